From an optimization exercise on the open Yosys and OpenROAD flow, aimed at small area; shortcuts taken in it are not production practice.
Where RTL was checked, it was by simulation tests only, not by an equivalence proof against the original.
Order is by start time. A run may have started before the one above it ended, and the first run may already hold edits.
Not every run is shown, and edits may drop behaviour that the tests do not exercise.
Function not checked in runs 2 and 13: the RTL went through the layout flow alone.
No activity file was given, so power comes from the tool's default toggle rates. The flow treats the clock pin as an ideal source, which a real chip does not have.

**config.mk**
```make
export PLATFORM = sky130hd
export DESIGN_NAME = sample_pack_8
export DESIGN_NICKNAME = sample_pack_8
export VERILOG_FILES = /design/flow/design.v
export SDC_FILE = /design/flow/constraint.sdc
export NUM_CORES = 4
export LEC_CHECK = 0
export CAP_MARGIN = 20
export CORE_MARGIN = 2
export CORE_UTILIZATION = 40
export SLEW_MARGIN = 20
```
**constraint.sdc**
```tcl
create_clock -name core_clock -period 4.0 [get_ports {clk}]
set_input_delay 0.8000 -clock core_clock [delete_from_list [all_inputs] [get_ports {clk}]]
set_output_delay 0.8000 -clock core_clock [all_outputs]
set_load 0.01 [all_outputs]
```
**design.v**
```verilog
module sample_pack_8 #(
    parameter int width       = 48,
    parameter int width_group = 384
) (
    input  logic                   clk,
    input  logic                   rst_n,
    input  logic                   clr,
    input  logic                   in_valid,
    output logic                   in_ready,
    input  logic [width-1:0]       in_data,
    output logic                   out_valid,
    input  logic                   out_ready,
    output logic [width_group-1:0] out_data,
    output logic [2:0]             fill_cnt
);
    typedef enum logic {
        FILL = 1'b0,
        HOLD = 1'b1
    } state_t;
    state_t                 state_q, state_d;
    logic [2:0]             fill_q, fill_d;
    logic [width_group-1:0] asm_q, asm_d;
    logic [width_group-1:0] out_data_q, out_data_d;
    logic                   out_valid_q, out_valid_d;
    logic                   accept;
    logic                   out_free;
    logic [2:0]             slot;
    logic [width_group-1:0] group_w;
    assign in_ready  = rst_n && (state_q == FILL);
    assign accept    = in_valid && in_ready;
    assign out_free  = !out_valid_q || out_ready;
    assign out_valid = out_valid_q;
    assign out_data  = out_data_q;
    assign fill_cnt  = fill_q;
    always_comb begin
        slot = fill_q;
    end
    always_comb begin
        group_w = asm_q;
        for (int s = 0; s < 8; s++) begin
            if (slot == 3'(s)) begin
                group_w[s*width +: width] = in_data;
            end
        end
    end
    always_comb begin
        state_d     = state_q;
        fill_d      = fill_q;
        asm_d       = asm_q;
        out_data_d  = out_data_q;
        out_valid_d = out_valid_q;
        if (out_valid_q && out_ready) begin
            out_valid_d = 1'b0;
        end
        if (clr) begin
            fill_d  = 3'd0;
            state_d = FILL;
        end else begin
            case (state_q)
                FILL: begin
                    if (accept) begin
                        asm_d  = group_w;
                        fill_d = fill_q + 3'd1;
                        if (fill_q == 3'd7) begin
                            if (out_free) begin
                                out_data_d  = group_w;
                                out_valid_d = 1'b1;
                            end else begin
                                state_d = HOLD;
                            end
                        end
                    end
                end
                HOLD: begin
                    if (out_free) begin
                        out_data_d  = asm_q;
                        out_valid_d = 1'b1;
                        state_d     = FILL;
                    end
                end
                default: begin
                    state_d = FILL;
                end
            endcase
        end
    end
    always_ff @(posedge clk) begin
        if (!rst_n) begin
            state_q     <= FILL;
            fill_q      <= 3'd0;
            asm_q       <= '0;
            out_data_q  <= '0;
            out_valid_q <= 1'b0;
        end else begin
            state_q     <= state_d;
            fill_q      <= fill_d;
            asm_q       <= asm_d;
            out_data_q  <= out_data_d;
            out_valid_q <= out_valid_d;
        end
    end
endmodule
```
**run.sh**
```bash
#!/bin/bash
# synth_recipe.tcl (not shown) runs the flow's synth.tcl, then flattens the netlist and writes it again
# the make line also repeats each setting of config.mk as NAME=value (left out here)
make -C /OpenROAD-flow-scripts/flow DESIGN_CONFIG=/design/flow/config.mk WORK_HOME=/design/flow/orfs CLKGATE_MAP_FILE= SYNTH_SCRIPT=/design/flow/synth_recipe.tcl finish
```
==> results of run 1 <==
==> flip-flops by register name (all words and copies together) (netlist names) <==
register	flops
asm_q	384
out_data_q	384
fill_q	3
out_valid_q	1
state_q	1
==> synth_stat cells, types with 3 or more instances <==
cell	n
nand2b_1	3
a21oi_1	96
nand3b_1	4
nor2b_1	5
dfxtp_1	773
ha_1	7
buf_6	40
nand3_1	330
clkbuf_1	353
buf_1	30
a311oi_1	239
inv_1	3
o21ai_0	184
a31oi_1	384
buf_2	52
a211oi_1	146
nor2_1	7
and3_1	3
nor3b_2	3
mux2i_1	346
buf_4	10
clkbuf_4	4
nand2_1	671
==> layout by cell type, fill, tap and decap left out, types with 2 or more instances in the layout <==
| cell type | instances |
|---|---|
| clkinv_16 | 2 |
| nor2_1 | 6 |
| nand3b_1 | 4 |
| clkdlybuf4s50_1 | 440 |
| dfxtp_1 | 773 |
| bufinv_16 | 5 |
| nor3b_4 | 3 |
| buf_12 | 28 |
| clkbuf_8 | 18 |
| a311oi_1 | 239 |
| ha_1 | 4 |
| nand3_1 | 328 |
| nor2b_4 | 3 |
| a21oi_1 | 96 |
| and3_4 | 3 |
| inv_1 | 3 |
| inv_6 | 4 |
| o21ai_0 | 184 |
| a211oi_1 | 146 |
| nand2_1 | 671 |
| nor2b_1 | 2 |
| inv_8 | 2 |
| nand3_4 | 2 |
| mux2i_1 | 346 |
| clkbuf_16 | 86 |
| ha_2 | 3 |
| a31oi_1 | 384 |
| nand2b_2 | 2 |
| and2_2 | 2 |
| buf_4 | 37 |
| clkbuf_1 | 29 |
==> final timing paths <==
kind / to / slack, ns
worst max-delay path: in_ready / 1.13
worst min-delay path: asm_q[77] / 0.45
worst max register to register: out_data_q[62] / 1.25
worst min register to register: asm_q[77] / 0.45
==> cells by family (layout without fill, tap and decap cells) <==
logic type / Yosys count / count (layout) / share of synthesized area
compound gates: 1051 / 1051 / 0.2143
simple gates: 1033 / 1033 / 0.1343
flops: 773 / 773 / 0.4731
buf+inv: 494 / 658 / 0.06947
mux: 346 / 346 / 0.1059
fa+ha+maj: 7 / 7 / 0.002678
xor+xnor: 1 / 1 / 0.0002678
==> routing by layer <==
metal	track usage	up-vias
li1	-	13776
met1	0.3522	14681
met2	0.4480	1093
met3	0.04396	223
met4	0.1160	4
met5	0	-
==> metrics by stage <==
step                std cells  setup slack (ns)  instance area [sq um]  hold slack [ns]
floorplan                3705             1.533                  32710           0.4341
global placement         4781            0.9897                  37160           0.4419
detailed placement       4781            0.9588                  37160           0.4470
CTS                      4928             1.082                  39940           0.4572
global route             4929             1.058                  39960           0.4710
finish                   4929             1.133                  39960           0.4548
==> area by class of cell <==
cell class | instances | area, sq um | share of cell area
clock buffers | 133 | 2509 | 0.06277
clock inverters | 14 | 274.0 | 0.006857
inverters | 5 | 33.78 | 0.0008453
multi-input cells | 2438 | 15090 | 0.3776
flip-flops and latches | 773 | 15470 | 0.3872
well taps | 1060 | 1326 | 0.03319
repair buffers | 506 | 5258 | 0.1316
==> worst min-delay path: stages, from the launching register on <==
cell and delay (ns):
dfxtp_1 0.30, nand2_1 0.05, mux2i_1 0.05
==> report_power, final <==
part	internal, mW	switching (mW)
clock	4.64	3.28
combinational	0.197	0.643
sequential	7.73	0.0174
total	12.6	3.94
==> results.txt, run 1 <==
- The flow ran to the end and the layout has no timing, DRC or antenna violations.
- In this run the cell area of the synthesized design comes to 0.03271 sq mm.
- The number of rows created at floorplan is approximately 100.
- The number of antenna violations at the first check in global routing came to 2.
- The share of the Yosys chip area taken by registers is 0.4731.
- For the pin with the worst max-slew slack, the measured transition is between 1 and 1.5 ns.
- The number of stages on the worst setup path is 2.
- The die is around 290 microns tall.
- The relative area change from synthesis to final layout is 22.18%.
- The detailed router put a total of ~50000 microns of wire on met1.
- In the finished design, the share of the clock period the worst path needs comes to 0.7167.
- The synthesized area divided by synthesized cell count is ~8.8 sq um.
- During I/O placement, the number of pins put on the boundary was approximately 440.
- The maximum number of pins on one net before global-route repair is about 220.
- The number of distinct library cells after synthesis is 34.
- The floorplan step defined a core boundary enclosing just over 0.08 sq mm.
- The repair_antennas step left the layout with diodes totalling 0.
- The number of endpoints failing setup at the final stage is 0.
- The kind of capture point of the worst setup path is a primary output.
- For this design, the sink count on the clock tree is between 700 and 800.
- The number of max-slew violations in the final report was 0.
- The residual DRC count is 0.
- After synthesis, the cell types taking the most area are dfxtp_1 47%, mux2i_1 11%, nand2_1 7.7%, a31oi_1 7.3%, a311oi_1 6.4%.
- The clock period could shrink to ~2.9 ns.
- The core utilization of the finished layout is 0.4953.
- Dividing the detail-routed wire length by the instance count gives 24.31 microns.
- The class of the tightest hold or removal check is flip-flop to flip-flop.
- The worst-case vdd ir drop is 0.2964 mV.
- The H-tree generated during clock tree synthesis spans 3 levels.
- The number of endpoints with negative hold slack in the final report is 0.
- The worst max-slew margin expressed relative to the limit is 0.2294.
- For the worst flop-to-flop path, the logic depth is 5.
- The highest net fanout along the worst path is 10.
- The worst setup path is launched from a flip-flop.
- For this design the ratio of total power to cell area is a little over 400 mW/mm^2.
- The number of vias per cell after detailed routing is about 6.0.
- The starting density of the core is 0.4054.
- After detailed routing, the met3 layer carries ~7300 microns of wire.
- The worst-case clock buffer depth is 3.
- The die footprint is 0.08407 sq mm.
- STA puts the critical path data required time at around 3.2 ns.
- The remaining number of nets flagged by the antenna check after routing is 0.
- For this run, the slowest stage of the critical path takes about 0.74 ns.
- The number of buffers added on ports is between 400 and 500.
- The post-route total power is 16.51 mW.
- By startpoint and endpoint, the worst setup path is classified as flip-flop to primary output.
- Yosys mapped a number of flops with a built-in enable equal to 0.
- dfxtp_1 takes more of the synthesized area than any other cell.
- The count of warnings emitted by yosys is 1.
- The async set-reset flop share out of synthesis is 0.
- The fraction of final layout cells with drive strength greater than 1 is 0.05428.
- The start point of the critical path is state_q.
- The number of global-route vias before repair came to around 28000.
- The worst hold path depth is 2.
- The first TritonRoute pass finished after 5 iterations.
- The critical path goes through nor2_1 > clkdlybuf4s50_1.
- The number of setup buffers added after CTS is 0.
- TritonCTS built the clock tree.
- The maximum clock rate is 348.8 MHz.
- The arrival time of the worst setup path is just over 2 ns.
- The most used flip-flop cell after synthesis is dfxtp_1.
- The TritonCTS buffer count is 85.
- The root buffer cell is clkbuf_16.
- Setup repair after global routing left no endpoint under its margin.
- The worst clock skew is approximately 0.023 ns.
- The detailed router used layers up to and including met5.
- The critical path's top delay family is flip-flops.
- Buffers inserted to repair hold after CTS numbered 0.
- In this run the critical register-to-register path is launched from fill_q[0].
- The number of synthesized register bits is approximately 770.
- Detailed placement ended at an HPWL of 71450 microns.
- The placer congestion estimate is slightly below 0.8.
- The setup TNS after final layout is 0 ns.
- Summed over all cells, the static leakage comes to about 13 nW.
- Summed over all nets, wire length on met2 after detailed routing comes to 57790 microns.
- The total overflow reported by the global router is 0.
- The clock latency reported for the late side of the worst-skew pair is around 0.65 ns.
- Summed over all layers, the routed wires come to between 100000 and 150000 microns.
- Gates resized during post-CTS repair numbered 0.
- Clock-pin slew was measured on the worst setup and hold paths at 0.06 ns.
- The violation count after the first detailed-routing iteration is between 2000 and 3000.
- Across the run, the number of max-cap violations was 0.
- The number of buffers and inverters on the critical path is 1.
- For this design, the slowest cell found on the critical path is dfxtp_1.
- When the netlist entered floorplanning its net count stood at 3765.
- The first global-routing pass estimated approximately 180000 microns of wire.
- The share of the synthesized area in the top cell type is 0.4731.
- The total global-route track usage is 0.2717.
- The number of nets in the layout is slightly below 4000.
- The die width is a little under 300 microns.
- Fill cells in the final layout number ~7600.
- The post-synthesis instance total is about 3700.
- The via count is about 30000.
- The startpoint of the most critical hold path is asm_q[77].
==> run 2, diff against run 1 <==
==> design.v (replaced) <==
module sample_pack_8 #(
    parameter int width       = 48,
    parameter int width_group = 384
) (
    input  logic                   clk,
    input  logic                   rst_n,
    input  logic                   clr,
    input  logic                   in_valid,
    output logic                   in_ready,
    input  logic [width-1:0]       in_data,
    output logic                   out_valid,
    input  logic                   out_ready,
    output logic [width_group-1:0] out_data,
    output logic [2:0]             fill_cnt
);
    logic                   hold_q;
    logic [2:0]             fill_q;
    logic                   out_valid_q;
    logic [width_group-1:0] asm_q;
    logic [width_group-1:0] out_data_q;
    logic                   accept;
    logic                   out_free;
    logic                   last;
    logic [7:0]             load, keep;
    logic                   out_load;
    logic [width_group-1:0] out_src;
    assign in_ready  = rst_n && !hold_q;
    assign accept    = in_valid && in_ready && !clr;
    assign out_free  = !out_valid_q || out_ready;
    assign last      = (fill_q == 3'd7);
    assign out_valid = out_valid_q;
    assign out_data  = out_data_q;
    assign fill_cnt  = fill_q;
    always_comb begin
        for (int s = 0; s < 8; s++) begin
            load[s] = !hold_q && in_valid && fill_q == 3'(s);
            keep[s] = hold_q || fill_q > 3'(s);
        end
    end
    assign out_load = out_free && ((in_valid && !hold_q && last) || hold_q);
    assign out_src = {hold_q ? asm_q[8*width-1:7*width] : in_data, asm_q[7*width-1:0]};
    always_ff @(posedge clk) begin
        if (!rst_n) begin
            hold_q      <= 1'b0;
            fill_q      <= 3'd0;
            out_valid_q <= 1'b0;
        end else begin
            if (clr) begin
                fill_q <= 3'd0;
                hold_q <= 1'b0;
            end else if (accept) begin
                fill_q <= fill_q + 3'd1;
                if (last && !out_free) hold_q <= 1'b1;
            end else if (hold_q && out_free) begin
                hold_q <= 1'b0;
            end
            if ((accept && last) || (hold_q && !clr)) begin
                if (out_free) out_valid_q <= 1'b1;
            end else if (out_ready) begin
                out_valid_q <= 1'b0;
            end
        end
    end
    always_ff @(posedge clk) begin
        for (int s = 0; s < 8; s++) begin
            asm_q[s*width +: width] <= (in_data & {width{load[s]}})
                                     | (asm_q[s*width +: width] & {width{keep[s]}});
        end
    end
    always_ff @(posedge clk) begin
        out_data_q <= (out_src & {width_group{out_load}})
                    | (out_data_q & {width_group{!out_free}});
    end
endmodule
==> flow/run.sh (new file) <==
#!/bin/bash
# Standard ORFS layout with smaller port buffers and no CTS dummy loads.
set -euo pipefail
cd "$(dirname "$0")/.."
export BUFFER_PORTS_ARGS="-buffer_cell sky130_fd_sc_hd__buf_1"
export CTS_ARGS="-sink_clustering_enable -repair_clock_nets -dont_use_dummy_load"
bash standard.sh > flow_make.log 2>&1
==> standard.sh (new file) <==
#!/bin/bash
# synth_recipe.tcl (not shown) runs the flow's synth.tcl, then flattens the netlist and writes it again
# the make line also repeats each setting of config.mk as NAME=value (left out here)
make -C /OpenROAD-flow-scripts/flow DESIGN_CONFIG=/design/flow/config.mk WORK_HOME=/design/flow/orfs CLKGATE_MAP_FILE= SYNTH_SCRIPT=/design/flow/synth_recipe.tcl "${@:-finish}"
removed: run.sh
==> results.txt, run 2 <==
- The required time of the worst setup path is 3.20 ns (about the same).
- The number of max-slew violations in the final report is 0 (unchanged).
- The placer congestion estimate is 0.7697 (was 0.7946).
- The class of the tightest hold or removal check is flip-flop to flip-flop (unchanged).
- The TritonCTS clock tree was built (unchanged).
- The remaining number of nets flagged by the antenna check after routing is 0 (unchanged).
- The number of cells upsized or downsized after cts is 0 (unchanged).
- The number of setup buffers added after CTS is 0 (unchanged).
- The part of the Yosys area used for sequential elements is 0.6575 (was 0.4731).
- The area inside the core boundary came to 0.05792 sq mm (was 0.08068 sq mm).
- The die footprint is 0.06080 sq mm (was 0.08407 sq mm).
- The worst clock skew is 0.04847 ns (was 0.02349 ns).
- The number of rows created at floorplan is 88 (was 104).
- The measured slew at the worst slew-check pin was 1.110 ns (was 1.156 ns).
- The most common flop cell mapped by yosys is dfxtp_1 (unchanged).
- The most frequent standard cell in the layout excluding fill and tap cells was dfxtp_1 (unchanged).
- Unrepaired setup endpoints after global routing: no (unchanged).
- The number of global-route vias before repair is 15818 (was 28069).
- The post-synthesis instance total came to 1799 (was 3705).
- The share of the clock period used by the worst path after layout is 0.6914 (was 0.7167).
- The half-perimeter wire length after placement came to 43380 microns (was 71450 microns).
- The maximum clock rate is 361.6 MHz (was 348.8 MHz).
- The detail-routed net length per standard cell is 24.23 microns (was 24.31 microns).
- The number of distinct library cells after synthesis is 32 (was 34).
- The total global-route track usage is 0.2227 (was 0.2717).
- The highest net fanout along the worst path is 36 (was 10).
- Outcome: complete, no violations (unchanged).
- The number of vias per cell after detailed routing is 5.628 (was 6.041).
- The clock-pin slew on the worst setup and hold paths came to 0.06 ns (about the same).
- The core utilization of the finished layout was 0.4763 (was 0.4953).
- The number of maximum-capacitance violations is 0 (unchanged).
- The clock latency reported for the late side of the worst-skew pair is 0.60 ns (was 0.65 ns).
- The most repeated cell in the gate-level netlist after synthesis was dfxtp_1 (unchanged).
- The first-pass GRT wire length is 102900 microns (was 181100 microns).
- The post-synthesis cell type with the largest combined area is dfxtp_1 (unchanged).
- The total inserted antenna cells is 0 (unchanged).
- The relative area change from synthesis to final layout was 17.21% (was 22.18%).
- The residual DRC count is 0 (unchanged).
- The number of cells after detailed placement is 2821 (was 4781).
- Leading cell types by total area after synthesis: dfxtp_1 66%, a22o_1 27%, mux2_2 2.2%, buf_2 1.6%, clkbuf_1 1.2% (was dfxtp_1 47%, mux2i_1 11%, nand2_1 7.7%, a31oi_1 7.3%, a311oi_1 6.4%).
- The total nets after synthesis is 1858 (was 3765).
- The number of endpoints with negative hold slack in the final report is 0 (unchanged).
- The final cell count without fillers came to 2899 (was 4929).
- The height of the die is 246.6 microns (was 290.0 microns).
- The total clock sinks was 773 (unchanged).
- The worst hold path depth is 1 (was 2).
- The violation count after the first detailed-routing iteration is 974 (was 2708).
- The die width is 246.6 microns (was 290.0 microns).
- The minimum period implied by the final worst setup slack was 2.765 ns (was 2.867 ns).
- The total length of routed wires was 70260 microns (was 119800 microns).
- The kind of capture point of the worst setup path is a primary output (unchanged).
- The arrival time of the worst setup path is 1.97 ns (was 2.07 ns).
- The fraction of final layout cells with drive strength greater than 1 is 0.08060 (was 0.05428).
- The synthesized area divided by synthesized cell count is 13.08 sq um (was 8.828 sq um).
- The number of enable-type register cells in the synthesized netlist is 0 (unchanged).
- The worst max-slew margin expressed relative to the limit is 0.2600 (was 0.2294).
- The maximum number of pins on one net before global-route repair is 171 (was 221).
- Leading cell types in the layout, fill and taps excluded: 772 x dfxtp_1, 719 x a22o_1, 441 x buf_1, 78 x clkbuf_16, 47 x mux2_2 (was 773 x dfxtp_1, 671 x nand2_1, 440 x clkdlybuf4s50_1, 384 x a31oi_1, 346 x mux2i_1).
- The root buffer cell was clkbuf_16 (unchanged).
- The minimum setup slack among reg-to-reg paths is 1.38 ns (was 1.25 ns).
- The setup TNS after final layout is 0 ns (unchanged).
- The total overflow reported by the global router was 0 (unchanged).
- The power density over cell area is 515.8 mW/mm^2 (was 413.1 mW/mm^2).
- The starting density of the core is 0.4064 (was 0.4054).
- The leakage power is 10.58 nW (was 12.53 nW).
- The number of synthesized register bits is 773 (unchanged).
- The number of buffers added on ports is 441 (unchanged).
- The number of nets in the layout is 2195 (was 3869).
- The count of warnings emitted by yosys is 1 (unchanged).
- The final design instance area without fill came to 0.02759 sq mm (was 0.03996 sq mm).
- Leading post-synthesis cells by instance count: 773 x dfxtp_1, 719 x a22o_1, 76 x buf_2 (was 773 x dfxtp_1, 671 x nand2_1, 384 x a31oi_1).
- The via count is 16317 (was 29777).
- The count of TritonRoute iterations in the first routing pass is 5 (unchanged).
- The number of cell instances on the worst register-to-register path is 5 (unchanged).
- The share of the synthesized area in the top cell type is 0.6575 (was 0.4731).
- The type of origin of the critical path is a flip-flop (unchanged).
- The number of top-level design ports is 442 (unchanged).
- The number of endpoints failing setup at the final stage was 0 (unchanged).
- The total standard cell area after synthesis is 0.02354 sq mm (was 0.03271 sq mm).
- The worst-case vdd ir drop is 0.3642 mV (was 0.2964 mV).
- The H-tree depth is 3 (unchanged).
- The number of buffers added to fix hold violations after cts is 0 (unchanged).
- The worst-case clock buffer depth is 3 (unchanged).
- Biggest registers after layout: asm_q: 384 flops, out_data_q: 384 flops, fill_q: 3 flops (unchanged).
- The TritonCTS buffer count is 78 (was 85).
- The async set-reset flop share out of synthesis is 0 (unchanged).
- The category of the most critical setup path was flip-flop to primary output (unchanged).
- The total cell area at the placement stage is 0.02563 sq mm (was 0.03716 sq mm).
- The number of antenna violations at the first check in global routing came to 3 (was 2).
## run 2: logic make-up (layout without fill, tap and decap cells)
kind of cell,count (synthesis),count (layout),share of synthesized area
xor gates and xnor gates,1,1,0.0003722
adders and majority gates,6,6,0.003190
AOI/OAI and AO/OA,729,729,0.2702
buffers and inverters,214,549,0.03897
muxes,48,48,0.02291
and+or+nand+nor,28,28,0.006858
DFF,773,773,0.6575
## run 2: stage by stage
| stage | worst slack [ns] | power (mW) | hold WS, ns |
|---|---|---|---|
| after floorplan | 2.110 | 8.137 | 0.4426 |
| after global placement | 1.436 | 8.280 | 0.4508 |
| after detailed placement | 1.303 | 8.288 | 0.4545 |
| after CTS | 1.196 | 14.36 | 0.4300 |
| after global routing | 1.130 | 14.68 | 0.4529 |
| final | 1.235 | 14.23 | 0.4321 |
## run 2: area by class of cell
cell class | instances | area [sq um]
fillers | 5256 | 30330
flip-flops and latches | 773 | 15480
multi-input cells | 812 | 7252
clock buffers | 78 | 1952
repair buffers | 466 | 1931
well taps | 765 | 957.2
inverters | 5 | 18.77
## run 2: worst max-delay path, stage by stage, from the launching register on
cell and delay, ns:
dfxtp_2 0.87, nor2b_1 0.29, buf_1 0.20
## run 2: power breakdown
group	internal (mW)	switching, mW	leakage [nW]
logic	0.0759	0.230	3.38
registers	7.77	0.0415	6.24
clock network	3.42	2.69	0.961
## run 2: metal layers
layer | share of wire | wire length (microns) | up-vias | global-route usage
met4 | 0.022 | 1555 | 4 | 0.06006
met1 | 0.44 | 31030 | 8179 | 0.2972
met2 | 0.45 | 31920 | 585 | 0.3519
met5 | 0.00036 | 25 | - | 0
li1 | - | - | 7447 | -
met3 | 0.082 | 5727 | 102 | 0.06438
## run 2: path summary, 6_finish.rpt
path	from	end
max	hold_q	in_ready
min reg2reg	asm_q[144]	out_data_q[144]
min	asm_q[144]	out_data_q[144]
max reg2reg	fill_q[1]	asm_q[64]
==> run 3, diff against run 2 <==
--- a/design.v
+++ b/design.v
@@ -18,3 +18,3 @@
     logic                   out_valid_q;
-    logic [width_group-1:0] asm_q;
+    logic [width_group-1:0] asm_q, asm_d;
     logic [width_group-1:0] out_data_q;
@@ -23,5 +23,5 @@
     logic                   last;
-    logic [7:0]             load, keep;
-    logic                   out_load;
-    logic [width_group-1:0] out_src;
+    logic [7:0]             asm_load, asm_keep;
+    logic                   out_load, out_keep;
+    logic                   out_load_direct, out_load_held;
     assign in_ready  = rst_n && !hold_q;
@@ -33,10 +33,2 @@
     assign fill_cnt  = fill_q;
-    always_comb begin
-        for (int s = 0; s < 8; s++) begin
-            load[s] = !hold_q && in_valid && fill_q == 3'(s);
-            keep[s] = hold_q || fill_q > 3'(s);
-        end
-    end
-    assign out_load = out_free && ((in_valid && !hold_q && last) || hold_q);
-    assign out_src = {hold_q ? asm_q[8*width-1:7*width] : in_data, asm_q[7*width-1:0]};
     always_ff @(posedge clk) begin
@@ -63,6 +55,8 @@
     end
-    always_ff @(posedge clk) begin
+    always_comb begin
         for (int s = 0; s < 8; s++) begin
-            asm_q[s*width +: width] <= (in_data & {width{load[s]}})
-                                     | (asm_q[s*width +: width] & {width{keep[s]}});
+            asm_load[s] = !hold_q && in_valid && fill_q == 3'(s);
+            asm_keep[s] = hold_q || fill_q > 3'(s);
+            asm_d[s*width +: width] = (in_data & {width{asm_load[s]}})
+                                    | (asm_q[s*width +: width] & {width{asm_keep[s]}});
         end
@@ -70,4 +64,14 @@
     always_ff @(posedge clk) begin
-        out_data_q <= (out_src & {width_group{out_load}})
-                    | (out_data_q & {width_group{!out_free}});
+        asm_q <= asm_d;
+    end
+    assign out_load = out_free && (hold_q || (in_valid && last));
+    assign out_keep = out_valid_q && !out_ready;
+    assign out_load_direct = out_free && !hold_q && in_valid && last;
+    assign out_load_held   = out_free && hold_q;
+    always_ff @(posedge clk) begin
+        out_data_q[7*width-1:0] <= (asm_q[7*width-1:0] & {(7*width){out_load}})
+                                 | (out_data_q[7*width-1:0] & {(7*width){out_keep}});
+        out_data_q[8*width-1:7*width] <= (in_data & {width{out_load_direct}})
+                                       | (asm_q[8*width-1:7*width] & {width{out_load_held}})
+                                       | (out_data_q[8*width-1:7*width] & {width{out_keep}});
     end
==> flow/run.sh (replaced) <==
#!/bin/bash
# Standard ORFS layout with smaller port buffers and a leaner clock tree.
set -euo pipefail
cd "$(dirname "$0")/.."
export BUFFER_PORTS_ARGS="-buffer_cell sky130_fd_sc_hd__buf_1"
export CTS_ARGS="-sink_clustering_enable -repair_clock_nets -dont_use_dummy_load -buf_list sky130_fd_sc_hd__clkbuf_8 -sink_clustering_size 16 -sink_clustering_max_diameter 50"
bash standard.sh > flow_make.log 2>&1
==> results.txt, run 3 <==
- The total clock sinks came to 773 (unchanged).
- Leading cell types in the layout, fill and taps excluded: 772 x dfxtp_1, 720 x a22o_1, 441 x buf_1, 100 x nor2_1, 69 x clkbuf_8 (was 772 x dfxtp_1, 719 x a22o_1, 441 x buf_1, 78 x clkbuf_16, 47 x mux2_2).
- The part of the total power dissipated in combinational logic is 0.026 (was 0.021).
- The worst clock skew is 0.07635 ns (was 0.04847 ns).
- The total inserted antenna cells is 0 (unchanged).
- The longest individual stage delay on the worst path was 0.62 ns (was 0.87 ns).
- The half-perimeter wire length after placement is 45720 microns (was 43380 microns).
- The residual DRC count is 0 (unchanged).
- The count of warnings emitted by yosys was 1 (unchanged).
- The number of buffers added to fix hold violations after cts is 0 (unchanged).
- The via count is 17095 (was 16317).
- The die footprint is 0.06191 sq mm (was 0.06080 sq mm).
- The number of synthesized register bits is 773 (unchanged).
- The count of TritonRoute iterations in the first routing pass came to 6 (was 5).
- The required time of the worst setup path is 3.20 ns (about the same).
- The number of antenna violations at the first check in global routing is 3 (unchanged).
- The async set-reset flop share out of synthesis was 0 (unchanged).
- The number of global-route vias before repair came to 16266 (was 15818).
- Leading post-synthesis cells by instance count: 773 x dfxtp_1, 720 x a22o_1, 110 x clkbuf_1 (was 773 x dfxtp_1, 719 x a22o_1, 76 x buf_2).
- The type of origin of the critical path is a flip-flop (unchanged).
- The kind of capture point of the worst setup path is a primary output (unchanged).
- The category of the most critical setup path is flip-flop to primary output (unchanged).
- The post-synthesis cell type with the largest combined area is dfxtp_1 (unchanged).
- The number of endpoints failing setup at the final stage is 0 (unchanged).
- The number of max-slew violations in the final report is 0 (unchanged).
- The area inside the core boundary is 0.05913 sq mm (was 0.05792 sq mm).
- The number of fill cells in the layout is 5518 (was 5256).
- The remaining number of nets flagged by the antenna check after routing is 0 (unchanged).
- The TritonCTS buffer count is 69 (was 78).
- The setup TNS after final layout is 0 ns (unchanged).
- The sequential share of power was 0.647 (was 0.549).
- The worst hold margin was 0.4419 ns (was 0.4321 ns).
- Leading cell types by total area after synthesis: dfxtp_1 65%, a22o_1 26%, a221oi_1 1.8%, clkbuf_1 1.7%, nor2_1 1.6% (was dfxtp_1 66%, a22o_1 27%, mux2_2 2.2%, buf_2 1.6%, clkbuf_1 1.2%).
- The class of the tightest hold or removal check is flip-flop to flip-flop (unchanged).
- The first-pass GRT wire length is 106800 microns (was 102900 microns).
- The total overflow reported by the global router was 0 (unchanged).
- The post-route total power is 12.06 mW (was 14.23 mW).
- The number of endpoints with negative hold slack in the final report was 0 (unchanged).
- The number of cells upsized or downsized after cts is 0 (unchanged).
- The net switching share of the total power is 0.2222 (was 0.2083).
- The part of the Yosys area used for sequential elements came to 0.6455 (was 0.6575).
- The number of nets in the layout came to 2282 (was 2195).
- The number of enable-type register cells in the synthesized netlist is 0 (unchanged).
- The highest net fanout along the worst path is 38 (was 36).
- The switching power of the nets was 2.680 mW (was 2.964 mW).
- The master of the slowest instance on the critical path is dfxtp_2 (unchanged).
- The number of maximum-capacitance violations is 0 (unchanged).
- The violation count after the first detailed-routing iteration was 1200 (was 974).
- The placer congestion estimate is 0.7698 (was 0.7697).
- The most frequent standard cell in the layout excluding fill and tap cells was dfxtp_1 (unchanged).
- The internal power is 9.382 mW (was 11.27 mW).
- The worst max-slew margin expressed relative to the limit is 0.3541 (was 0.2600).
- The total nets after synthesis is 1970 (was 1858).
- The relative area change from synthesis to final layout is 12.23% (was 17.21%).
- The power density over cell area was 448.3 mW/mm^2 (was 515.8 mW/mm^2).
- The minimum period implied by the final worst setup slack came to 2.908 ns (was 2.765 ns).
- The clock-pin slew on the worst setup and hold paths is 0.09 ns (was 0.06 ns).
- The total area of sequential cells came to 0.01548 sq mm (unchanged).
- The total standard cell area after synthesis was 0.02397 sq mm (was 0.02354 sq mm).
- The most repeated cell in the gate-level netlist after synthesis is dfxtp_1 (unchanged).
- The measured slew at the worst slew-check pin is 0.9651 ns (was 1.110 ns).
- The TritonCTS clock tree is built (unchanged).
- The worst-case vdd ir drop is 0.2650 mV (was 0.3642 mV).
- The die width is 248.8 microns (was 246.6 microns).
- The H-tree depth is 3 (unchanged).
- The height of the die is 248.8 microns (was 246.6 microns).
- Outcome: complete, no violations (unchanged).
- The worst-case clock buffer depth is 3 (unchanged).
- The area occupied by multi-input gates is 0.007483 sq mm (was 0.007252 sq mm).
- The synthesized area divided by synthesized cell count is 12.54 sq um (was 13.08 sq um).
- The leakage power came to 10.24 nW (was 10.58 nW).
- The maximum clock rate is 343.9 MHz (was 361.6 MHz).
- The number of top-level design ports is 442 (unchanged).
- The share of the synthesized area in the top cell type came to 0.6455 (was 0.6575).
- The number of rows created at floorplan is 89 (was 88).
- The starting density of the core is 0.4054 (was 0.4064).
- The post-synthesis instance total was 1911 (was 1799).
- Unrepaired setup endpoints after global routing: no (unchanged).
- The total global-route track usage is 0.2237 (was 0.2227).
- The root buffer cell is clkbuf_8 (was clkbuf_16).
- The number of distinct library cells after synthesis is 29 (was 32).
- The most common flop cell mapped by yosys is dfxtp_1 (unchanged).
- The arrival time of the worst setup path came to 2.11 ns (was 1.97 ns).
- The number of setup buffers added after CTS is 0 (unchanged).
- The number of buffers added on ports came to 441 (unchanged).
- The detail-routed net length per standard cell is 24.20 microns (was 24.23 microns).
- The fraction of final layout cells with drive strength greater than 1 was 0.05313 (was 0.08060).
- The total length of routed wires is 72470 microns (was 70260 microns).
- The share of the clock period used by the worst path after layout is 0.7271 (was 0.6914).
- Biggest registers after layout: asm_q: 384 flops, out_data_q: 384 flops, fill_q: 3 flops (unchanged).
- CP Cell Sequence: buf_4 > nor2b_1 > buf_1 (was nor2b_1 > buf_1).
- The part of the total power dissipated in the clock network is 0.327 (was 0.429).
- The maximum number of pins on one net before global-route repair is 230 (was 171).
- The number of vias per cell after detailed routing was 5.710 (was 5.628).
- The clock latency reported for the late side of the worst-skew pair is 0.67 ns (was 0.60 ns).
run 3: logic make-up (layout without fill, tap and decap cells):
family | after synthesis | after routing | share of synthesized area
AO/OA/AOI/OAI | 778 | 778 | 0.2831
XOR/XNOR | 1 | 1 | 0.0003654
adder cells (fa/ha/maj) | 6 | 6 | 0.003131
buffers and inverters | 231 | 541 | 0.04614
flip-flops | 773 | 773 | 0.6455
multiplexers | 1 | 1 | 0.0004176
AND/OR/NAND/NOR | 121 | 121 | 0.02135
run 3: worst max-delay path: cells and delay by family, from the launching register on:
kind | cells | cell delay [ns]
AND/OR/NAND/NOR | 1 | 0.15
buffers and inverters | 2 | 0.69
flip-flops | 1 | 0.62
run 3: final cells by class:
cell class / instances / area share
well taps: 773 / 0.03595
clock buffers: 69 / 0.03530
repair buffers: 469 / 0.07501
multi-input cells: 907 / 0.2781
inverters: 3 / 0.0004185
flip-flops and latches: 773 / 0.5752
run 3: layer usage:
layer / routed length, microns / part of all wire / GRT usage
met3: 5691 / 0.079 / 0.06353
met2: 33070 / 0.46 / 0.3489
met4: 1768 / 0.024 / 0.06355
met1: 31920 / 0.44 / 0.3023
met5: 17 / 0.00023 / 0
run 3: final timing paths:
kind	start	to	slack [ns]	cells after the start
worst min register to register	asm_q[207]	out_data_q[207]	0.44	1
worst min-delay path	asm_q[207]	out_data_q[207]	0.44	1
worst max register to register	fill_q[0]	out_data_q[214]	1.25	6
worst max-delay path	hold_q	in_ready	1.09	3
run 3: power groups by stage:
stage / clock [mW] / combinational, mW / sequential, mW
6_report: 3.95 / 0.311 / 7.80
5_1_grt: 4.35 / 0.329 / 7.81
4_1_cts: 4.07 / 0.313 / 7.80
3_5_place_dp: 0 / 0.312 / 7.98
3_3_place_gp: 0 / 0.306 / 7.98
2_1_floorplan: 0 / 0.179 / 7.97
run 3: metrics by stage:
step           std cells    util  area, sq um  setup slack, ns
6_report            2994  0.4550        26910            1.092
5_1_grt             2994  0.4550        26910           0.9325
4_1_cts             2993  0.4546        26880            1.006
3_5_place_dp        2924  0.4385        25930            1.077
3_3_place_gp        2923  0.4380        25900            1.272
2_1_floorplan       1911       -        23970            2.128
==> run 4, diff against run 3 <==
==> flow/run.sh (replaced) <==
#!/bin/bash
# Standard ORFS layout with smaller port buffers and a leaner clock tree.
set -euo pipefail
cd "$(dirname "$0")/.."
export BUFFER_PORTS_ARGS="-buffer_cell sky130_fd_sc_hd__buf_1"
export CTS_ARGS="-sink_clustering_enable -repair_clock_nets -dont_use_dummy_load -buf_list sky130_fd_sc_hd__clkbuf_16 -sink_clustering_size 32 -sink_clustering_max_diameter 60"
bash standard.sh > flow_make.log 2>&1
==> results.txt, run 4 <==
- The via count is 17058 (was 17095).
- The total global-route track usage was 0.2217 (was 0.2237).
- The most frequent standard cell in the layout excluding fill and tap cells is dfxtp_1 (unchanged).
- The half-perimeter wire length after placement is 45720 microns (unchanged).
- The height of the die is 248.8 microns (unchanged).
- The area occupied by multi-input gates came to 0.007483 sq mm (unchanged).
- The number of enable-type register cells in the synthesized netlist came to 0 (unchanged).
- The number of synthesized register bits is 773 (unchanged).
- The async set-reset flop share out of synthesis is 0 (unchanged).
- The power density over cell area is 464.2 mW/mm^2 (was 448.3 mW/mm^2).
- The post-synthesis cell type with the largest combined area is dfxtp_1 (unchanged).
- The maximum number of pins on one net before global-route repair is 230 (unchanged).
- The count of TritonRoute iterations in the first routing pass is 5 (was 6).
- The share of the clock period used by the worst path after layout was 0.7231 (was 0.7271).
- The total nets after synthesis came to 1970 (unchanged).
- The H-tree depth was 2 (was 3).
- The number of maximum-capacitance violations is 0 (unchanged).
- The minimum period implied by the final worst setup slack was 2.892 ns (was 2.908 ns).
- The maximum clock rate is 345.7 MHz (was 343.9 MHz).
- The part of the Yosys area used for sequential elements is 0.6455 (unchanged).
- The share of the synthesized area in the top cell type is 0.6455 (unchanged).
- The synthesized area divided by synthesized cell count is 12.54 sq um (unchanged).
- The fraction of final layout cells with drive strength greater than 1 is 0.04322 (was 0.05313).
- The first-pass GRT wire length is 106300 microns (was 106800 microns).
- The detail-routed net length per standard cell was 24.30 microns (was 24.20 microns).
- The area inside the core boundary came to 0.05913 sq mm (unchanged).
- The worst max-slew margin expressed relative to the limit came to 0.3610 (was 0.3541).
- The starting density of the core is 0.4054 (unchanged).
- The TritonCTS buffer count is 46 (was 69).
- Outcome: complete, no violations (unchanged).
- The clock-pin slew on the worst setup and hold paths was 0.08 ns (was 0.09 ns).
- The type of origin of the critical path is a flip-flop (unchanged).
- The post-synthesis instance total is 1911 (unchanged).
- The number of endpoints with negative hold slack in the final report is 0 (unchanged).
- The total length of routed wires was 72200 microns (was 72470 microns).
- The number of distinct library cells after synthesis is 29 (unchanged).
- The number of setup buffers added after CTS is 0 (unchanged).
- The category of the most critical setup path is flip-flop to primary output (unchanged).
- Leading cell types by total area after synthesis: dfxtp_1 65%, a22o_1 26%, a221oi_1 1.8%, clkbuf_1 1.7%, nor2_1 1.6% (unchanged).
- The required time of the worst setup path is 3.20 ns (about the same).
- The relative area change from synthesis to final layout is 13.07% (was 12.23%).
- Leading cell types in the layout, fill and taps excluded: 772 x dfxtp_1, 720 x a22o_1, 441 x buf_1, 100 x nor2_1, 48 x a221oi_1 (was 772 x dfxtp_1, 720 x a22o_1, 441 x buf_1, 100 x nor2_1, 69 x clkbuf_8).
- The placer congestion estimate is 0.7698 (unchanged).
- The setup TNS after final layout is 0 ns (unchanged).
- The number of global-route vias before repair was 16097 (was 16266).
- The worst-case clock buffer depth was 3 (unchanged).
- The arrival time of the worst setup path is 2.09 ns (was 2.11 ns).
- Unrepaired setup endpoints after global routing: no (unchanged).
- The most repeated cell in the gate-level netlist after synthesis is dfxtp_1 (unchanged).
- The TritonCTS clock tree was built (unchanged).
- The total area of sequential cells is 0.01548 sq mm (unchanged).
- The worst-case vdd ir drop is 0.3064 mV (was 0.2650 mV).
- The total standard cell area after synthesis is 0.02397 sq mm (unchanged).
- The most common flop cell mapped by yosys is dfxtp_1 (unchanged).
- The remaining number of nets flagged by the antenna check after routing is 0 (unchanged).
- The number of endpoints failing setup at the final stage came to 0 (unchanged).
- The measured slew at the worst slew-check pin is 0.9548 ns (was 0.9651 ns).
- The count of warnings emitted by yosys is 1 (unchanged).
- The total inserted antenna cells is 0 (unchanged).
- The clock latency reported for the late side of the worst-skew pair came to 0.62 ns (was 0.67 ns).
- The residual DRC count is 0 (unchanged).
- The violation count after the first detailed-routing iteration was 1231 (was 1200).
- The highest net fanout along the worst path is 38 (unchanged).
- The worst clock skew came to 0.07212 ns (was 0.07635 ns).
- The number of buffers added to fix hold violations after cts is 0 (unchanged).
- The total clock sinks is 773 (unchanged).
- The number of buffers added on ports is 441 (unchanged).
- The leakage power was 10.31 nW (was 10.24 nW).
- The kind of capture point of the worst setup path is a primary output (unchanged).
- The number of vias per cell after detailed routing came to 5.742 (was 5.710).
- The number of fill cells in the layout is 5494 (was 5518).
- The number of nets in the layout was 2259 (was 2282).
- Biggest registers after layout: asm_q: 384 flops, out_data_q: 384 flops, fill_q: 3 flops (unchanged).
- The number of rows created at floorplan was 89 (unchanged).
- The root buffer cell is clkbuf_16 (was clkbuf_8).
- Leading post-synthesis cells by instance count: 773 x dfxtp_1, 720 x a22o_1, 110 x clkbuf_1 (unchanged).
- The total cell area at the placement stage is 0.02593 sq mm (unchanged).
- The total overflow reported by the global router is 0 (unchanged).
- The number of top-level design ports came to 442 (unchanged).
- The class of the tightest hold or removal check was flip-flop to flip-flop (unchanged).
- The final design instance area without fill is 0.02711 sq mm (was 0.02691 sq mm).
- The number of antenna violations at the first check in global routing is 3 (unchanged).
- The die width was 248.8 microns (unchanged).
- The die footprint is 0.06191 sq mm (unchanged).
- The number of cells upsized or downsized after cts is 0 (unchanged).
- The number of max-slew violations in the final report is 0 (unchanged).
## run 4: changes by cell type in the layout (fill, tap and decap cells not counted), sizes merged
| cell | before | now |
|---|---|---|
| clkbuf | 69 | 46 |
## run 4: path summary, 6_finish.rpt
path | slack [ns] | cells after the start | end | startpoint
max | 1.11 | 3 | in_ready | hold_q
min | 0.42 | 1 | out_data_q[321] | asm_q[321]
max reg2reg | 1.22 | 6 | out_data_q[221] | fill_q[0]
min reg2reg | 0.42 | 1 | out_data_q[321] | asm_q[321]
## run 4: report_power, final
group          internal [mW]  leakage (nW)  switching (mW)  total (mW)
registers               7.76          6.24          0.0409        7.80
logic                 0.0767          3.51           0.234       0.311
clock network           2.04         0.567            2.43        4.47
total                   9.88          10.3            2.71        12.6
## run 4: metrics by stage
stage	worst slack, ns	instances	utilization	power, mW	hold WS [ns]
finish	1.108	2971	0.4584	12.58	0.4234
global route	0.9829	2971	0.4584	12.99	0.4449
CTS	1.059	2970	0.4580	12.69	0.4206
detailed placement	1.077	2924	0.4385	8.292	0.4507
global placement	1.272	2923	0.4380	8.282	0.4504
floorplan	2.128	1911	-	8.147	0.4425
## run 4: worst max-delay path, cell delays in order (launching register included)
cell and delay, ns:
dfxtp_2 0.63, buf_4 0.53, nor2b_1 0.14, buf_1 0.17
## run 4: cell families after synthesis
family | count (synthesis) | share of synthesized area
adders and majority gates | 6 | 0.003131
DFF | 773 | 0.6455
muxes | 1 | 0.0004176
buffers and inverters | 231 | 0.04614
and+or+nand+nor | 121 | 0.02135
xor gates and xnor gates | 1 | 0.0003654
AOI/OAI and AO/OA | 778 | 0.2831
## run 4: area by class of cell
| type | count | area share |
|---|---|---|
| Timing Repair Buffer | 469 | 0.07445 |
| Clock buffer | 46 | 0.04246 |
| Inverter | 3 | 0.0004154 |
| Sequential cell | 773 | 0.5709 |
| Multi-Input combinational cell | 907 | 0.2761 |
| Tap cell | 773 | 0.03568 |
## run 4: metal layers
layer / track usage / wire [microns] / vias to the layer above
met5: 0 / 17 / -
met4: 0.05212 / 1404 / 2
met3: 0.06249 / 5908 / 83
met2: 0.3492 / 33110 / 588
met1: 0.3013 / 31760 / 8623
li1: - / - / 7762
==> run 5, diff against run 4 <==
==> flow/run.sh (replaced) <==
#!/bin/bash
# Standard ORFS layout with smaller port buffers and a leaner clock tree.
set -euo pipefail
cd "$(dirname "$0")/.."
export BUFFER_PORTS_ARGS="-buffer_cell sky130_fd_sc_hd__buf_1"
export CTS_ARGS="-sink_clustering_enable -repair_clock_nets -dont_use_dummy_load -buf_list sky130_fd_sc_hd__clkbuf_8 -sink_clustering_size 20 -sink_clustering_max_diameter 60"
bash standard.sh > flow_make.log 2>&1
--- a/config.mk
+++ b/config.mk
@@ -9,3 +9,4 @@
 export CORE_MARGIN = 2
-export CORE_UTILIZATION = 40
+export CORE_UTILIZATION = 70
+export PLACE_DENSITY = 0.85
 export SLEW_MARGIN = 20
==> results.txt, run 5 <==
- The top routing layer in use is met4 (was met5).
- The first-pass GRT wire length is 96110 microns (was 106300 microns).
- The height of the die is 189.1 microns (was 248.8 microns).
- The post-route total power is 11.29 mW (was 12.58 mW).
- The most frequent standard cell in the layout excluding fill and tap cells is dfxtp_1 (unchanged).
- The part of the Yosys area used for sequential elements is 0.6455 (unchanged).
- The TritonCTS buffer count is 45 (was 46).
- The endpoint of the worst hold-timing path is out_data_q[299] (was out_data_q[321]).
- The reg-to-reg critical path startpoint was fill_q[0] (unchanged).
- The maximum number of pins on one net before global-route repair is 238 (was 230).
- The detail-routed net length per standard cell is 24.02 microns (was 24.30 microns).
- The fraction of final layout cells with drive strength greater than 1 is 0.03973 (was 0.04322).
- The number of cells upsized or downsized after cts came to 0 (unchanged).
- The async set-reset flop share out of synthesis came to 0 (unchanged).
- The number of enable-type register cells in the synthesized netlist is 0 (unchanged).
- The maximum clock rate came to 340.2 MHz (was 345.7 MHz).
- The TritonCTS clock tree is built (unchanged).
- The worst-case clock buffer depth is 3 (unchanged).
- The met2 routed wirelength is 28870 microns (was 33110 microns).
- The leakage power was 10.02 nW (was 10.31 nW).
- The die width is 189.1 microns (was 248.8 microns).
- The startpoint of the most critical hold path is asm_q[299] (was asm_q[321]).
- The violation count after the first detailed-routing iteration was 1625 (was 1231).
- Leading post-synthesis cells by instance count: 773 x dfxtp_1, 720 x a22o_1, 110 x clkbuf_1 (unchanged).
- The via count was 17356 (was 17058).
- The number of setup buffers added after CTS is 0 (unchanged).
- The die footprint came to 0.03574 sq mm (was 0.06191 sq mm).
- Outcome: complete, no violations (unchanged).
- The clock-pin slew on the worst setup and hold paths was 0.11 ns (was 0.08 ns).
- The number of cell instances on the worst register-to-register path is 7 (was 6).
- The category of the most critical setup path is flip-flop to primary output (unchanged).
- The share of the clock period used by the worst path after layout is 0.7348 (was 0.7231).
- The root buffer cell is clkbuf_8 (was clkbuf_16).
- The number of vias per cell after detailed routing was 6.577 (was 5.742).
- The placer congestion estimate was 0.8306 (was 0.7698).
- The required time of the worst setup path was 3.20 ns (about the same).
- The number of maximum-capacitance violations is 0 (unchanged).
- The met3 wire length is 5598 microns (was 5908 microns).
- The total length of routed wires was 63390 microns (was 72200 microns).
- The power density over cell area was 433.0 mW/mm^2 (was 464.2 mW/mm^2).
- The worst clock skew is 0.04906 ns (was 0.07212 ns).
- The routed metal-1 wirelength is 26350 microns (was 31760 microns).
- The number of buffers and inverters on the critical path came to 2 (unchanged).
- CP Cell Sequence: buf_4 > nor2b_1 > buf_1 (unchanged).
- The half-perimeter wire length after placement is 39330 microns (was 45720 microns).
- Leading cell types in the layout, fill and taps excluded: 772 x dfxtp_1, 720 x a22o_1, 441 x buf_1, 100 x nor2_1, 48 x a221oi_1 (unchanged).
- The area inside the core boundary is 0.03362 sq mm (was 0.05913 sq mm).
- The residual DRC count was 0 (unchanged).
- The total nets after synthesis is 1970 (unchanged).
- The longest individual stage delay on the worst path is 0.83 ns (was 0.63 ns).
- The capture instance of the worst register-to-register path is out_data_q[4] (was out_data_q[221]).
- The starting density of the core is 0.7131 (was 0.4054).
- The kind of capture point of the worst setup path is a primary output (unchanged).
- The number of buffers added to fix hold violations after cts came to 0 (unchanged).
- The synthesized area divided by synthesized cell count came to 12.54 sq um (unchanged).
- The critical path's top delay family was flip-flops (was buffers and inverters).
- The H-tree depth is 2 (unchanged).
- The number of max-slew violations in the final report is 0 (unchanged).
- The minimum setup slack among reg-to-reg paths is 1.19 ns (was 1.22 ns).
- The relative area change from synthesis to final layout came to 8.795% (was 13.07%).
- The post-synthesis cell type with the largest combined area is dfxtp_1 (unchanged).
- The number of endpoints with negative hold slack in the final report came to 0 (unchanged).
- Unrepaired setup endpoints after global routing: no (unchanged).
- The total clock sinks is 773 (unchanged).
- The type of origin of the critical path is a flip-flop (unchanged).
- The number of synthesized register bits is 773 (unchanged).
- The worst-case vdd ir drop came to 0.3532 mV (was 0.3064 mV).
- The total global-route track usage is 0.3405 (was 0.2217).
- The total overflow reported by the global router is 0 (unchanged).
- The highest net fanout along the worst path is 35 (was 38).
- The number of top-level design ports is 442 (unchanged).
- The most repeated cell in the gate-level netlist after synthesis was dfxtp_1 (unchanged).
- The number of buffers added on ports is 441 (unchanged).
- The number of nets in the layout came to 2251 (was 2259).
- The number of antenna violations at the first check in global routing is 1 (was 3).
- The measured slew at the worst slew-check pin came to 1.122 ns (was 0.9548 ns).
- The arrival time of the worst setup path is 2.14 ns (was 2.09 ns).
- The number of endpoints failing setup at the final stage is 0 (unchanged).
- The worst max-slew margin expressed relative to the limit is 0.2522 (was 0.3610).
- The count of warnings emitted by yosys is 1 (unchanged).
- The master of the slowest instance on the critical path was dfxtp_2 (unchanged).
- The share of the synthesized area in the top cell type is 0.6455 (unchanged).
- The number of rows created at floorplan was 67 (was 89).
- The minimum period implied by the final worst setup slack came to 2.939 ns (was 2.892 ns).
- The total standard cell area after synthesis is 0.02397 sq mm (unchanged).
- The number of distinct library cells after synthesis is 29 (unchanged).
- The remaining number of nets flagged by the antenna check after routing is 0 (unchanged).
- The most common flop cell mapped by yosys is dfxtp_1 (unchanged).
- The setup TNS after final layout is 0 ns (unchanged).
- Leading cell types by total area after synthesis: dfxtp_1 65%, a22o_1 26%, a221oi_1 1.8%, clkbuf_1 1.7%, nor2_1 1.6% (unchanged).
- The post-synthesis instance total is 1911 (unchanged).
- The number of global-route vias before repair is 16212 (was 16097).
- The class of the tightest hold or removal check is flip-flop to flip-flop (unchanged).
- Biggest registers after layout: asm_q: 384 flops, out_data_q: 384 flops, fill_q: 3 flops (unchanged).
- The clock latency reported for the late side of the worst-skew pair is 0.60 ns (was 0.62 ns).
- The count of TritonRoute iterations in the first routing pass is 5 (unchanged).
- The worst hold path depth was 1 (unchanged).
run 5: kinds of logic (layout without fill, tap and decap cells):
logic type	count (synthesis)	in the layout	share of synthesized area
mux	1	1	0.0004176
other cells	0	1	0
compound gates	778	778	0.2831
flops	773	773	0.6455
buf+inv	231	510	0.04614
xor+xnor	1	1	0.0003654
fa+ha+maj	6	6	0.003131
simple gates	121	121	0.02135
run 5: how the worst max path moves through the flow:
stage | slack [ns] | startpoint | endpoint | cells after the start
floorplan | 2.13 | fill_q[0] | out_data_q[195] | 8
global placement | 1.35 | in_valid | asm_q[330] | 5
detailed placement | 1.19 | in_valid | asm_q[160] | 4
CTS | 1.06 | hold_q | in_ready | 3
global route | 0.97 | hold_q | in_ready | 3
finish | 1.06 | hold_q | in_ready | 3
run 5: final cells by class:
class | instances | area [sq um]
multi-input cells | 907 | 7496
diodes | 1 | 2.502
inverters | 3 | 11.26
clock buffers | 45 | 619.3
repair buffers | 462 | 1916
fillers | 2225 | 7535
flip-flops and latches | 773 | 15480
well taps | 448 | 560.5
run 5: metal layers:
metal,vias to the layer above,global-route usage
met5,-,0
met4,0,0.1322
met3,147,0.07377
met2,872,0.5332
met1,8588,0.4647
li1,7749,-
run 5: stage by stage:
step	instance area, sq um	hold slack, ns	std cells	worst slack [ns]	util
2_1_floorplan	23970	0.4425	1911	2.128	-
3_3_place_gp	25370	0.4503	2590	1.349	0.7548
3_5_place_dp	25410	0.4523	2591	1.191	0.7559
4_1_cts	26030	0.4315	2636	1.060	0.7744
5_1_grt	26080	0.4566	2639	0.9728	0.7759
6_report	26080	0.4295	2639	1.061	0.7759
run 5: power breakdown:
group	total (mW)	internal, mW	switching [mW]
clock network	3.19	1.02	2.17
registers	7.81	7.76	0.0424
logic	0.295	0.0747	0.220
==> run 6, diff against run 5 <==
--- a/config.mk
+++ b/config.mk
@@ -9,4 +9,3 @@
 export CORE_MARGIN = 2
-export CORE_UTILIZATION = 70
-export PLACE_DENSITY = 0.85
+export CORE_UTILIZATION = 40
 export SLEW_MARGIN = 20
==> results.txt, run 6 <==
- Biggest registers after layout: asm_q: 384 flops, out_data_q: 384 flops, fill_q: 3 flops (unchanged).
- The placer congestion estimate was 0.7698 (was 0.8306).
- The die width is 248.8 microns (was 189.1 microns).
- The number of top-level design ports is 442 (unchanged).
- The most repeated cell in the gate-level netlist after synthesis is dfxtp_1 (unchanged).
- Leading cell types by total area after synthesis: dfxtp_1 65%, a22o_1 26%, a221oi_1 1.8%, clkbuf_1 1.7%, nor2_1 1.6% (unchanged).
- The count of TritonRoute iterations in the first routing pass came to 7 (was 5).
- The total standard cell area after synthesis is 0.02397 sq mm (unchanged).
- The highest net fanout along the worst path came to 38 (was 35).
- The total global-route track usage is 0.2217 (was 0.3405).
- The post-synthesis cell type with the largest combined area is dfxtp_1 (unchanged).
- The number of distinct library cells after synthesis is 29 (unchanged).
- The count of warnings emitted by yosys is 1 (unchanged).
- The number of global-route vias before repair is 16054 (was 16212).
- The height of the die is 248.8 microns (was 189.1 microns).
- The fraction of final layout cells with drive strength greater than 1 was 0.04539 (was 0.03973).
- The number of antenna violations at the first check in global routing is 3 (was 1).
- The clock-pin slew on the worst setup and hold paths is 0.11 ns (about the same).
- The area inside the core boundary came to 0.05913 sq mm (was 0.03362 sq mm).
- The total overflow reported by the global router is 0 (unchanged).
- The number of setup buffers added after CTS came to 0 (unchanged).
- The worst-case clock buffer depth is 3 (unchanged).
- The total clock sinks is 773 (unchanged).
- Outcome: complete, no violations (unchanged).
- The residual DRC count was 0 (unchanged).
- The first-pass GRT wire length is 106400 microns (was 96110 microns).
- The number of rows created at floorplan is 89 (was 67).
- Unrepaired setup endpoints after global routing: no (unchanged).
- The die footprint was 0.06191 sq mm (was 0.03574 sq mm).
- The worst-case setup slack after placement is 1.077 ns (was 1.191 ns).
- The most common flop cell mapped by yosys is dfxtp_1 (unchanged).
- The synthesized area divided by synthesized cell count was 12.54 sq um (unchanged).
- The relative area change from synthesis to final layout is 11.22% (was 8.795%).
- The violation count after the first detailed-routing iteration is 1246 (was 1625).
- The arrival time of the worst setup path came to 2.21 ns (was 2.14 ns).
- The total length of routed wires is 72290 microns (was 63390 microns).
- The H-tree depth is 2 (unchanged).
- The detail-routed net length per standard cell came to 24.27 microns (was 24.02 microns).
- The async set-reset flop share out of synthesis is 0 (unchanged).
- The core utilization of the finished layout is 0.4509 (was 0.7759).
- Leading cell types in the layout, fill and taps excluded: 772 x dfxtp_1, 720 x a22o_1, 441 x buf_1, 100 x nor2_1, 51 x clkbuf_8 (was 772 x dfxtp_1, 720 x a22o_1, 441 x buf_1, 100 x nor2_1, 48 x a221oi_1).
- The post-synthesis instance total was 1911 (unchanged).
- The starting density of the core came to 0.4054 (was 0.7131).
- The clock latency reported for the late side of the worst-skew pair is 0.68 ns (was 0.60 ns).
- The share of the clock period used by the worst path after layout was 0.7520 (was 0.7348).
- The final critical-path setup slack is 0.9919 ns (was 1.061 ns).
- The worst-case vdd ir drop was 0.2991 mV (was 0.3532 mV).
- The number of endpoints failing setup at the final stage is 0 (unchanged).
- The worst hold margin was 0.4304 ns (was 0.4295 ns).
- The remaining number of nets flagged by the antenna check after routing is 0 (unchanged).
- The setup TNS after final layout is 0 ns (unchanged).
- The via count is 17012 (was 17356).
- The TritonCTS buffer count was 51 (was 45).
- The worst clock skew is 0.1034 ns (was 0.04906 ns).
- The number of synthesized register bits came to 773 (unchanged).
- The number of vias per cell after detailed routing is 5.713 (was 6.577).
- The number of enable-type register cells in the synthesized netlist is 0 (unchanged).
- The final design instance area without fill is 0.02666 sq mm (was 0.02608 sq mm).
- The total cell area at the placement stage is 0.02593 sq mm (was 0.02541 sq mm).
- The total nets after synthesis is 1970 (unchanged).
- The number of maximum-capacitance violations is 0 (unchanged).
- The number of buffers added to fix hold violations after cts is 0 (unchanged).
- The part of the Yosys area used for sequential elements came to 0.6455 (unchanged).
- The leakage power is 10.11 nW (was 10.02 nW).
- The half-perimeter wire length after placement was 45720 microns (was 39330 microns).
- The TritonCTS clock tree is built (unchanged).
- The maximum number of pins on one net before global-route repair is 230 (was 238).
- The required time of the worst setup path is 3.20 ns (about the same).
- The worst max-slew margin expressed relative to the limit is 0.3703 (was 0.2522).
- The number of endpoints with negative hold slack in the final report is 0 (unchanged).
- The category of the most critical setup path is flip-flop to primary output (unchanged).
- The number of buffers added on ports came to 441 (unchanged).
- The kind of capture point of the worst setup path is a primary output (unchanged).
- The type of origin of the critical path is a flip-flop (unchanged).
- The power density over cell area is 434.3 mW/mm^2 (was 433.0 mW/mm^2).
- The root buffer cell is clkbuf_8 (unchanged).
- The maximum clock rate is 332.4 MHz (was 340.2 MHz).
- Leading post-synthesis cells by instance count: 773 x dfxtp_1, 720 x a22o_1, 110 x clkbuf_1 (unchanged).
- The share of the synthesized area in the top cell type is 0.6455 (unchanged).
- The most frequent standard cell in the layout excluding fill and tap cells is dfxtp_1 (unchanged).
- The number of nets in the layout was 2264 (was 2251).
- The class of the tightest hold or removal check is flip-flop to flip-flop (unchanged).
- The number of max-slew violations in the final report came to 0 (unchanged).
- The measured slew at the worst slew-check pin was 0.9410 ns (was 1.122 ns).
- The number of cells upsized or downsized after cts came to 0 (unchanged).
- The minimum period implied by the final worst setup slack is 3.008 ns (was 2.939 ns).
==> run 6: cell counts after synthesis <==
No cell type changed its count.
==> run 6: metrics by stage <==
stage | total power [mW] | instances
floorplan | 8.147 | 1911
global placement | 8.282 | 2923
detailed placement | 8.292 | 2924
CTS | 11.69 | 2975
global route | 12.00 | 2976
finish | 11.58 | 2978
==> run 6: final timing paths <==
kind                   from               to  slack (ns)  cells after the start
hold / removal     asm_q[3]    out_data_q[3]        0.43                      1
setup / recovery     hold_q         in_ready        0.99                      3
hold reg to reg    asm_q[3]    out_data_q[3]        0.43                      1
setup reg to reg  fill_q[0]  out_data_q[221]        1.20                      6
==> run 6: power by group <==
| group | leakage, nW | switching [mW] | internal (mW) |
|---|---|---|---|
| combinational | 3.51 | 0.234 | 0.0767 |
| sequential | 6.24 | 0.0409 | 7.76 |
| clock | 0.367 | 2.32 | 1.14 |
==> run 6: final cells by class <==
cell class,count,area [sq um]
inverter,3,11.26
clock buffer,51,701.9
fill,5538,32470
timing repair buffer,469,2018
antenna,2,5.005
multi-input combinational,907,7483
sequential,773,15480
tap,773,967.2
==> run 6: routing by layer <==
| layer | vias up | share of wire | track usage |
|---|---|---|---|
| met1 | 8583 | 0.45 | 0.3035 |
| met4 | 2 | 0.020 | 0.05247 |
| met3 | 83 | 0.078 | 0.06102 |
| met2 | 581 | 0.45 | 0.3477 |
| li1 | 7763 | - | - |
| met5 | - | 0.00019 | 0 |
==> run 6: critical path: stages, from the launching register on <==
cell and delay, ns:
dfxtp_2 0.64, buf_4 0.54, nor2b_1 0.14, buf_1 0.17
==> run 6: cell families (layout without fill, tap and decap cells) <==
logic type,Yosys count,in the layout,synth area share
other,0,2,0
flip-flops,773,773,0.6455
XOR/XNOR,1,1,0.0003654
multiplexers,1,1,0.0004176
adder cells (fa/ha/maj),6,6,0.003131
buffers and inverters,231,523,0.04614
AND/OR/NAND/NOR,121,121,0.02135
AO/OA/AOI/OAI,778,778,0.2831
==> run 7, diff against run 6 <==
--- a/config.mk
+++ b/config.mk
@@ -7,5 +7,6 @@
 export LEC_CHECK = 0
-export CAP_MARGIN = 20
+export CAP_MARGIN = 0
 export CORE_MARGIN = 2
-export CORE_UTILIZATION = 40
-export SLEW_MARGIN = 20
+export CORE_UTILIZATION = 70
+export PLACE_DENSITY = 0.85
+export SLEW_MARGIN = 0
==> results.txt, run 7 <==
- The number of buffers added on ports was 441 (unchanged).
- The setup TNS after final layout is 0 ns (unchanged).
- Outcome: complete, no violations (unchanged).
- The TritonCTS buffer count is 45 (was 51).
- The synthesized area divided by synthesized cell count came to 12.54 sq um (unchanged).
- The worst-case vdd ir drop was 0.3757 mV (was 0.2991 mV).
- The highest net fanout along the worst path is 35 (was 38).
- The half-perimeter wire length after placement is 39140 microns (was 45720 microns).
- Leading cell types by total area after synthesis: dfxtp_1 65%, a22o_1 26%, a221oi_1 1.8%, clkbuf_1 1.7%, nor2_1 1.6% (unchanged).
- The post-synthesis instance total is 1911 (unchanged).
- The number of maximum-capacitance violations is 0 (unchanged).
- The fraction of final layout cells with drive strength greater than 1 came to 0.03841 (was 0.04539).
- The total standard cell area after synthesis is 0.02397 sq mm (unchanged).
- The violation count after the first detailed-routing iteration was 1569 (was 1246).
- The number of top-level design ports is 442 (unchanged).
- The count of warnings emitted by yosys was 1 (unchanged).
- The number of global-route vias before repair is 16199 (was 16054).
- The clock-pin slew on the worst setup and hold paths is 0.12 ns (was 0.11 ns).
- The relative area change from synthesis to final layout is 8.429% (was 11.22%).
- Leading post-synthesis cells by instance count: 773 x dfxtp_1, 720 x a22o_1, 110 x clkbuf_1 (unchanged).
- Unrepaired setup endpoints after global routing: no (unchanged).
- The via count was 17349 (was 17012).
- The class of the tightest hold or removal check is flip-flop to flip-flop (unchanged).
- The height of the die was 189.1 microns (was 248.8 microns).
- The remaining number of nets flagged by the antenna check after routing came to 0 (unchanged).
- The placer congestion estimate is 0.8306 (was 0.7698).
- The category of the most critical setup path is flip-flop to primary output (unchanged).
- The first-pass GRT wire length is 95960 microns (was 106400 microns).
- The type of origin of the critical path is a flip-flop (unchanged).
- The total length of routed wires came to 63460 microns (was 72290 microns).
- The total overflow reported by the global router is 0 (unchanged).
- The number of distinct library cells after synthesis is 29 (unchanged).
- The share of the synthesized area in the top cell type is 0.6455 (unchanged).
- The minimum period implied by the final worst setup slack is 2.976 ns (was 3.008 ns).
- The worst-case setup slack after placement is 1.239 ns (was 1.077 ns).
- The number of endpoints failing setup at the final stage is 0 (unchanged).
- The area inside the core boundary is 0.03362 sq mm (was 0.05913 sq mm).
- The number of cells after detailed placement was 2590 (was 2924).
- The total nets after synthesis came to 1970 (unchanged).
- The power density over cell area is 434.7 mW/mm^2 (was 434.3 mW/mm^2).
- The number of setup buffers added after CTS is 0 (unchanged).
- The number of buffers added to fix hold violations after cts is 0 (unchanged).
- The maximum clock rate is 336.0 MHz (was 332.4 MHz).
- The clock latency reported for the late side of the worst-skew pair came to 0.63 ns (was 0.68 ns).
- The post-synthesis cell type with the largest combined area is dfxtp_1 (unchanged).
- The number of antenna violations at the first check in global routing is 2 (was 3).
- The number of cells upsized or downsized after cts was 0 (unchanged).
- Biggest registers after layout: asm_q: 384 flops, out_data_q: 384 flops, fill_q: 3 flops (unchanged).
- The share of the clock period used by the worst path after layout is 0.7440 (was 0.7520).
- The die width is 189.1 microns (was 248.8 microns).
- The post-route total power is 11.30 mW (was 11.58 mW).
- The most common flop cell mapped by yosys is dfxtp_1 (unchanged).
- The number of synthesized register bits is 773 (unchanged).
- The number of enable-type register cells in the synthesized netlist is 0 (unchanged).
- The number of endpoints with negative hold slack in the final report is 0 (unchanged).
- The TritonCTS clock tree is built (unchanged).
- The count of TritonRoute iterations in the first routing pass is 5 (was 7).
- The maximum number of pins on one net before global-route repair is 238 (was 230).
- The kind of capture point of the worst setup path is a primary output (unchanged).
- The root buffer cell is clkbuf_8 (unchanged).
- The most frequent standard cell in the layout excluding fill and tap cells was dfxtp_1 (unchanged).
- Leading cell types in the layout, fill and taps excluded: 772 x dfxtp_1, 720 x a22o_1, 441 x buf_1, 100 x nor2_1, 48 x a221oi_1 (was 772 x dfxtp_1, 720 x a22o_1, 441 x buf_1, 100 x nor2_1, 51 x clkbuf_8).
- The number of max-slew violations in the final report came to 0 (unchanged).
- The worst-case clock buffer depth is 3 (unchanged).
- The final cell count without fillers came to 2636 (was 2978).
- The part of the Yosys area used for sequential elements is 0.6455 (unchanged).
- The total clock sinks is 773 (unchanged).
- The async set-reset flop share out of synthesis came to 0 (unchanged).
- The number of rows created at floorplan was 67 (was 89).
- The arrival time of the worst setup path is 2.18 ns (was 2.21 ns).
- The number of vias per cell after detailed routing was 6.582 (was 5.713).
- The die footprint is 0.03574 sq mm (was 0.06191 sq mm).
- The required time of the worst setup path is 3.20 ns (about the same).
- The total global-route track usage is 0.3411 (was 0.2217).
- The final critical-path setup slack is 1.024 ns (was 0.9919 ns).
- The worst hold margin is 0.4713 ns (was 0.4304 ns).
- The residual DRC count is 0 (unchanged).
- The H-tree depth was 2 (unchanged).
- The number of nets in the layout is 2248 (was 2264).
- The starting density of the core came to 0.7131 (was 0.4054).
- The most repeated cell in the gate-level netlist after synthesis is dfxtp_1 (unchanged).
- The leakage power is 9.990 nW (was 10.11 nW).
- The worst max-slew margin expressed relative to the limit was 0.1279 (was 0.3703).
- The measured slew at the worst slew-check pin is 1.305 ns (was 0.9410 ns).
- The worst clock skew came to 0.03611 ns (was 0.1034 ns).
- The detail-routed net length per standard cell is 24.07 microns (was 24.27 microns).
==> run 7: cell counts after synthesis <==
Identical to the previous run, type by type.
==> run 7: cells by family after synthesis <==
kind of cell | count (synthesis) | share of synthesized area
fa+ha+maj | 6 | 0.003131
mux | 1 | 0.0004176
flops | 773 | 0.6455
buf+inv | 231 | 0.04614
simple gates | 121 | 0.02135
compound gates | 778 | 0.2831
xor+xnor | 1 | 0.0003654
==> run 7: report_power, final <==
part	internal [mW]	total, mW	switching (mW)
Clock	1.02	3.20	2.18
Sequential	7.76	7.81	0.0422
Combinational	0.0731	0.292	0.219
Total	8.86	11.3	2.44
==> run 7: worst paths after layout <==
path                                      start         endpoint  slack [ns]  cells past startpoint
worst min-delay path            out_data_q[383]  out_data_q[383]        0.47                      2
worst min register to register  out_data_q[383]  out_data_q[383]        0.47                      2
worst max register to register        fill_q[1]  out_data_q[166]        1.23                      6
worst max-delay path                     hold_q         in_ready        1.02                      3
==> run 7: layer usage <==
layer	up-vias	global-route usage	share of wire
met5	-	0	0.00019
met3	162	0.07804	0.097
met1	8598	0.4670	0.41
met2	871	0.5256	0.45
met4	2	0.1406	0.045
li1	7716	-	-
==> run 7: stage by stage <==
stage,utilization,cell area (sq um)
2_1_floorplan,-,23970
3_3_place_gp,0.7548,25370
3_5_place_dp,0.7548,25370
4_1_cts,0.7732,25990
5_1_grt,0.7733,25990
6_report,0.7733,25990
==> run 7: critical path: stages, from the launching register on <==
cell,delay (ns)
dfxtp_2,0.83
buf_4,0.43
nor2b_1,0.12
buf_1,0.15
==> run 7: cell type report <==
| class | instances | area [sq um] |
|---|---|---|
| Antenna cell | 1 | 2.502 |
| Clock buffer | 45 | 619.3 |
| Fill cell | 2200 | 7622 |
| Inverter | 3 | 11.26 |
| Multi-Input combinational cell | 907 | 7483 |
| Sequential cell | 773 | 15480 |
| Tap cell | 448 | 560.5 |
| Timing Repair Buffer | 459 | 1841 |
==> run 8, diff against run 7 <==
--- a/design.v
+++ b/design.v
@@ -18,3 +18,4 @@
     logic                   out_valid_q;
-    logic [width_group-1:0] asm_q, asm_d;
+    logic [width_group-1:0] asm_q;
+    wire  [width_group-1:0] asm_d;
     logic [width_group-1:0] out_data_q;
@@ -25,3 +26,3 @@
     logic                   out_load, out_keep;
-    logic                   out_load_direct, out_load_held;
+    wire  [width_group-1:0] out_d;
     assign in_ready  = rst_n && !hold_q;
@@ -59,6 +60,19 @@
             asm_keep[s] = hold_q || fill_q > 3'(s);
-            asm_d[s*width +: width] = (in_data & {width{asm_load[s]}})
-                                    | (asm_q[s*width +: width] & {width{asm_keep[s]}});
         end
     end
+    genvar g;
+    generate
+    for (g = 0; g < 8; g++) begin : g_slot
+        sample_pack_8_sel #(.width(width)) u_asm (
+            .a(in_data), .a_en(asm_load[g]),
+            .b(asm_q[g*width +: width]), .b_en(asm_keep[g]),
+            .y(asm_d[g*width +: width])
+        );
+        sample_pack_8_sel #(.width(width)) u_out (
+            .a(g == 7 ? asm_d[g*width +: width] : asm_q[g*width +: width]), .a_en(out_load),
+            .b(out_data_q[g*width +: width]), .b_en(out_keep),
+            .y(out_d[g*width +: width])
+        );
+    end
+    endgenerate
     always_ff @(posedge clk) begin
@@ -68,11 +82,16 @@
     assign out_keep = out_valid_q && !out_ready;
-    assign out_load_direct = out_free && !hold_q && in_valid && last;
-    assign out_load_held   = out_free && hold_q;
     always_ff @(posedge clk) begin
-        out_data_q[7*width-1:0] <= (asm_q[7*width-1:0] & {(7*width){out_load}})
-                                 | (out_data_q[7*width-1:0] & {(7*width){out_keep}});
-        out_data_q[8*width-1:7*width] <= (in_data & {width{out_load_direct}})
-                                       | (asm_q[8*width-1:7*width] & {width{out_load_held}})
-                                       | (out_data_q[8*width-1:7*width] & {width{out_keep}});
+        out_data_q <= out_d;
     end
 endmodule
+module sample_pack_8_sel #(
+    parameter int width = 48
+) (
+    input  logic [width-1:0] a,
+    input  logic             a_en,
+    input  logic [width-1:0] b,
+    input  logic             b_en,
+    output logic [width-1:0] y
+);
+    assign y = (a & {width{a_en}}) | (b & {width{b_en}});
+endmodule
--- a/config.mk
+++ b/config.mk
@@ -12 +12,3 @@
 export SLEW_MARGIN = 0
+export SYNTH_HIERARCHICAL = 1
+export SYNTH_MINIMUM_KEEP_SIZE = 0
==> results.txt, run 8 <==
- The area inside the core boundary is 0.03362 sq mm (unchanged).
- The H-tree depth is 2 (unchanged).
- The post-synthesis cell type with the largest combined area is dfxtp_1 (unchanged).
- The endpoint of the worst hold-timing path was out_data_q[152] (was out_data_q[383]).
- The core utilization of the finished layout came to 0.7633 (was 0.7733).
- The capture instance of the worst register-to-register path is asm_q[95] (was out_data_q[166]).
- The maximum clock rate is 380.6 MHz (was 336.0 MHz).
- The residual DRC count was 0 (unchanged).
- The total overflow reported by the global router is 0 (unchanged).
- The count of warnings emitted by yosys came to 7 (was 1).
- The share of the clock period used by the worst path after layout is 0.6568 (was 0.7440).
- Leading post-synthesis cells by instance count: 773 x dfxtp_1, 768 x a22o_1, 96 x buf_6 (was 773 x dfxtp_1, 720 x a22o_1, 110 x clkbuf_1).
- The number of top-level design ports is 442 (unchanged).
- The setup TNS after final layout is 0 ns (unchanged).
- The relative area change from synthesis to final layout is 7.220% (was 8.429%).
- The measured slew at the worst slew-check pin is 1.311 ns (was 1.305 ns).
- The post-synthesis instance total is 1752 (was 1911).
- The number of antenna violations at the first check in global routing is 1 (was 2).
- The worst max-slew margin expressed relative to the limit was 0.1259 (was 0.1279).
- The final design instance area without fill came to 0.02566 sq mm (was 0.02599 sq mm).
- The total length of routed wires is 63170 microns (was 63460 microns).
- The fraction of final layout cells with drive strength greater than 1 is 0.04010 (was 0.03841).
- The highest net fanout along the worst path is 48 (was 35).
- The number of cells upsized or downsized after cts is 0 (unchanged).
- The leakage power is 9.736 nW (was 9.990 nW).
- The most repeated cell in the gate-level netlist after synthesis is dfxtp_1 (unchanged).
- The clock-pin slew on the worst setup and hold paths is 0.10 ns (was 0.12 ns).
- The number of rows created at floorplan was 67 (unchanged).
- The die width came to 188.9 microns (was 189.1 microns).
- The required time of the worst setup path is 4.52 ns (was 3.20 ns).
- The number of maximum-capacitance violations is 0 (unchanged).
- The async set-reset flop share out of synthesis came to 0 (unchanged).
- The class of the tightest hold or removal check is flip-flop to flip-flop (unchanged).
- The number of buffers added to fix hold violations after cts is 0 (unchanged).
- The number of vias per cell after detailed routing is 6.610 (was 6.582).
- The count of TritonRoute iterations in the first routing pass was 5 (unchanged).
- The total clock sinks is 773 (unchanged).
- The total cell area at the placement stage is 0.02504 sq mm (was 0.02537 sq mm).
- The worst-case clock buffer depth is 3 (unchanged).
- The number of setup buffers added after CTS is 0 (unchanged).
- The TritonCTS clock tree is built (unchanged).
- The most frequent standard cell in the layout excluding fill and tap cells is dfxtp_1 (unchanged).
- The via count is 16808 (was 17349).
- The number of max-slew violations in the final report is 0 (unchanged).
- The violation count after the first detailed-routing iteration came to 1668 (was 1569).
- The arrival time of the worst setup path is 3.14 ns (was 2.18 ns).
- The remaining number of nets flagged by the antenna check after routing was 0 (unchanged).
- The number of cell instances on the worst register-to-register path is 4 (was 6).
- The number of synthesized register bits is 773 (unchanged).
- The kind of capture point of the worst setup path is a flip-flop (was primary output).
- The most common flop cell mapped by yosys is dfxtp_1 (unchanged).
- The total inserted antenna cells is 0 (was 1).
- The internal power is 8.860 mW (was 8.858 mW).
- The worst hold margin is 0.4741 ns (was 0.4713 ns).
- The worst clock skew came to 0.03549 ns (was 0.03611 ns).
- The root buffer cell was clkbuf_8 (unchanged).
- The number of global-route vias before repair is 16216 (was 16199).
- The switching power of the nets is 2.424 mW (was 2.443 mW).
- The part of the total power dissipated in combinational logic is 0.026 (about the same).
- The number of endpoints failing setup at the final stage is 0 (unchanged).
- Leading cell types by total area after synthesis: dfxtp_1 65%, a22o_1 28%, buf_6 4.5%, buf_2 1.4%, ha_1 0.37% (was dfxtp_1 65%, a22o_1 26%, a221oi_1 1.8%, clkbuf_1 1.7%, nor2_1 1.6%).
- The sequential share of power is 0.692 (was 0.691).
- The worst hold path depth came to 1 (was 2).
- The half-perimeter wire length after placement is 38960 microns (was 39140 microns).
- The part of the total power dissipated in the clock network was 0.282 (was 0.283).
- The category of the most critical setup path is flip-flop to flip-flop (was flip-flop to primary output).
- The die footprint is 0.03568 sq mm (was 0.03574 sq mm).
- The total nets after synthesis is 1812 (was 1970).
- The number of buffers added on ports is 441 (unchanged).
- Leading cell types in the layout, fill and taps excluded: 773 x dfxtp_1, 768 x a22o_1, 441 x buf_1, 45 x clkbuf_8, 14 x buf_4 (was 772 x dfxtp_1, 720 x a22o_1, 441 x buf_1, 100 x nor2_1, 48 x a221oi_1).
- The number of endpoints with negative hold slack in the final report was 0 (unchanged).
- The number of enable-type register cells in the synthesized netlist is 0 (unchanged).
- The worst-case vdd ir drop came to 0.3465 mV (was 0.3757 mV).
- The part of the Yosys area used for sequential elements is 0.6466 (was 0.6455).
- The detail-routed net length per standard cell was 24.84 microns (was 24.07 microns).
- The placer congestion estimate is 0.8068 (was 0.8306).
- Unrepaired setup endpoints after global routing: no (unchanged).
- The starting density of the core is 0.7119 (was 0.7131).
- The TritonCTS buffer count was 45 (unchanged).
- The reg-to-reg critical path startpoint is fill_q[1] (unchanged).
- Outcome: complete, no violations (unchanged).
- The startpoint of the most critical hold path is out_data_q[152] (was out_data_q[383]).
- Biggest registers after layout: asm_q: 384 flops, out_data_q: 384 flops, fill_q: 3 flops (unchanged).
- The first-pass GRT wire length is 95140 microns (was 95960 microns).
- The height of the die came to 188.9 microns (was 189.1 microns).
- The type of origin of the critical path is a flip-flop (unchanged).
- The maximum number of pins on one net before global-route repair is 196 (was 238).
- The number of distinct library cells after synthesis is 23 (was 29).
- The number of nets in the layout is 2157 (was 2248).
- The minimum period implied by the final worst setup slack was 2.627 ns (was 2.976 ns).
- The synthesized area divided by synthesized cell count was 13.66 sq um (was 12.54 sq um).
- The total global-route track usage is 0.3397 (was 0.3411).
- The share of the synthesized area in the top cell type is 0.6466 (was 0.6455).
- The minimum setup slack among reg-to-reg paths came to 1.37 ns (was 1.23 ns).
- The total standard cell area after synthesis is 0.02393 sq mm (was 0.02397 sq mm).
- The power density over cell area is 439.8 mW/mm^2 (was 434.7 mW/mm^2).
- The net switching share of the total power is 0.2148 (was 0.2162).
- The clock latency reported for the late side of the worst-skew pair is 0.61 ns (was 0.63 ns).
-- run 8: layout make-up --
class,instances,area [sq um]
repair buffers,460,1861
well taps,448,560.5
clock buffers,45,619.3
fillers,2201,7956
flip-flops and latches,773,15470
multi-input cells,812,7118
inverters,5,26.28
-- run 8: through the flow --
stage / instances / total power, mW / setup WS (ns)
after floorplan: 1752 / 8.114 / 1.329
after global placement: 2498 / 8.255 / 1.263
after detailed placement: 2498 / 8.265 / 1.150
after CTS: 2543 / 11.28 / 1.434
after global routing: 2543 / 11.60 / 1.311
final: 2543 / 11.28 / 1.373
-- run 8: per-layer routing --
metal / vias up / global-route usage / part of all wire / wire, microns
met2: 929 / 0.5077 / 0.44 / 27620
met4: 2 / 0.1463 / 0.044 / 2748
met1: 8323 / 0.4665 / 0.41 / 25900
met3: 157 / 0.09361 / 0.11 / 6883
met5: - / 0 / 0.00021 / 13
li1: 7397 / - / - / -
-- run 8: power by group through the flow --
stage	clock (mW)	combinational, mW	sequential (mW)
after global routing	3.48	0.303	7.82
after global placement	0	0.278	7.98
after floorplan	0	0.146	7.97
after CTS	3.19	0.284	7.81
after detailed placement	0	0.283	7.98
final	3.18	0.292	7.81
-- run 8: worst max-delay path by stage --
stage	from	endpoint
3_3_place_gp	in_valid	out_data_q[380]
2_1_floorplan	out_ready	out_data_q[123]
6_report	fill_q[1]	asm_q[95]
3_5_place_dp	in_valid	out_data_q[375]
4_1_cts	fill_q[1]	asm_q[264]
5_1_grt	fill_q[1]	asm_q[263]
-- run 8: logic make-up after synthesis --
family | share of synthesized area
mux | 0.0004183
fa+ha+maj | 0.003660
simple gates | 0.004967
compound gates | 0.2841
xor+xnor | 0.0003660
buf+inv | 0.05986
flops | 0.6466
-- run 8: worst max-delay path, stage by stage (launching register included) --
cell and delay, ns:
dfxtp_1 0.42, inv_1 0.29, ha_1 0.39, and3_2 1.14
a22o_1 0.30
==> run 9, diff against run 8 <==
==> flow/run.sh (replaced) <==
#!/bin/bash
# Standard ORFS layout with smaller port buffers and a leaner clock tree.
set -euo pipefail
cd "$(dirname "$0")/.."
export BUFFER_PORTS_ARGS="-buffer_cell sky130_fd_sc_hd__buf_1"
export CTS_ARGS="-sink_clustering_enable -repair_clock_nets -dont_use_dummy_load -buf_list sky130_fd_sc_hd__clkbuf_8 -sink_clustering_size 18 -sink_clustering_max_diameter 60"
bash standard.sh > flow_make.log 2>&1
==> results.txt, run 9 <==
- The height of the die is 188.9 microns (unchanged).
- Outcome: complete, no violations (unchanged).
- The most repeated cell in the gate-level netlist after synthesis is dfxtp_1 (unchanged).
- The net switching share of the total power is 0.2155 (was 0.2148).
- The number of endpoints with negative hold slack in the final report is 0 (unchanged).
- Leading cell types by total area after synthesis: dfxtp_1 65%, a22o_1 28%, buf_6 4.5%, buf_2 1.4%, ha_1 0.37% (unchanged).
- The starting density of the core is 0.7119 (unchanged).
- The number of maximum-capacitance violations is 0 (unchanged).
- The H-tree depth is 2 (unchanged).
- The most common flop cell mapped by yosys is dfxtp_1 (unchanged).
- The total overflow reported by the global router is 0 (unchanged).
- The highest net fanout along the worst path was 28 (was 48).
- The number of max-slew violations in the final report is 0 (unchanged).
- CP Cell Sequence: inv_1 > ha_1 > o21ai_4 > buf_4 > a22o_1 (was inv_1 > ha_1 > and3_2 > a22o_1).
- The relative area change from synthesis to final layout was 7.450% (was 7.220%).
- The synthesized area divided by synthesized cell count is 13.66 sq um (unchanged).
- The violation count after the first detailed-routing iteration is 1803 (was 1668).
- The arrival time of the worst setup path was 3.13 ns (was 3.14 ns).
- The total clock sinks was 773 (unchanged).
- The fraction of final layout cells with drive strength greater than 1 is 0.04192 (was 0.04010).
- The async set-reset flop share out of synthesis came to 0 (unchanged).
- The master of the slowest instance on the critical path is o21ai_4 (was and3_2).
- The switching power of the nets is 2.456 mW (was 2.424 mW).
- The sequential share of power is 0.685 (was 0.692).
- The leakage power came to 9.765 nW (was 9.736 nW).
- The number of cells upsized or downsized after cts is 0 (unchanged).
- The category of the most critical setup path is flip-flop to flip-flop (unchanged).
- The clock-pin slew on the worst setup and hold paths was 0.10 ns (about the same).
- The start point of the critical path is fill_q[1] (unchanged).
- The count of TritonRoute iterations in the first routing pass is 5 (unchanged).
- The total length of routed wires is 63190 microns (was 63170 microns).
- The worst max-slew margin expressed relative to the limit came to 0.1707 (was 0.1259).
- The power density over cell area was 443.2 mW/mm^2 (was 439.8 mW/mm^2).
- The number of enable-type register cells in the synthesized netlist is 0 (unchanged).
- The worst clock skew is 0.04490 ns (was 0.03549 ns).
- The number of endpoints failing setup at the final stage came to 0 (unchanged).
- The startpoint of the most critical hold path was asm_q[154] (was out_data_q[152]).
- The minimum period implied by the final worst setup slack was 2.592 ns (was 2.627 ns).
- The maximum number of pins on one net before global-route repair is 196 (unchanged).
- The number of buffers added on ports came to 441 (unchanged).
- The total nets after synthesis is 1812 (unchanged).
- The remaining number of nets flagged by the antenna check after routing is 0 (unchanged).
- The area inside the core boundary is 0.03362 sq mm (unchanged).
- The maximum clock rate is 385.8 MHz (was 380.6 MHz).
- The share of the synthesized area in the top cell type is 0.6466 (unchanged).
- The kind of capture point of the worst setup path is a flip-flop (unchanged).
- The share of the clock period used by the worst path after layout is 0.6480 (was 0.6568).
- The setup TNS after final layout was 0 ns (unchanged).
- The total global-route track usage is 0.3399 (was 0.3397).
- The total standard cell area after synthesis came to 0.02393 sq mm (unchanged).
- The die width came to 188.9 microns (unchanged).
- Biggest registers after layout: asm_q: 384 flops, out_data_q: 384 flops, fill_q: 3 flops (unchanged).
- The first-pass GRT wire length is 95280 microns (was 95140 microns).
- The worst-case clock buffer depth is 3 (unchanged).
- The clock latency reported for the late side of the worst-skew pair is 0.60 ns (was 0.61 ns).
- The placer congestion estimate is 0.8068 (unchanged).
- The post-synthesis instance total was 1752 (unchanged).
- The worst hold path depth is 1 (unchanged).
- The part of the total power dissipated in the clock network is 0.289 (was 0.282).
- Leading cell types in the layout, fill and taps excluded: 773 x dfxtp_1, 768 x a22o_1, 441 x buf_1, 49 x clkbuf_8, 14 x buf_4 (was 773 x dfxtp_1, 768 x a22o_1, 441 x buf_1, 45 x clkbuf_8, 14 x buf_4).
- The number of setup buffers added after CTS is 0 (unchanged).
- The post-synthesis cell type with the largest combined area is dfxtp_1 (unchanged).
- The critical path's top delay family is compound AO/OA/AOI/OAI gates (was simple AND/OR/NAND/NOR gates).
- The core utilization of the finished layout is 0.7650 (was 0.7633).
- The number of cell instances on the worst register-to-register path is 5 (was 4).
- The TritonCTS buffer count is 49 (was 45).
- The required time of the worst setup path is 4.54 ns (was 4.52 ns).
- The measured slew at the worst slew-check pin is 1.244 ns (was 1.311 ns).
- The capture instance of the worst register-to-register path was asm_q[56] (was asm_q[95]).
- The residual DRC count is 0 (unchanged).
- The number of nets in the layout came to 2161 (was 2157).
- The minimum setup slack among reg-to-reg paths is 1.41 ns (was 1.37 ns).
- The via count came to 16818 (was 16808).
- The endpoint of the worst hold-timing path is out_data_q[154] (was out_data_q[152]).
- The half-perimeter wire length after placement is 38960 microns (unchanged).
- Unrepaired setup endpoints after global routing: no (unchanged).
- The number of synthesized register bits was 773 (unchanged).
- The longest individual stage delay on the worst path was 0.68 ns (was 1.14 ns).
- The post-route total power is 11.40 mW (was 11.28 mW).
- The part of the total power dissipated in combinational logic is 0.026 (about the same).
- The worst-case vdd ir drop is 0.3522 mV (was 0.3465 mV).
- Leading post-synthesis cells by instance count: 773 x dfxtp_1, 768 x a22o_1, 96 x buf_6 (unchanged).
- The die footprint came to 0.03568 sq mm (unchanged).
- The type of origin of the critical path is a flip-flop (unchanged).
- The detail-routed net length per standard cell was 24.81 microns (was 24.84 microns).
- The number of top-level design ports is 442 (unchanged).
- The number of buffers and inverters on the critical path is 2 (was 1).
- The internal power was 8.941 mW (was 8.860 mW).
- The part of the Yosys area used for sequential elements is 0.6466 (unchanged).
- The most frequent standard cell in the layout excluding fill and tap cells is dfxtp_1 (unchanged).
- The reg-to-reg critical path startpoint is fill_q[1] (unchanged).
- The number of buffers added to fix hold violations after cts is 0 (unchanged).
- The number of distinct library cells after synthesis is 23 (unchanged).
- The number of antenna violations at the first check in global routing is 0 (was 1).
- The class of the tightest hold or removal check is flip-flop to flip-flop (unchanged).
- The TritonCTS clock tree is built (unchanged).
- The number of vias per cell after detailed routing is 6.603 (was 6.610).
- The number of global-route vias before repair came to 16194 (was 16216).
- The number of rows created at floorplan was 67 (unchanged).
- The total inserted antenna cells is 0 (unchanged).
- The root buffer cell is clkbuf_8 (unchanged).
- The count of warnings emitted by yosys came to 7 (unchanged).
-- run 9: cells by family after synthesis --
group / Yosys count / share of synthesized area
buf+inv: 167 / 0.05986
flops: 773 / 0.6466
mux: 1 / 0.0004183
fa+ha+maj: 7 / 0.003660
simple gates: 23 / 0.004967
xor+xnor: 1 / 0.0003660
compound gates: 780 / 0.2841
-- run 9: worst max path at each step --
| stage | end | slack, ns | depth (start not counted) |
|---|---|---|---|
| floorplan | out_data_q[123] | 1.33 | 6 |
| global placement | out_data_q[380] | 1.26 | 5 |
| detailed placement | out_data_q[375] | 1.15 | 5 |
| CTS | asm_q[258] | 1.42 | 5 |
| global route | asm_q[258] | 1.32 | 5 |
| finish | asm_q[56] | 1.41 | 5 |
-- run 9: layout make-up --
type / count / area, sq um
Clock buffer: 49 / 674.4
Multi-Input combinational cell: 812 / 7118
Fill cell: 2215 / 7901
Timing Repair Buffer: 460 / 1861
Inverter: 5 / 26.28
Sequential cell: 773 / 15470
Tap cell: 448 / 560.5
-- run 9: routing by layer --
metal | vias up | global-route usage | part of all wire
li1 | 7406 | - | -
met4 | 0 | 0.1430 | 0.044
met1 | 8335 | 0.4716 | 0.41
met5 | - | 0 | 0
met3 | 156 | 0.08767 | 0.10
met2 | 921 | 0.5086 | 0.44
-- run 9: per-stage QoR --
stage	hold WS (ns)	setup WS (ns)	instances	area, sq um
2_1_floorplan	0.4404	1.329	1752	23930
3_3_place_gp	0.4495	1.263	2498	25040
3_5_place_dp	0.4506	1.150	2498	25040
4_1_cts	0.4334	1.422	2547	25710
5_1_grt	0.4442	1.318	2547	25710
6_report	0.4412	1.408	2547	25710
-- run 9: power by group through the flow --
stage / Clock (mW) / Sequential (mW) / Combinational (mW)
detailed placement: 0 / 7.98 / 0.283
finish: 3.30 / 7.81 / 0.291
CTS: 3.30 / 7.81 / 0.284
global placement: 0 / 7.98 / 0.278
floorplan: 0 / 7.97 / 0.146
global route: 3.58 / 7.82 / 0.303
==> run 10, diff against run 9 <==
--- a/config.mk
+++ b/config.mk
@@ -9,4 +9,4 @@
 export CORE_MARGIN = 2
-export CORE_UTILIZATION = 70
-export PLACE_DENSITY = 0.85
+export CORE_UTILIZATION = 80
+export PLACE_DENSITY = 0.9
 export SLEW_MARGIN = 0
==> results.txt, run 10 <==
- The total nets after synthesis is 1812 (unchanged).
- The required time of the worst setup path was 4.56 ns (was 4.54 ns).
- The share of the synthesized area in the top cell type came to 0.6466 (unchanged).
- The worst-case setup slack after placement is 0.9473 ns (was 1.150 ns).
- Unrepaired setup endpoints after global routing: no (unchanged).
- The synthesized area divided by synthesized cell count is 13.66 sq um (unchanged).
- The via count is 17168 (was 16818).
- The number of max-slew violations in the final report is 0 (unchanged).
- The number of top-level design ports is 442 (unchanged).
- Leading post-synthesis cells by instance count: 773 x dfxtp_1, 768 x a22o_1, 96 x buf_6 (unchanged).
- The number of antenna violations at the first check in global routing is 0 (unchanged).
- The final critical-path setup slack is 1.183 ns (was 1.408 ns).
- The post-synthesis cell type with the largest combined area is dfxtp_1 (unchanged).
- The total cell area at the placement stage is 0.02495 sq mm (was 0.02504 sq mm).
- The measured slew at the worst slew-check pin came to 1.197 ns (was 1.244 ns).
- The number of global-route vias before repair came to 16479 (was 16194).
- The die width is 177.0 microns (was 188.9 microns).
- The maximum clock rate was 355.0 MHz (was 385.8 MHz).
- The most common flop cell mapped by yosys is dfxtp_1 (unchanged).
- The total standard cell area after synthesis came to 0.02393 sq mm (unchanged).
- Leading cell types by total area after synthesis: dfxtp_1 65%, a22o_1 28%, buf_6 4.5%, buf_2 1.4%, ha_1 0.37% (unchanged).
- The worst-case vdd ir drop was 0.3799 mV (was 0.3522 mV).
- The root buffer cell is clkbuf_8 (unchanged).
- The number of rows created at floorplan is 63 (was 67).
- Biggest registers after layout: asm_q: 384 flops, out_data_q: 384 flops, fill_q: 3 flops (unchanged).
- The count of TritonRoute iterations in the first routing pass is 5 (unchanged).
- The clock latency reported for the late side of the worst-skew pair was 0.61 ns (was 0.60 ns).
- The worst-case clock buffer depth was 3 (unchanged).
- The total overflow reported by the global router is 0 (unchanged).
- The number of synthesized register bits is 773 (unchanged).
- The die footprint is 0.03131 sq mm (was 0.03568 sq mm).
- The part of the Yosys area used for sequential elements is 0.6466 (unchanged).
- The clock-pin slew on the worst setup and hold paths is 0.11 ns (was 0.10 ns).
- The remaining number of nets flagged by the antenna check after routing was 0 (unchanged).
- The number of cells after detailed placement was 2437 (was 2498).
- The half-perimeter wire length after placement is 39280 microns (was 38960 microns).
- The placer congestion estimate is 0.8284 (was 0.8068).
- The highest net fanout along the worst path is 164 (was 28).
- The share of the clock period used by the worst path after layout is 0.7043 (was 0.6480).
- The maximum number of pins on one net before global-route repair is 220 (was 196).
- The post-synthesis instance total was 1752 (unchanged).
- The total global-route track usage is 0.3958 (was 0.3399).
- The H-tree depth came to 2 (unchanged).
- The worst hold margin came to 0.4648 ns (was 0.4412 ns).
- The leakage power was 9.741 nW (was 9.765 nW).
- The type of origin of the critical path is a flip-flop (unchanged).
- The most frequent standard cell in the layout excluding fill and tap cells was dfxtp_1 (unchanged).
- The final cell count without fillers is 2485 (was 2547).
- The reg-to-reg critical path startpoint is fill_q[0] (was fill_q[1]).
- The starting density of the core is 0.8096 (was 0.7119).
- The arrival time of the worst setup path was 3.37 ns (was 3.13 ns).
- The worst hold path depth is 2 (was 1).
- The worst max-slew margin expressed relative to the limit is 0.1992 (was 0.1707).
- The total clock sinks is 773 (unchanged).
- The core utilization of the finished layout is 0.8662 (was 0.7650).
- The number of buffers added to fix hold violations after cts is 0 (unchanged).
- The kind of capture point of the worst setup path is a flip-flop (unchanged).
- The height of the die is 177.0 microns (was 188.9 microns).
- The fraction of final layout cells with drive strength greater than 1 came to 0.04010 (was 0.04192).
- The most repeated cell in the gate-level netlist after synthesis was dfxtp_1 (unchanged).
- The number of setup buffers added after CTS came to 0 (unchanged).
- The minimum setup slack among reg-to-reg paths is 1.18 ns (was 1.41 ns).
- The post-route total power is 11.40 mW (about the same).
- The detail-routed net length per standard cell is 26.10 microns (was 24.81 microns).
- The power density over cell area came to 445.3 mW/mm^2 (was 443.2 mW/mm^2).
- The number of endpoints failing setup at the final stage is 0 (unchanged).
- The violation count after the first detailed-routing iteration is 1798 (was 1803).
- The total length of routed wires was 64850 microns (was 63190 microns).
- The area inside the core boundary is 0.02956 sq mm (was 0.03362 sq mm).
- The count of warnings emitted by yosys came to 7 (unchanged).
- The final design instance area without fill is 0.02561 sq mm (was 0.02571 sq mm).
- The capture instance of the worst register-to-register path is out_data_q[133] (was asm_q[56]).
- The number of endpoints with negative hold slack in the final report is 0 (unchanged).
- The number of enable-type register cells in the synthesized netlist was 0 (unchanged).
- The total inserted antenna cells came to 0 (unchanged).
- The residual DRC count is 0 (unchanged).
- The number of vias per cell after detailed routing came to 6.909 (was 6.603).
- The relative area change from synthesis to final layout came to 6.995% (was 7.450%).
- The number of maximum-capacitance violations is 0 (unchanged).
- The worst clock skew is 0.03463 ns (was 0.04490 ns).
- The number of buffers added on ports is 441 (unchanged).
- The async set-reset flop share out of synthesis is 0 (unchanged).
- The number of distinct library cells after synthesis is 23 (unchanged).
- The TritonCTS clock tree is built (unchanged).
- The startpoint of the most critical hold path is rst_n (was asm_q[154]).
- Outcome: complete, no violations (unchanged).
- The TritonCTS buffer count came to 48 (was 49).
- Leading cell types in the layout, fill and taps excluded: 773 x dfxtp_1, 768 x a22o_1, 441 x buf_1, 48 x clkbuf_8, 11 x buf_4 (was 773 x dfxtp_1, 768 x a22o_1, 441 x buf_1, 49 x clkbuf_8, 14 x buf_4).
- The number of nets in the layout is 2157 (was 2161).
- The setup TNS after final layout was 0 ns (unchanged).
- The minimum period implied by the final worst setup slack was 2.817 ns (was 2.592 ns).
- The category of the most critical setup path is flip-flop to flip-flop (unchanged).
- The number of cells upsized or downsized after cts is 0 (unchanged).
- The class of the tightest hold or removal check is input port to flip-flop (was flip-flop to flip-flop).
- The number of cell instances on the worst register-to-register path is 6 (was 5).
- The first-pass GRT wire length is 96570 microns (was 95280 microns).
- The endpoint of the worst hold-timing path is out_valid_q (was out_data_q[154]).
run 10: cell counts after synthesis:
No cell type changed its count.
run 10: worst max-delay path by stage:
stage / from / end
floorplan: out_ready / out_data_q[123]
finish: fill_q[0] / out_data_q[133]
global placement: in_valid / out_data_q[367]
global route: fill_q[0] / out_data_q[256]
CTS: fill_q[0] / out_data_q[26]
detailed placement: in_valid / out_data_q[367]
run 10: layout make-up:
cell class	instances	area (sq um)
Sequential cell	773	15470
Multi-Input combinational cell	812	7118
Tap cell	390	488.0
Timing Repair Buffer	457	1838
Inverter	5	26.28
Clock buffer	48	660.6
Fill cell	1507	3954
run 10: report_power, final:
part           leakage (nW)  internal [mW]  switching [mW]  total, mW
Sequential             6.24           7.76          0.0459       7.81
Clock                 0.345           1.09            2.22       3.30
Combinational          3.16         0.0742           0.216      0.290
run 10: kinds of logic after synthesis:
kind of cell	Yosys count	synth area share
AOI/OAI and AO/OA	780	0.2841
xor gates and xnor gates	1	0.0003660
adders and majority gates	7	0.003660
buffers and inverters	167	0.05986
DFF	773	0.6466
muxes	1	0.0004183
and+or+nand+nor	23	0.004967
run 10: worst max-delay path, stage by stage, from the launching register on:
cell	delay (ns)
dfxtp_1	0.62
ha_1	0.29
ha_1	0.18
a21oi_1	0.17
nor2_4	0.50
buf_12	0.56
a22o_1	0.29
run 10: layer usage:
metal  GRT usage  share of wire
met3      0.1104           0.10
met2      0.6099           0.46
met4      0.1911          0.049
met1      0.5174           0.39
met5           0              0
==> run 11, diff against run 10 <==
==> flow/run.sh (replaced) <==
#!/bin/bash
# Standard ORFS layout with smaller port buffers and a leaner clock tree.
set -euo pipefail
cd "$(dirname "$0")/.."
export BUFFER_PORTS_ARGS="-buffer_cell sky130_fd_sc_hd__buf_1"
export CTS_ARGS="-sink_clustering_enable -repair_clock_nets -dont_use_dummy_load -buf_list sky130_fd_sc_hd__clkbuf_16 -sink_clustering_buffer sky130_fd_sc_hd__clkbuf_8 -sink_clustering_size 19 -sink_clustering_max_diameter 60"
bash standard.sh > flow_make.log 2>&1
--- a/config.mk
+++ b/config.mk
@@ -9,4 +9,4 @@
 export CORE_MARGIN = 2
-export CORE_UTILIZATION = 80
-export PLACE_DENSITY = 0.9
+export CORE_UTILIZATION = 70
+export PLACE_DENSITY = 0.85
 export SLEW_MARGIN = 0
==> results.txt, run 11 <==
- Outcome: complete, no violations (unchanged).
- The remaining number of nets flagged by the antenna check after routing was 0 (unchanged).
- The number of rows created at floorplan is 67 (was 63).
- The worst max-slew margin expressed relative to the limit is 0.1500 (was 0.1992).
- The setup TNS after final layout is 0 ns (unchanged).
- The clock-pin slew on the worst setup and hold paths is 0.11 ns (about the same).
- The post-synthesis cell type with the largest combined area is dfxtp_1 (unchanged).
- The number of global-route vias before repair is 16150 (was 16479).
- The number of top-level design ports is 442 (unchanged).
- The power density over cell area is 445.5 mW/mm^2 (was 445.3 mW/mm^2).
- The total length of routed wires is 63430 microns (was 64850 microns).
- The residual DRC count came to 0 (unchanged).
- The clock latency reported for the late side of the worst-skew pair is 0.55 ns (was 0.61 ns).
- The minimum period implied by the final worst setup slack came to 2.593 ns (was 2.817 ns).
- The highest net fanout along the worst path is 48 (was 164).
- The total standard cell area after synthesis is 0.02393 sq mm (unchanged).
- Leading cell types by total area after synthesis: dfxtp_1 65%, a22o_1 28%, buf_6 4.5%, buf_2 1.4%, ha_1 0.37% (unchanged).
- Leading cell types in the layout, fill and taps excluded: 773 x dfxtp_1, 768 x a22o_1, 441 x buf_1, 41 x clkbuf_8, 14 x buf_4 (was 773 x dfxtp_1, 768 x a22o_1, 441 x buf_1, 48 x clkbuf_8, 11 x buf_4).
- The H-tree depth is 2 (unchanged).
- The total clock sinks is 773 (unchanged).
- The relative area change from synthesis to final layout was 7.513% (was 6.995%).
- The type of origin of the critical path is a flip-flop (unchanged).
- The root buffer cell is clkbuf_16 (was clkbuf_8).
- The maximum number of pins on one net before global-route repair was 196 (was 220).
- The first-pass GRT wire length is 95680 microns (was 96570 microns).
- The share of the clock period used by the worst path after layout is 0.6484 (was 0.7043).
- The worst clock skew was 0.02213 ns (was 0.03463 ns).
- The number of buffers added on ports is 441 (unchanged).
- The switching power of the nets is 2.462 mW (was 2.480 mW).
- The number of antenna violations at the first check in global routing was 0 (unchanged).
- The core utilization of the finished layout was 0.7654 (was 0.8662).
- The violation count after the first detailed-routing iteration was 1765 (was 1798).
- The part of the Yosys area used for sequential elements is 0.6466 (unchanged).
- The total area of sequential cells is 0.01547 sq mm (unchanged).
- The number of cells upsized or downsized after cts is 0 (unchanged).
- The area inside the core boundary is 0.03362 sq mm (was 0.02956 sq mm).
- The total cell area at the placement stage is 0.02504 sq mm (was 0.02495 sq mm).
- The number of nets in the layout is 2158 (was 2157).
- Leading post-synthesis cells by instance count: 773 x dfxtp_1, 768 x a22o_1, 96 x buf_6 (unchanged).
- The number of distinct library cells after synthesis came to 23 (unchanged).
- The most repeated cell in the gate-level netlist after synthesis is dfxtp_1 (unchanged).
- The half-perimeter wire length after placement was 38960 microns (was 39280 microns).
- The number of cell instances on the worst register-to-register path was 4 (was 6).
- The measured slew at the worst slew-check pin is 1.275 ns (was 1.197 ns).
- The leakage power is 9.769 nW (was 9.741 nW).
- The number of fill cells in the layout came to 2205 (was 1507).
- The async set-reset flop share out of synthesis was 0 (unchanged).
- The share of the synthesized area in the top cell type is 0.6466 (unchanged).
- The count of TritonRoute iterations in the first routing pass is 5 (unchanged).
- The number of cells after detailed placement was 2498 (was 2437).
- The die width is 188.9 microns (was 177.0 microns).
- The maximum clock rate is 385.6 MHz (was 355.0 MHz).
- The post-synthesis instance total is 1752 (unchanged).
- The number of endpoints with negative hold slack in the final report is 0 (unchanged).
- The number of vias per cell after detailed routing came to 6.575 (was 6.909).
- The most common flop cell mapped by yosys is dfxtp_1 (unchanged).
- The count of warnings emitted by yosys is 7 (unchanged).
- The category of the most critical setup path is flip-flop to flip-flop (unchanged).
- The area occupied by multi-input gates was 0.007118 sq mm (unchanged).
- The net switching share of the total power is 0.2148 (was 0.2175).
- The height of the die is 188.9 microns (was 177.0 microns).
- The part of the total power dissipated in the clock network is 0.293 (was 0.290).
- The die footprint is 0.03568 sq mm (was 0.03131 sq mm).
- The final cell count without fillers came to 2544 (was 2485).
- The total inserted antenna cells is 0 (unchanged).
- The number of endpoints failing setup at the final stage was 0 (unchanged).
- The worst-case clock buffer depth came to 3 (unchanged).
- Unrepaired setup endpoints after global routing: no (unchanged).
- The required time of the worst setup path came to 4.48 ns (was 4.56 ns).
- The number of maximum-capacitance violations is 0 (unchanged).
- The starting density of the core is 0.7119 (was 0.8096).
- The total overflow reported by the global router is 0 (unchanged).
- The number of buffers added to fix hold violations after cts was 0 (unchanged).
- The number of synthesized register bits is 773 (unchanged).
- The number of max-slew violations in the final report is 0 (unchanged).
- The worst hold path depth was 1 (was 2).
- The total global-route track usage is 0.3426 (was 0.3958).
- The sequential share of power came to 0.681 (was 0.685).
- Biggest registers after layout: asm_q: 384 flops, out_data_q: 384 flops, fill_q: 3 flops (unchanged).
- The class of the tightest hold or removal check is flip-flop to flip-flop (was input port to flip-flop).
- The via count is 16727 (was 17168).
- The placer congestion estimate is 0.8068 (was 0.8284).
- The synthesized area divided by synthesized cell count is 13.66 sq um (unchanged).
- The detail-routed net length per standard cell is 24.93 microns (was 26.10 microns).
- The number of setup buffers added after CTS is 0 (unchanged).
- The kind of capture point of the worst setup path is a flip-flop (unchanged).
- The internal power was 9.000 mW (was 8.922 mW).
- The part of the total power dissipated in combinational logic is 0.025 (about the same).
- The number of enable-type register cells in the synthesized netlist is 0 (unchanged).
- The TritonCTS buffer count is 46 (was 48).
- The fraction of final layout cells with drive strength greater than 1 came to 0.04055 (was 0.04010).
- The total nets after synthesis is 1812 (unchanged).
- The final design instance area without fill is 0.02573 sq mm (was 0.02561 sq mm).
- The most frequent standard cell in the layout excluding fill and tap cells is dfxtp_1 (unchanged).
- The worst-case vdd ir drop is 0.3377 mV (was 0.3799 mV).
- The arrival time of the worst setup path came to 3.08 ns (was 3.37 ns).
- The TritonCTS clock tree is built (unchanged).
## run 11: path summary, 6_finish.rpt
check,slack [ns],end,startpoint
setup / recovery,1.41,asm_q[94],fill_q[1]
hold / removal,0.48,out_data_q[86],out_data_q[86]
setup reg to reg,1.41,asm_q[94],fill_q[1]
hold reg to reg,0.48,out_data_q[86],out_data_q[86]
## run 11: metrics by stage
step	power [mW]	setup slack, ns	hold slack (ns)
finish	11.46	1.407	0.4778
global route	11.79	1.311	0.4884
CTS	11.47	1.424	0.4812
detailed placement	8.265	1.150	0.4506
global placement	8.255	1.263	0.4495
floorplan	8.114	1.329	0.4404
## run 11: layout make-up
cell class              instances  area share
inverters                       5    0.001021
multi-input cells             812      0.2766
well taps                     448     0.02179
repair buffers                460     0.07231
clock buffers                  46     0.02679
flip-flops and latches        773      0.6014
## run 11: metal layers
metal / up-vias / track usage / routed length (microns)
li1: 7396 / - / -
met1: 8299 / 0.4723 / 26240
met2: 875 / 0.5152 / 28010
met3: 157 / 0.09268 / 6582
met4: 0 / 0.1391 / 2600
met5: - / 0 / 0
## run 11: logic make-up (layout without fill, tap and decap cells)
logic type / count (synthesis) / after routing / synth area share
AO/OA/AOI/OAI: 780 / 780 / 0.2841
multiplexers: 1 / 1 / 0.0004183
adder cells (fa/ha/maj): 7 / 7 / 0.003660
buffers and inverters: 167 / 511 / 0.05986
XOR/XNOR: 1 / 1 / 0.0003660
flip-flops: 773 / 773 / 0.6466
AND/OR/NAND/NOR: 23 / 23 / 0.004967
## run 11: power groups by stage
stage               clock network, mW  logic, mW  registers [mW]
finish                           3.36      0.291            7.81
global placement                    0      0.278            7.98
floorplan                           0      0.146            7.97
CTS                              3.38      0.284            7.81
detailed placement                  0      0.283            7.98
global route                     3.67      0.303            7.82
## run 11: worst max-delay path: stages (launching register included)
cell and delay, ns:
dfxtp_1 0.42, inv_1 0.29, ha_1 0.39, and3_2 1.11, a22o_1 0.29
==> run 12, diff against run 11 <==
==> flow/run.sh (replaced) <==
#!/bin/bash
# Standard ORFS layout with smaller port buffers and a leaner clock tree.
set -euo pipefail
cd "$(dirname "$0")/.."
export BUFFER_PORTS_ARGS="-buffer_cell sky130_fd_sc_hd__buf_1"
export CTS_ARGS="-sink_clustering_enable -repair_clock_nets -dont_use_dummy_load -buf_list sky130_fd_sc_hd__clkbuf_16 -sink_clustering_size 36 -sink_clustering_max_diameter 80"
bash standard.sh > flow_make.log 2>&1
==> results.txt, run 12 <==
- The half-perimeter wire length after placement was 38960 microns (unchanged).
- The starting density of the core is 0.7119 (unchanged).
- The number of antenna violations at the first check in global routing is 0 (unchanged).
- The number of fill cells in the layout is 2191 (was 2205).
- The TritonCTS clock tree was built (unchanged).
- The count of warnings emitted by yosys was 7 (unchanged).
- The met1 global-route usage was 0.4657 (was 0.4723).
- The synthesized area divided by synthesized cell count is 13.66 sq um (unchanged).
- The required time of the worst setup path is 4.50 ns (was 4.48 ns).
- The number of buffers added to fix hold violations after cts is 0 (unchanged).
- The number of setup buffers added after CTS was 0 (unchanged).
- The clock latency reported for the late side of the worst-skew pair is 0.59 ns (was 0.55 ns).
- The count of TritonRoute iterations in the first routing pass is 5 (unchanged).
- Biggest registers after layout: asm_q: 384 flops, out_data_q: 384 flops, fill_q: 3 flops (unchanged).
- Leading cell types by total area after synthesis: dfxtp_1 65%, a22o_1 28%, buf_6 4.5%, buf_2 1.4%, ha_1 0.37% (unchanged).
- The post-route total power is 11.40 mW (was 11.46 mW).
- The total length of routed wires came to 62930 microns (was 63430 microns).
- The maximum clock rate was 378.6 MHz (was 385.6 MHz).
- The most common flop cell mapped by yosys is dfxtp_1 (unchanged).
- The die footprint came to 0.03568 sq mm (unchanged).
- The measured slew at the worst slew-check pin is 1.286 ns (was 1.275 ns).
- The post-synthesis instance total came to 1752 (unchanged).
- The via count was 16721 (was 16727).
- The worst max-slew margin expressed relative to the limit was 0.1429 (was 0.1500).
- The number of endpoints failing setup at the final stage was 0 (unchanged).
- The async set-reset flop share out of synthesis is 0 (unchanged).
- The share of the synthesized area in the top cell type is 0.6466 (unchanged).
- The global-route met3 utilization is 0.08638 (was 0.09268).
- The number of top-level design ports is 442 (unchanged).
- The number of cells upsized or downsized after cts was 0 (unchanged).
- The worst clock skew is 0.03362 ns (was 0.02213 ns).
- The most repeated cell in the gate-level netlist after synthesis is dfxtp_1 (unchanged).
- The clock-pin slew on the worst setup and hold paths is 0.13 ns (was 0.11 ns).
- The category of the most critical setup path is flip-flop to flip-flop (unchanged).
- The total overflow reported by the global router is 0 (unchanged).
- The fraction of final layout cells with drive strength greater than 1 was 0.03131 (was 0.04055).
- The detail-routed net length per standard cell is 24.93 microns (about the same).
- Unrepaired setup endpoints after global routing: no (unchanged).
- The TritonCTS buffer count is 26 (was 46).
- The number of vias per cell after detailed routing is 6.625 (was 6.575).
- The first-pass GRT wire length is 95000 microns (was 95680 microns).
- The worst-case vdd ir drop is 0.3526 mV (was 0.3377 mV).
- The number of buffers added on ports was 441 (unchanged).
- The area inside the core boundary is 0.03362 sq mm (unchanged).
- The class of the tightest hold or removal check is flip-flop to flip-flop (unchanged).
- The leakage power is 9.733 nW (was 9.769 nW).
- The number of nets in the layout came to 2138 (was 2158).
- The power density over cell area is 443.7 mW/mm^2 (was 445.5 mW/mm^2).
- The placer congestion estimate was 0.8068 (unchanged).
- The type of origin of the critical path is a flip-flop (unchanged).
- The root buffer cell is clkbuf_16 (unchanged).
- The setup TNS after final layout is 0 ns (unchanged).
- The H-tree depth is 1 (was 2).
- The height of the die was 188.9 microns (unchanged).
- Leading cell types in the layout, fill and taps excluded: 773 x dfxtp_1, 768 x a22o_1, 441 x buf_1, 26 x clkbuf_16, 14 x buf_4 (was 773 x dfxtp_1, 768 x a22o_1, 441 x buf_1, 41 x clkbuf_8, 14 x buf_4).
- The worst-case clock buffer depth is 3 (unchanged).
- The number of distinct library cells after synthesis was 23 (unchanged).
- The met2 global-route usage was 0.5144 (was 0.5152).
- The number of max-slew violations in the final report is 0 (unchanged).
- The total global-route track usage is 0.3377 (was 0.3426).
- The part of the Yosys area used for sequential elements came to 0.6466 (unchanged).
- The violation count after the first detailed-routing iteration is 1659 (was 1765).
- The die width is 188.9 microns (unchanged).
- The number of synthesized register bits is 773 (unchanged).
- The minimum period implied by the final worst setup slack came to 2.641 ns (was 2.593 ns).
- The number of maximum-capacitance violations is 0 (unchanged).
- The total standard cell area after synthesis is 0.02393 sq mm (unchanged).
- Outcome: complete, no violations (unchanged).
- The total inserted antenna cells is 0 (unchanged).
- The residual DRC count came to 0 (unchanged).
- The share of the clock period used by the worst path after layout is 0.6603 (was 0.6484).
- The final design instance area without fill is 0.02569 sq mm (was 0.02573 sq mm).
- The most frequent standard cell in the layout excluding fill and tap cells was dfxtp_1 (unchanged).
- The total cell area at the placement stage was 0.02504 sq mm (unchanged).
- The layer carrying the most global-route usage is met2 (unchanged).
- The kind of capture point of the worst setup path is a flip-flop (unchanged).
- The relative area change from synthesis to final layout was 7.351% (was 7.513%).
- The number of rows created at floorplan is 67 (unchanged).
- The number of global-route vias before repair came to 16069 (was 16150).
- The post-synthesis cell type with the largest combined area is dfxtp_1 (unchanged).
- The remaining number of nets flagged by the antenna check after routing is 0 (unchanged).
- The number of endpoints with negative hold slack in the final report is 0 (unchanged).
- The arrival time of the worst setup path came to 3.14 ns (was 3.08 ns).
- The maximum number of pins on one net before global-route repair came to 196 (unchanged).
- The number of enable-type register cells in the synthesized netlist is 0 (unchanged).
- Leading post-synthesis cells by instance count: 773 x dfxtp_1, 768 x a22o_1, 96 x buf_6 (unchanged).
- The highest net fanout along the worst path came to 48 (unchanged).
- The total clock sinks is 773 (unchanged).
- The total nets after synthesis came to 1812 (unchanged).
[run 12: cell counts after synthesis]
Identical to the previous run, type by type.
[run 12: kinds of logic after synthesis]
family          after synthesis  synth area share
compound gates              780            0.2841
flops                       773            0.6466
buf+inv                     167           0.05986
simple gates                 23          0.004967
fa+ha+maj                     7          0.003660
xor+xnor                      1         0.0003660
mux                           1         0.0004183
[run 12: worst max-delay path: stages (launching register included)]
cell and delay [ns]:
dfxtp_1 0.43, inv_1 0.29, ha_1 0.39, and3_2 1.11
a22o_1 0.31
[run 12: layout make-up]
type | instances | area, sq um | share of cell area
multi-input combinational | 812 | 7118 | 0.2771
clock buffer | 26 | 650.6 | 0.02533
timing repair buffer | 460 | 1861 | 0.07242
sequential | 773 | 15470 | 0.6023
inverter | 5 | 26.28 | 0.001023
tap | 448 | 560.5 | 0.02182
[run 12: routing by layer]
layer,up-vias,part of all wire
li1,7378,-
met1,8318,0.41
met2,883,0.44
met3,142,0.11
met4,0,0.041
met5,-,0
[run 12: final timing paths]
| path | startpoint | to | slack (ns) | cells past startpoint |
|---|---|---|---|---|
| max reg2reg | fill_q[1] | asm_q[58] | 1.36 | 4 |
| min reg2reg | asm_q[154] | out_data_q[154] | 0.46 | 1 |
| min | asm_q[154] | out_data_q[154] | 0.46 | 1 |
| max | fill_q[1] | asm_q[58] | 1.36 | 4 |
[run 12: metrics by stage]
stage / hold slack [ns] / std cells / setup WS (ns) / util
2_1_floorplan: 0.4404 / 1752 / 1.329 / -
3_3_place_gp: 0.4495 / 2498 / 1.263 / 0.7449
3_5_place_dp: 0.4506 / 2498 / 1.150 / 0.7449
4_1_cts: 0.4423 / 2524 / 1.402 / 0.7642
5_1_grt: 0.4495 / 2524 / 1.267 / 0.7642
6_report: 0.4628 / 2524 / 1.359 / 0.7642
[run 12: report_power, final]
group	total [mW]	internal (mW)	leakage (nW)	switching, mW
sequential	7.81	7.77	6.24	0.0445
combinational	0.292	0.0738	3.17	0.218
clock	3.30	1.18	0.320	2.12
total	11.4	9.02	9.73	2.38
==> run 13, diff against run 12 <==
--- a/design.v
+++ b/design.v
@@ -25,3 +25,2 @@
     logic [7:0]             asm_load, asm_keep;
-    logic                   out_load, out_keep;
     wire  [width_group-1:0] out_d;
@@ -70,5 +69,11 @@
         );
+        logic out_load_s, out_keep_s;
+        sample_pack_8_outctl u_ctl (
+            .out_valid_q(out_valid_q), .out_ready(out_ready), .hold_q(hold_q),
+            .in_valid(in_valid), .last(last),
+            .out_load(out_load_s), .out_keep(out_keep_s)
+        );
         sample_pack_8_sel #(.width(width)) u_out (
-            .a(g == 7 ? asm_d[g*width +: width] : asm_q[g*width +: width]), .a_en(out_load),
-            .b(out_data_q[g*width +: width]), .b_en(out_keep),
+            .a(g == 7 ? asm_d[g*width +: width] : asm_q[g*width +: width]), .a_en(out_load_s),
+            .b(out_data_q[g*width +: width]), .b_en(out_keep_s),
             .y(out_d[g*width +: width])
@@ -80,4 +85,2 @@
     end
-    assign out_load = out_free && (hold_q || (in_valid && last));
-    assign out_keep = out_valid_q && !out_ready;
     always_ff @(posedge clk) begin
@@ -97 +100,13 @@
 endmodule
+module sample_pack_8_outctl (
+    input  logic out_valid_q,
+    input  logic out_ready,
+    input  logic hold_q,
+    input  logic in_valid,
+    input  logic last,
+    output logic out_load,
+    output logic out_keep
+);
+    assign out_load = (!out_valid_q || out_ready) && (hold_q || (in_valid && last));
+    assign out_keep = out_valid_q && !out_ready;
+endmodule
==> flow/run.sh (replaced) <==
#!/bin/bash
# Standard ORFS layout with smaller port buffers and a leaner clock tree.
set -euo pipefail
cd "$(dirname "$0")/.."
export BUFFER_PORTS_ARGS="-buffer_cell sky130_fd_sc_hd__buf_1"
export CTS_ARGS="-sink_clustering_enable -repair_clock_nets -dont_use_dummy_load -buf_list sky130_fd_sc_hd__clkbuf_8 -sink_clustering_size 18 -sink_clustering_max_diameter 60"
bash standard.sh > flow_make.log 2>&1
==> results.txt, run 13 <==
- The residual DRC count is 0 (unchanged).
- The met2 routed wirelength is 30710 microns (was 27910 microns).
- The setup TNS after final layout was 0 ns (unchanged).
- The number of max-slew violations in the final report is 0 (unchanged).
- The height of the die came to 189.6 microns (was 188.9 microns).
- The detail-routed net length per standard cell came to 26.56 microns (was 24.93 microns).
- Leading cell types by total area after synthesis: dfxtp_1 64%, a22o_1 28%, buf_6 4.5%, buf_2 1.3%, nor2b_4 0.46% (was dfxtp_1 65%, a22o_1 28%, buf_6 4.5%, buf_2 1.4%, ha_1 0.37%).
- The number of top-level design ports is 442 (unchanged).
- The final design instance area without fill is 0.02593 sq mm (was 0.02569 sq mm).
- The kind of capture point of the worst setup path is a flip-flop (unchanged).
- The part of the Yosys area used for sequential elements was 0.6417 (was 0.6466).
- Outcome: complete, no violations (unchanged).
- The number of distinct library cells after synthesis is 27 (was 23).
- The worst-case vdd ir drop is 0.3524 mV (was 0.3526 mV).
- The area inside the core boundary came to 0.03370 sq mm (was 0.03362 sq mm).
- The worst-case clock buffer depth came to 3 (unchanged).
- The number of buffers added on ports came to 441 (unchanged).
- The total global-route track usage is 0.3678 (was 0.3377).
- The total area of sequential cells came to 0.01547 sq mm (unchanged).
- The number of synthesized register bits came to 773 (unchanged).
- The leakage power is 9.828 nW (was 9.733 nW).
- The starting density of the core is 0.7156 (was 0.7119).
- The share of the synthesized area in the top cell type was 0.6417 (was 0.6466).
- The power density over cell area came to 440.0 mW/mm^2 (was 443.7 mW/mm^2).
- The count of TritonRoute iterations in the first routing pass is 6 (was 5).
- The number of rows created at floorplan is 67 (unchanged).
- The number of buffers added to fix hold violations after cts came to 0 (unchanged).
- The final critical-path setup slack is 1.136 ns (was 1.359 ns).
- The worst-case setup slack after placement is 0.9623 ns (was 1.150 ns).
- The number of fill cells in the layout came to 2208 (was 2191).
- The root buffer cell is clkbuf_8 (was clkbuf_16).
- The total clock sinks is 773 (unchanged).
- The area occupied by multi-input gates came to 0.007328 sq mm (was 0.007118 sq mm).
- The clock-pin slew on the worst setup and hold paths came to 0.11 ns (was 0.13 ns).
- The die footprint is 0.03595 sq mm (was 0.03568 sq mm).
- The top routing layer in use is met4 (unchanged).
- The total standard cell area after synthesis was 0.02411 sq mm (was 0.02393 sq mm).
- The H-tree depth is 2 (was 1).
- The fraction of final layout cells with drive strength greater than 1 is 0.05172 (was 0.03131).
- The number of endpoints failing setup at the final stage is 0 (unchanged).
- The worst clock skew came to 0.04653 ns (was 0.03362 ns).
- The maximum clock rate is 349.2 MHz (was 378.6 MHz).
- The die width is 189.6 microns (was 188.9 microns).
- The total cell area at the placement stage came to 0.02524 sq mm (was 0.02504 sq mm).
- The half-perimeter wire length after placement is 43460 microns (was 38960 microns).
- The number of endpoints with negative hold slack in the final report is 0 (unchanged).
- The violation count after the first detailed-routing iteration came to 1715 (was 1659).
- The clock latency reported for the late side of the worst-skew pair is 0.61 ns (was 0.59 ns).
- The via count is 17265 (was 16721).
- The minimum period implied by the final worst setup slack is 2.864 ns (was 2.641 ns).
- The relative area change from synthesis to final layout is 7.513% (was 7.351%).
- The number of enable-type register cells in the synthesized netlist is 0 (unchanged).
- The total nets after synthesis is 1830 (was 1812).
- The category of the most critical setup path is flip-flop to flip-flop (unchanged).
- The placer congestion estimate came to 0.8492 (was 0.8068).
- The most frequent standard cell in the layout excluding fill and tap cells is dfxtp_1 (unchanged).
- Leading cell types in the layout, fill and taps excluded: 773 x dfxtp_1, 768 x a22o_1, 441 x buf_1, 49 x clkbuf_8, 28 x buf_4 (was 773 x dfxtp_1, 768 x a22o_1, 441 x buf_1, 26 x clkbuf_16, 14 x buf_4).
- The post-synthesis cell type with the largest combined area was dfxtp_1 (unchanged).
- The worst max-slew margin expressed relative to the limit is 0.1088 (was 0.1429).
- The TritonCTS buffer count is 49 (was 26).
- The TritonCTS clock tree is built (unchanged).
- The remaining number of nets flagged by the antenna check after routing is 0 (unchanged).
- The synthesized area divided by synthesized cell count is 13.62 sq um (was 13.66 sq um).
- The highest net fanout along the worst path is 48 (unchanged).
- The count of warnings emitted by yosys was 7 (unchanged).
- The number of setup buffers added after CTS is 0 (unchanged).
- The number of vias per cell after detailed routing came to 6.697 (was 6.625).
- The maximum number of pins on one net before global-route repair is 49 (was 196).
- The most repeated cell in the gate-level netlist after synthesis is dfxtp_1 (unchanged).
- The number of global-route vias before repair is 16280 (was 16069).
- The number of nets in the layout was 2188 (was 2138).
- Unrepaired setup endpoints after global routing: no (unchanged).
- The post-synthesis instance total came to 1771 (was 1752).
- The total overflow reported by the global router was 0 (unchanged).
- The post-route total power is 11.41 mW (was 11.40 mW).
- The required time of the worst setup path is 4.50 ns (about the same).
- The routed metal-1 wirelength was 27490 microns (was 25760 microns).
- The async set-reset flop share out of synthesis was 0 (unchanged).
- Biggest registers after layout: asm_q: 384 flops, out_data_q: 384 flops, fill_q: 3 flops (unchanged).
- The arrival time of the worst setup path came to 3.37 ns (was 3.14 ns).
- The measured slew at the worst slew-check pin is 1.334 ns (was 1.286 ns).
- The most common flop cell mapped by yosys is dfxtp_1 (unchanged).
- The type of origin of the critical path was a flip-flop (unchanged).
- The total length of routed wires is 68480 microns (was 62930 microns).
- The met3 wire length is 7348 microns (was 6667 microns).
- The number of maximum-capacitance violations is 0 (unchanged).
- The first-pass GRT wire length is 101600 microns (was 95000 microns).
- The number of cells upsized or downsized after cts is 0 (unchanged).
- The class of the tightest hold or removal check is flip-flop to flip-flop (unchanged).
- The number of antenna violations at the first check in global routing was 3 (was 0).
- The share of the clock period used by the worst path after layout is 0.7160 (was 0.6603).
- Leading post-synthesis cells by instance count: 773 x dfxtp_1, 768 x a22o_1, 96 x buf_6 (unchanged).
[run 13: final cells by class]
class,count,area share
antenna,3,0.0002896
clock buffer,49,0.02601
inverter,4,0.0005791
multi-input combinational,832,0.2827
sequential,773,0.5969
tap,448,0.02162
timing repair buffer,469,0.07196
[run 13: worst paths after layout]
path / depth (start not counted) / endpoint / slack, ns / from
setup reg to reg: 5 / out_data_q[347] / 1.14 / fill_q[0]
hold reg to reg: 1 / out_data_q[251] / 0.45 / asm_q[251]
setup / recovery: 5 / out_data_q[347] / 1.14 / fill_q[0]
hold / removal: 1 / out_data_q[251] / 0.45 / asm_q[251]
[run 13: stage by stage]
step,hold WS [ns],instances,utilization
final,0.4537,2578,0.7693
after global routing,0.4896,2578,0.7693
after CTS,0.4471,2575,0.7691
after detailed placement,0.4505,2526,0.7491
after global placement,0.4492,2526,0.7491
after floorplan,0.4404,1771,-
[run 13: logic make-up after synthesis]
kind of cell | synth area share
AOI/OAI and AO/OA | 0.2838
xor gates and xnor gates | 0.0003633
adders and majority gates | 0.003113
buffers and inverters | 0.05925
DFF | 0.6417
muxes | 0.0004151
and+or+nand+nor | 0.01136
[run 13: routing by layer]
layer  up-vias  global-route usage
li1       7504                   -
met1      8603              0.5020
met2       975              0.5709
met3       183             0.08818
met4         0              0.1428
met5         -                   0
[run 13: critical path: stages, from the launching register on]
cell and delay (ns):
dfxtp_1 0.58, ha_1 0.25, ha_1 0.42, a21oi_1 0.18
nor2_4 1.01, a22o_1 0.31
[run 13: where the power goes]
group | switching [mW] | internal [mW]
combinational | 0.224 | 0.0733
clock | 2.20 | 1.11
sequential | 0.0435 | 7.76
[run 13: modules after synthesis, one instance, submodules excluded, a selection]
module,copies in the design,cell area [sq um]
sample_pack_8,1,15790
sample_pack_8_outctl,8,25.02

what the ideal ports hide:
Ports are ideal in the flow. The routed layouts listed here were re-timed in OpenROAD.
Step 1 (the two cells are an assumption about what drives the block):
set clk [get_ports {clk}]
set_driving_cell -lib_cell sky130_fd_sc_hd__clkbuf_16 $clk
set_driving_cell -lib_cell sky130_fd_sc_hd__buf_2 [delete_from_list [all_inputs] $clk]
Step 2 also shifts input and output timing later by t, the mid clock arrival at the registers, as if the neighbouring blocks saw the same clock.
Slacks: ideal / step 1 / step 2; pairs: ideal / step 1.
| run | t, ns | setup slack, ns | worst hold slack (ns) | slew at the worst register clock pin (ns) |
|---|---|---|---|---|
| run 1 | 0.701 | 1.133 / 1.070 / 0.753 | 0.455 / 0.455 / 0.455 | 0.07 / 0.07 |
| run 2 | 0.637 | 1.235 / 1.177 / 1.272 | 0.432 / 0.432 / 0.432 | 0.06 / 0.06 |
| run 3 | 0.691 | 1.092 / 1.033 / 0.979 | 0.442 / 0.442 / 0.442 | 0.10 / 0.10 |
| run 4 | 0.633 | 1.108 / 1.049 / 0.988 | 0.423 / 0.423 / 0.423 | 0.11 / 0.11 |
| run 5 | 0.627 | 1.061 / 1.009 / 1.069 | 0.430 / 0.430 / 0.430 | 0.12 / 0.12 |
| run 6 | 0.689 | 0.992 / 0.936 / 0.996 | 0.430 / 0.430 / 0.430 | 0.12 / 0.12 |
| run 7 | 0.664 | 1.024 / 0.972 / 1.114 | 0.471 / 0.455 / 0.471 | 0.12 / 0.12 |
| run 8 | 0.636 | 1.373 / 1.373 / 1.074 | 0.474 / 0.447 / 0.474 | 0.12 / 0.12 |
| run 9 | 0.639 | 1.408 / 1.408 / 1.078 | 0.441 / 0.427 / 0.441 | 0.11 / 0.11 |
| run 10 | 0.645 | 1.183 / 1.183 / 0.788 | 0.465 / 0.431 / 0.479 | 0.11 / 0.11 |
| run 11 | 0.595 | 1.407 / 1.407 / 1.117 | 0.478 / 0.478 / 0.478 | 0.12 / 0.12 |
| run 12 | 0.627 | 1.359 / 1.359 / 1.084 | 0.463 / 0.430 / 0.463 | 0.13 / 0.13 |
| run 13 | 0.641 | 1.136 / 1.136 / 0.855 | 0.454 / 0.454 / 0.454 | 0.11 / 0.11 |
After both steps setup and hold are still met in every run listed. For run 10, which loses most, drivers alone change the setup slack by 0.000 ns; drivers and shift together by -0.395 ns.
